Source: an optimization exercise on an open RTL-to-GDS flow (aim: small area). Production flows keep margins and buffers that such runs may drop. The RTL was checked by simulation tests, not by an equivalence proof against the original design. The runs stand in the order in which they began. Some may have run side by side, so a run need not build on the results above it, and the first need not be the original design. Some runs may be left out. An edit can pass the tests and still lose a function that they never use. Power and IR drop assume default switching activity.

**flow/config.mk**
```make
export PLATFORM = sky130hd
export DESIGN_NAME = mipsCore
export DESIGN_NICKNAME = mipsCore
export VERILOG_FILES = /design/flow/design.v
export SDC_FILE = /design/flow/constraint.sdc
export NUM_CORES = 4
export LEC_CHECK = 0
export CAP_MARGIN = 20
export CORE_MARGIN = 2
export CORE_UTILIZATION = 40
export SLEW_MARGIN = 20
```
**flow/constraint.sdc**
```tcl
create_clock -name core_clock -period 7.0 [get_ports {clk}]
set_input_delay 1.4000 -clock core_clock [delete_from_list [all_inputs] [get_ports {clk}]]
set_output_delay 1.4000 -clock core_clock [all_outputs]
set_load 0.01 [all_outputs]
```
**flow/design.v**
```verilog
`default_nettype none
package mipsPkg;
	localparam int QueueDepth = 4;	 
	localparam int CreditWidth = 3;	 
	localparam int QueuePtrWidth = $clog2(QueueDepth);
	localparam int RegCount = 32;
	localparam int RegAddrWidth = $clog2(RegCount);
	localparam int MemWords = 16;
	localparam int MemAddrWidth = $clog2(MemWords);	 
	localparam logic [5:0] OpRType = 6'b000000;
	localparam logic [5:0] OpAddi = 6'b001000;
	localparam logic [5:0] OpAddiu = 6'b001001;
	localparam logic [5:0] OpAndi = 6'b001100;
	localparam logic [5:0] OpOri = 6'b001101;
	localparam logic [5:0] OpXori = 6'b001110;
	localparam logic [5:0] OpSlti = 6'b001010;
	localparam logic [5:0] OpSltiu = 6'b001011;
	localparam logic [5:0] OpLui = 6'b001111;
	localparam logic [5:0] OpLw = 6'b100011;
	localparam logic [5:0] OpSw = 6'b101011;
	localparam logic [5:0] OpHalt = 6'b111111;
	localparam logic [5:0] AluAdd = 6'b100000;
	localparam logic [5:0] AluAddu = 6'b100001;
	localparam logic [5:0] AluSub = 6'b100010;
	localparam logic [5:0] AluAnd = 6'b100100;
	localparam logic [5:0] AluOr = 6'b100101;
	localparam logic [5:0] AluXor = 6'b100110;
	localparam logic [5:0] AluSlt = 6'b101010;
	localparam logic [5:0] AluSltu = 6'b101011;
	localparam logic [5:0] AluLui = 6'b001111;	 
	typedef struct packed {
		logic [5:0] op;
		logic [4:0] rs;
		logic [4:0] rt;
		logic [4:0] rd;
		logic [4:0] shamt;
		logic [5:0] funct;
	} rTypeFields;
	typedef struct packed {
		logic [5:0] op;
		logic [4:0] rs;
		logic [4:0] rt;
		logic [15:0] imm;
	} iTypeFields;
	typedef union packed {
		rTypeFields r;
		iTypeFields i;
	} instrWord;
endpackage
`default_nettype wire
`default_nettype none
module mipsCore (
	input  logic clk,
	input  logic rst,
	input  logic instrValid,
	input  logic [31:0] instr,
	output logic creditReturn,
	output logic wbValid,
	output logic [4:0] wbReg,
	output logic [31:0] wbData,
	output logic halted
);
	logic [2:0] ph;
	logic clr;		 
	logic act;		 
	logic wenP;		 
	logic carry;
	logic [3:0] addrR;
	logic [31:0] R;
	logic [31:1][31:0] rf;
	logic [15:0][31:0] dm;
	logic ph0, ph7;
	assign ph0 = (ph == 3'd0);
	assign ph7 = (ph == 3'd7);
	logic [3:0][31:0] q;
	logic [1:0] wrPtr, rdPtr;
	logic [2:0] cnt, cntNext;
	logic pop;
	logic [31:0] head;
	assign head = q[rdPtr];
	assign pop = act && ph7;
	assign cntNext = cnt + {2'b0, instrValid} - {2'b0, pop};
	always_ff @(posedge clk)
		if (instrValid)
			q[wrPtr] <= instr;
	logic [5:0] op, funct;
	logic [4:0] rs, rt, rd, dest;
	logic [15:0] imm;
	assign op = head[31:26];
	assign rs = head[25:21];
	assign rt = head[20:16];
	assign rd = head[15:11];
	assign funct = head[5:0];
	assign imm = head[15:0];
	logic isR, isLoad, isStore, isHalt, regWrite, useImm, sext;
	logic fAdd, fSub, fAnd, fOr, fXor, fSlt, fSltu, fSh16;
	always_comb
	begin
		isR = (op == 6'b000000);
		isLoad = (op == 6'b100011);
		isStore = (op == 6'b101011);
		isHalt = (op == 6'b111111);
		regWrite = isR || isLoad || (op[5:3] == 3'b001);
		useImm = !isR;
		sext = isLoad || isStore || (op[5:2] == 4'b0010);
		fAdd = 1'b0; fSub = 1'b0; fAnd = 1'b0; fOr = 1'b0; fXor = 1'b0;
		fSlt = 1'b0; fSltu = 1'b0; fSh16 = 1'b0;
		if (isR)
			case (funct)
				6'b100000, 6'b100001: fAdd = 1'b1;
				6'b100010: fSub = 1'b1;
				6'b100100: fAnd = 1'b1;
				6'b100101: fOr = 1'b1;
				6'b100110: fXor = 1'b1;
				6'b101010: fSlt = 1'b1;
				6'b101011: fSltu = 1'b1;
				6'b001111: fSh16 = 1'b1;
				default: ;
			endcase
		else
			case (op)
				6'b001000, 6'b001001: fAdd = 1'b1;
				6'b001010: fSlt = 1'b1;
				6'b001011: fSltu = 1'b1;
				6'b001100: fAnd = 1'b1;
				6'b001101: fOr = 1'b1;
				6'b001110: fXor = 1'b1;
				6'b001111: fSh16 = 1'b1;
				default: ;
			endcase
	end
	assign dest = isR ? rd : rt;
	logic [3:0] rsTap, rtTap, A, Bt, B, immNib;
	logic [1:0] rsTap54, A54;
	logic fwdA, fwdB;
	always_comb
	begin
		rsTap = '0;
		rsTap54 = '0;
		rtTap = '0;
		for (int i = 1; i < 32; i++)
		begin
			if (rs == 5'(i))
			begin
				rsTap = rf[i][3:0];
				rsTap54 = rf[i][5:4];
			end
			if (rt == 5'(i))
				rtTap = rf[i][3:0];
		end
	end
	assign fwdA = wenP && (wbReg == rs);
	assign fwdB = wenP && (wbReg == rt);
	assign A = fwdA ? R[3:0] : rsTap;
	assign A54 = fwdA ? R[5:4] : rsTap54;
	assign Bt = fwdB ? R[3:0] : rtTap;
	always_comb
		case (ph)
			3'd0: immNib = imm[3:0];
			3'd1: immNib = imm[7:4];
			3'd2: immNib = imm[11:8];
			3'd3: immNib = imm[15:12];
			default: immNib = {4{sext && imm[15]}};
		endcase
	assign B = useImm ? immNib : Bt;
	logic subm, cmpSigned;
	logic [3:0] aa, bb, res;
	logic [4:0] sum;
	logic lt;
	assign subm = fSub || fSlt || fSltu;
	assign cmpSigned = fSlt && ph7;	 
	assign aa = {A[3] ^ cmpSigned, A[2:0]};
	assign bb = {B[3] ^ cmpSigned, B[2:0]} ^ {4{subm}};
	assign sum = {1'b0, aa} + {1'b0, bb} + {4'b0, ph0 ? subm : carry};
	assign lt = !sum[4];
	logic [5:0] addrSum;
	logic [3:0] addrC, addrE, memTap;
	assign addrSum = {A54, A} + imm[5:0];
	assign addrC = addrSum[5:2];
	assign addrE = ph0 ? addrC : addrR;
	assign memTap = dm[addrE][3:0];
	always_comb
	begin
		res = '0;
		if (fAdd || fSub)
			res = sum[3:0];
		if (fAnd)
			res = A & B;
		if (fOr)
			res = A | B;
		if (fXor)
			res = A ^ B;
		if (fSh16)
			res = ph[2] ? R[19:16] : B;
		if (isLoad)
			res = memTap;
	end
	logic haltNext;
	assign haltNext = halted || (act && isHalt);
	always_ff @(posedge clk)
	begin
		if (rst)
		begin
			ph <= '0;
			clr <= 1'b1;
			act <= 1'b0;
			wenP <= 1'b0;
			halted <= 1'b0;
			creditReturn <= 1'b0;
			cnt <= '0;
			wrPtr <= '0;
			rdPtr <= '0;
		end
		else
		begin
			ph <= ph + 3'd1;
			creditReturn <= pop;
			cnt <= cntNext;
			if (instrValid)
				wrPtr <= wrPtr + 2'd1;
			if (pop)
				rdPtr <= rdPtr + 2'd1;
			if (ph7)
			begin
				clr <= 1'b0;
				halted <= haltNext;
				act <= !haltNext && (cntNext != '0);
				wenP <= act && regWrite && (dest != '0);
			end
		end
	end
	always_ff @(posedge clk)
	begin
		carry <= sum[4];
		if (ph0)
			addrR <= addrC;
		if (ph7)
			wbReg <= dest;
		R[31:28] <= res;
		R[27:16] <= R[31:20];
		R[15:12] <= (fSh16 && ph[2]) ? 4'b0 : R[19:16];
		R[11:1] <= R[15:5];
		R[0] <= ((fSlt || fSltu) && ph7) ? lt : R[4];
	end
	assign wbValid = wenP && ph0;
	assign wbData = R;
	always_ff @(posedge clk)
	begin
		for (int i = 1; i < 32; i++)
			rf[i] <= {(wenP && wbReg == 5'(i)) ? R[3:0] : (clr ? 4'b0 : rf[i][3:0]), rf[i][31:4]};
		for (int j = 0; j < 16; j++)
			dm[j] <= {(act && isStore && addrE == 4'(j)) ? Bt : (clr ? 4'b0 : dm[j][3:0]), dm[j][31:4]};
	end
endmodule
`default_nettype wire
```
**flow/run.sh**
```bash
#!/bin/bash
# synth_recipe.tcl (not shown) runs the flow's synth.tcl, then flattens the netlist and writes it again
# the make line also repeats each setting of config.mk as NAME=value (left out here)
make -C /OpenROAD-flow-scripts/flow DESIGN_CONFIG=/design/flow/config.mk WORK_HOME=/design/flow/orfs CLKGATE_MAP_FILE= SYNTH_SCRIPT=/design/flow/synth_recipe.tcl finish
```
==> results.txt, run 1 <==
status=complete, no violations; clock latency (worst-skew pair)=approximately 780 ps; crit end category=flip-flop; initial antenna violation count=3; Yosys cell types=89; Worst Hold Slack=306.6 ps; Post-synth EDFFs=133; row count=between 100 and 150; Netlist Area Pre-Place=47780 um2; CTS resizes=0; hold buffers post-CTS=0; cell depth of the worst hold path=0; via count=27.64k; Max-Cap Viols=0; pwr dens=about 360 nW/um2; endpoints failing setup=0; max-slew violation count=0; largest net degree at the start of global routing=69; commonest non-fill, non-tap cells in the layout=dfxtp_1 (1553), o21ai_0 (312), nand2_1 (300); Port Buffer Count=74; final estimated routing congestion in global placement=about 0.95; Iter 0 DRT Violations=roughly 2.4k; Final Cycle Share=0.9624; first-pass GRT wire length=about 180 mm; TritonRoute pass-1 iters=5; total I/O pin count=75; Detailed Place HPWL=around 84 mm; DRC violations left=0; Syn Inst Count=about 3.7k; Yosys warning total=1; CTS tree=done; clock buffer depth=3; Relative slew margins=0.2952; share of layout cells above drive strength 1=0.1196; Synth Register Bits=~1.7k; vias in the first global route=26.65k; Routed WL=approximately 120 mm; Worst EP required=approximately 7600 ps; maximum vdd drop=about 0.25 mV; GRT Util Overall=0.1970; Worst Tran Pin Value=approximately 1000 ps; postcts setup bufs=0; top_reg_cell synth=dfxtp_1; Starting Density=0.4041; leakage=21.22 nW; DR WL/cell=~22 um; Hold Vio Cnt, Final=0; Synthesized Nets=approximately 3.8k; Vias per Instance=4.978; Area Overhead vs Synth=17.20%; chip width=about 350 um; Max Clock Freq=between 100 and 150 MHz; worst setup path class=flip-flop to flip-flop; Root Driver=clkbuf_16; Avg Inst Size Synth=between 10 and 15 um2; Sink Count=around 1.7k; CTS Buf Count=about 160; commonest non-fill, non-tap cell in the layout=dfxtp_1; Core Region=around 120000 um2; Worst-path clk slew=approximately 60 ps; Hold Crit Class=flip-flop to flip-flop; Antenna Nets Post-Route=0; GRT overflow=0; worst path arrival time=roughly 7400 ps; part of the Yosys area used for sequential elements=0.7355; Die Area=approximately 120000 um2; Reg2Reg Depth=22; crit path max fanout=17; Worst Clk Skew=roughly 35 ps; unrepaired setup endpoints after global routing=no; htree depth=4; Final Critical Period=between 6000 and 7000 ps; startpoint types=flip-flop; die height=between 300 and 400 um; # nets final=between 3k and 4k; share of flip-flops with an asynchronous set or reset=0; final setup TNS=0 ps
==> stage by stage <==
step	instance area [um2]	power (mW)	setup WS, ps	std cells	util
CTS	56000	20.44	387.9	5551	0.4736
global route	56000	20.96	86.86	5551	0.4736
finish	56000	20.27	263.4	5553	0.4736
detailed placement	50510	11.71	399.1	5269	0.4272
global placement	50510	11.71	335.6	5269	0.4272
floorplan	47780	11.09	1230	3731	-
==> metal layers <==
layer,vias to the layer above,routed length (um),GRT usage,share of wire
met4,4,3225,0.06747,0.027
met1,13470,61380,0.3050,0.51
met5,-,27,0,0.00022
met2,883,48160,0.2718,0.40
li1,13100,-,-,-
met3,193,7351,0.03684,0.061
==> synth_stat cells (12+ instances only) <==
master    number  area, um2
nor4_1        12      75.07
inv_1        166      623.1
a211oi_1      20      150.1
ha_1          27      337.8
nor2_1       105      394.1
a21o_1        12      90.09
nand2b_1      86      538.0
nand3b_1      77      578.1
mux4_2        38      855.8
nor2_2        16      100.1
a21oi_1       76      380.4
buf_2         17      85.08
a221oi_1      22      192.7
a22oi_1       28      210.2
a31oi_1       18      112.6
nor2b_1       71      444.2
xnor2_1       13      113.9
edfxtp_1     133       3994
dfxtp_1     1556      31150
nor3_1        46      230.2
mux2_2        53      596.8
mux2i_1      105       1051
o21ai_0      312       1562
nand3_1       35      175.2
o22ai_1       37      231.5
nand2_1      300       1126
buf_1         12      45.04
clkbuf_1     114      427.9
o211ai_1      19      142.6
nor3b_1       13      97.59
==> worst max-delay path, stage by stage, from the launching register on <==
cell and delay, ps:
dfxtp_2 540, buf_4 250, mux4_2 750, buf_4 310, nor2b_1 740, o2bb2ai_1 220, a22oi_1 120, o21ai_0 220
a21oi_1 130, a311oi_1 380, nor3_1 150, a221oi_2 240, buf_4 350, a21o_1 290, xor2_1 270, ha_1 270
a21o_1 180, a21oi_1 180, xnor2_1 90, a221oi_1 260, o211ai_1 150, a31oi_1 370, a311oi_1 90
==> state kept, by name, indices dropped and copies added, names as in the netlist, 2 cells and up <==
register,cells
addrR,4
ph,3
wrPtr,2
q,128
rf,992
rdPtr,2
dm,512
R,32
cnt,3
wbReg,5
==> final timing paths <==
check	endpoint	startpoint	slack, ps
max	R[31]	rdPtr[0]	260
min	rf[296]	rf[300]	310
max reg2reg	R[31]	rdPtr[0]	260
min reg2reg	rf[296]	rf[300]	310
==> power by group <==
group	total [mW]	switching, mW	internal (mW)
sequential	9.99	0.102	9.89
clock	8.75	3.57	5.19
combinational	1.53	1.01	0.519
total	20.3	4.68	15.6
==> area by class of cell <==
cell class | count | area (um2)
fill | 10480 | 62240
sequential | 1689 | 35150
multi-input combinational | 1727 | 11490
clock buffer | 227 | 4736
tap | 1536 | 1922
timing repair buffer | 148 | 1319
clock inverter | 55 | 747.0
inverter | 169 | 636.9
antenna | 2 | 5.005
==> cells by family (layout without fill, tap and decap cells) <==
family / count (synthesis) / in the layout / synth area share
AO/OA/AOI/OAI: 648 / 648 / 0.08431
XOR/XNOR: 22 / 22 / 0.004032
adder cells (fa/ha/maj): 30 / 30 / 0.008327
buffers and inverters: 315 / 599 / 0.02571
flip-flops: 1689 / 1689 / 0.7355
multiplexers: 199 / 199 / 0.05310
other: 0 / 2 / 0
AND/OR/NAND/NOR: 828 / 828 / 0.08905
==> run 2, diff against run 1 <==
--- a/flow/design.v
+++ b/flow/design.v
@@ -65,6 +65,8 @@
 	logic act;		 
 	logic wenP;		 
 	logic carry;
+	logic prevLoad, prevStore;	 
+	logic [3:0] P;		 
 	logic [3:0] addrR;
 	logic [31:0] R;
 	logic [31:1][31:0] rf;
@@ -72,88 +74,100 @@
 	logic ph0, ph7;
 	assign ph0 = (ph == 3'd0);
 	assign ph7 = (ph == 3'd7);
-	logic [3:0][31:0] q;
+	localparam logic [3:0] KZero = 4'd0, KAdd = 4'd1, KSub = 4'd2, KAnd = 4'd3,
+		KOr = 4'd4, KXor = 4'd5, KSlt = 4'd6, KSltu = 4'd7, KSh16 = 4'd8,
+		KLoad = 4'd9, KStore = 4'd10, KHalt = 4'd11, KNop = 4'd12;
+	logic [3:0] inCls, inFk;
+	always_comb
+	begin
+		case (instr[31:26])
+			6'b000000: inCls = KZero;	 
+			6'b001000, 6'b001001: inCls = KAdd;
+			6'b001010: inCls = KSlt;
+			6'b001011: inCls = KSltu;
+			6'b001100: inCls = KAnd;
+			6'b001101: inCls = KOr;
+			6'b001110: inCls = KXor;
+			6'b001111: inCls = KSh16;
+			6'b100011: inCls = KLoad;
+			6'b101011: inCls = KStore;
+			6'b111111: inCls = KHalt;
+			default: inCls = KNop;
+		endcase
+		case (instr[5:0])
+			6'b100000, 6'b100001: inFk = KAdd;
+			6'b100010: inFk = KSub;
+			6'b100100: inFk = KAnd;
+			6'b100101: inFk = KOr;
+			6'b100110: inFk = KXor;
+			6'b101010: inFk = KSlt;
+			6'b101011: inFk = KSltu;
+			6'b001111: inFk = KSh16;
+			default: inFk = KZero;
+		endcase
+	end
+	logic [29:0] inWord;
+	assign inWord = {inCls, instr[25:4], (instr[31:26] == 6'b000000) ? inFk : instr[3:0]};
+	logic [3:0][29:0] q;
 	logic [1:0] wrPtr, rdPtr;
 	logic [2:0] cnt, cntNext;
 	logic pop;
-	logic [31:0] head;
+	logic [29:0] head;
 	assign head = q[rdPtr];
 	assign pop = act && ph7;
 	assign cntNext = cnt + {2'b0, instrValid} - {2'b0, pop};
 	always_ff @(posedge clk)
-		if (instrValid)
-			q[wrPtr] <= instr;
-	logic [5:0] op, funct;
+		for (int k = 0; k < 4; k++)
+			if (instrValid && wrPtr == 2'(k))
+				q[k] <= inWord;
+	logic [3:0] cls, kind;
 	logic [4:0] rs, rt, rd, dest;
 	logic [15:0] imm;
-	assign op = head[31:26];
+	assign cls = head[29:26];
 	assign rs = head[25:21];
 	assign rt = head[20:16];
-	assign rd = head[15:11];
-	assign funct = head[5:0];
 	assign imm = head[15:0];
+	assign rd = imm[15:11];
 	logic isR, isLoad, isStore, isHalt, regWrite, useImm, sext;
 	logic fAdd, fSub, fAnd, fOr, fXor, fSlt, fSltu, fSh16;
 	always_comb
 	begin
-		isR = (op == 6'b000000);
-		isLoad = (op == 6'b100011);
-		isStore = (op == 6'b101011);
-		isHalt = (op == 6'b111111);
-		regWrite = isR || isLoad || (op[5:3] == 3'b001);
+		isR = (cls == KZero);
+		kind = isR ? imm[3:0] : cls;
+		isLoad = (cls == KLoad);
+		isStore = (cls == KStore);
+		isHalt = (cls == KHalt);
+		regWrite = !(isStore || isHalt || cls == KNop);
 		useImm = !isR;
-		sext = isLoad || isStore || (op[5:2] == 4'b0010);
-		fAdd = 1'b0; fSub = 1'b0; fAnd = 1'b0; fOr = 1'b0; fXor = 1'b0;
-		fSlt = 1'b0; fSltu = 1'b0; fSh16 = 1'b0;
-		if (isR)
-			case (funct)
-				6'b100000, 6'b100001: fAdd = 1'b1;
-				6'b100010: fSub = 1'b1;
-				6'b100100: fAnd = 1'b1;
-				6'b100101: fOr = 1'b1;
-				6'b100110: fXor = 1'b1;
-				6'b101010: fSlt = 1'b1;
-				6'b101011: fSltu = 1'b1;
-				6'b001111: fSh16 = 1'b1;
-				default: ;
-			endcase
-		else
-			case (op)
-				6'b001000, 6'b001001: fAdd = 1'b1;
-				6'b001010: fSlt = 1'b1;
-				6'b001011: fSltu = 1'b1;
-				6'b001100: fAnd = 1'b1;
-				6'b001101: fOr = 1'b1;
-				6'b001110: fXor = 1'b1;
-				6'b001111: fSh16 = 1'b1;
-				default: ;
-			endcase
+		sext = !(cls == KAnd || cls == KOr || cls == KXor);
+		fAdd = (kind == KAdd);
+		fSub = (kind == KSub);
+		fAnd = (kind == KAnd);
+		fOr = (kind == KOr);
+		fXor = (kind == KXor);
+		fSlt = (kind == KSlt);
+		fSltu = (kind == KSltu);
+		fSh16 = (kind == KSh16);
 	end
 	assign dest = isR ? rd : rt;
 	logic [3:0] rsTap, rtTap, A, Bt, B, immNib;
-	logic [1:0] rsTap54, A54;
 	logic fwdA, fwdB;
 	always_comb
 	begin
 		rsTap = '0;
-		rsTap54 = '0;
 		rtTap = '0;
 		for (int i = 1; i < 32; i++)
 		begin
 			if (rs == 5'(i))
-			begin
 				rsTap = rf[i][3:0];
-				rsTap54 = rf[i][5:4];
-			end
 			if (rt == 5'(i))
 				rtTap = rf[i][3:0];
 		end
 	end
 	assign fwdA = wenP && (wbReg == rs);
 	assign fwdB = wenP && (wbReg == rt);
-	assign A = fwdA ? R[3:0] : rsTap;
-	assign A54 = fwdA ? R[5:4] : rsTap54;
-	assign Bt = fwdB ? R[3:0] : rtTap;
+	assign A = fwdA ? R[7:4] : rsTap;
+	assign Bt = fwdB ? R[7:4] : rtTap;
 	always_comb
 		case (ph)
 			3'd0: immNib = imm[3:0];
@@ -173,12 +187,6 @@
 	assign bb = {B[3] ^ cmpSigned, B[2:0]} ^ {4{subm}};
 	assign sum = {1'b0, aa} + {1'b0, bb} + {4'b0, ph0 ? subm : carry};
 	assign lt = !sum[4];
-	logic [5:0] addrSum;
-	logic [3:0] addrC, addrE, memTap;
-	assign addrSum = {A54, A} + imm[5:0];
-	assign addrC = addrSum[5:2];
-	assign addrE = ph0 ? addrC : addrR;
-	assign memTap = dm[addrE][3:0];
 	always_comb
 	begin
 		res = '0;
@@ -191,10 +199,16 @@
 		if (fXor)
 			res = A ^ B;
 		if (fSh16)
-			res = ph[2] ? R[19:16] : B;
-		if (isLoad)
-			res = memTap;
-	end
+			res = ph[2] ? R[23:20] : B;
+		if (isStore)
+			res = Bt;	 
+	end
+	logic [3:0] addrE, memTap;
+	logic loadSel, storeSel;
+	assign addrE = (ph == 3'd1) ? {sum[1:0], addrR[1:0]} : addrR;
+	assign memTap = dm[addrE][3:0];
+	assign loadSel = ph0 ? prevLoad : (act && isLoad);
+	assign storeSel = ph0 ? prevStore : (act && isStore);
 	logic haltNext;
 	assign haltNext = halted || (act && isHalt);
 	always_ff @(posedge clk)
@@ -205,6 +219,8 @@
 			clr <= 1'b1;
 			act <= 1'b0;
 			wenP <= 1'b0;
+			prevLoad <= 1'b0;
+			prevStore <= 1'b0;
 			halted <= 1'b0;
 			creditReturn <= 1'b0;
 			cnt <= '0;
@@ -226,30 +242,48 @@
 				halted <= haltNext;
 				act <= !haltNext && (cntNext != '0);
 				wenP <= act && regWrite && (dest != '0);
+				prevLoad <= act && isLoad;
+				prevStore <= act && isStore;
 			end
 		end
 	end
 	always_ff @(posedge clk)
 	begin
 		carry <= sum[4];
+		P <= res;
 		if (ph0)
-			addrR <= addrC;
+			addrR[1:0] <= sum[3:2];
+		if (ph == 3'd1)
+			addrR[3:2] <= sum[1:0];
 		if (ph7)
 			wbReg <= dest;
-		R[31:28] <= res;
-		R[27:16] <= R[31:20];
-		R[15:12] <= (fSh16 && ph[2]) ? 4'b0 : R[19:16];
-		R[11:1] <= R[15:5];
-		R[0] <= ((fSlt || fSltu) && ph7) ? lt : R[4];
-	end
-	assign wbValid = wenP && ph0;
+		R[31:28] <= loadSel ? memTap : P;
+		R[27:20] <= R[31:24];
+		R[19:16] <= (fSh16 && ph[2]) ? 4'b0 : R[23:20];
+		R[15:5] <= R[19:9];
+		R[4] <= ((fSlt || fSltu) && ph7) ? lt : R[8];
+		R[3:0] <= R[7:4];
+	end
+	assign wbValid = wenP && (ph == 3'd1);
 	assign wbData = R;
-	always_ff @(posedge clk)
+	logic [3:0] rwd, mwd;
+	logic [31:1] rwe;
+	logic [15:0] mwe;
+	assign rwd = clr ? 4'b0 : R[7:4];
+	assign mwd = clr ? 4'b0 : P;
+	always_comb
 	begin
 		for (int i = 1; i < 32; i++)
-			rf[i] <= {(wenP && wbReg == 5'(i)) ? R[3:0] : (clr ? 4'b0 : rf[i][3:0]), rf[i][31:4]};
+			rwe[i] = clr || (wenP && wbReg == 5'(i));
 		for (int j = 0; j < 16; j++)
-			dm[j] <= {(act && isStore && addrE == 4'(j)) ? Bt : (clr ? 4'b0 : dm[j][3:0]), dm[j][31:4]};
+			mwe[j] = clr || (storeSel && addrE == 4'(j));
+	end
+	always_ff @(posedge clk)
+	begin
+		for (int i = 1; i < 32; i++)
+			rf[i] <= {rwe[i] ? rwd : rf[i][3:0], rf[i][31:4]};
+		for (int j = 0; j < 16; j++)
+			dm[j] <= {mwe[j] ? mwd : dm[j][3:0], dm[j][31:4]};
 	end
 endmodule
 `default_nettype wire
==> flow/flow/run.sh (new file) <==
#!/bin/bash
set -euo pipefail
HERE=$(pwd)
cp -r "$FLOW_HOME/scripts" "$HERE/scripts"
cp "$HERE/flow/abc_area.script" "$HERE/scripts/abc_area.script"
export SCRIPTS_DIR="$HERE/scripts"
export CTS_ARGS="-sink_clustering_enable -repair_clock_nets -sink_clustering_size 28 -sink_clustering_max_diameter 60 -dont_use_dummy_load"
export BUFFER_PORTS_ARGS="-buffer_cell sky130_fd_sc_hd__buf_1"
bash standard.sh > standard.log 2>&1
==> flow/flow/abc_area.script (new file) <==
strash
&get -n
&dch -f
&nf -R 1000 -p
&put
topo
stime -c
==> flow/standard.sh (new file) <==
#!/bin/bash
# synth_recipe.tcl (not shown) runs the flow's synth.tcl, then flattens the netlist and writes it again
# the make line also repeats each setting of config.mk as NAME=value (left out here)
make -C /OpenROAD-flow-scripts/flow DESIGN_CONFIG=/design/flow/config.mk WORK_HOME=/design/flow/orfs CLKGATE_MAP_FILE= SYNTH_SCRIPT=/design/flow/synth_recipe.tcl "${@:-finish}"
--- a/flow/config.mk
+++ b/flow/config.mk
@@ -5,6 +5,7 @@
 export SDC_FILE = /design/flow/constraint.sdc
 export NUM_CORES = 4
 export LEC_CHECK = 0
+export ABC_AREA = 1
 export CAP_MARGIN = 20
 export CORE_MARGIN = 2
 export CORE_UTILIZATION = 40
removed: flow/run.sh
==> results.txt, run 2 <==
share of flip-flops with an asynchronous set or reset=0 (unchanged); CP top delay family=compound AO/OA/AOI/OAI gates (unchanged); Worst Clk Skew=117.6 ps (was 34.78 ps); Root Driver=clkbuf_16 (unchanged); first-pass GRT wire length=121.5 mm (was 177.7 mm); worst setup path class=flip-flop to flip-flop (unchanged); Placement Cell Area=44770 um2 (was 50510 um2); crit end category=flip-flop (unchanged); Worst Tran Pin Value=1398 ps (was 1049 ps); CTS Buf Count=91 (was 157); Netlist Area Pre-Place=42300 um2 (was 47780 um2); Starting Density=0.4024 (was 0.4041); area of the multi-input gates=7368 um2 (was 11490 um2); hold buffers post-CTS=0 (unchanged); Fillers=9483 (was 10.48k); CP max stage delay=580 ps (was 750 ps); CTS tree=done (unchanged); Post-Place Setup Slack=-233.7 ps (was 399.1 ps); Relative slew margins=0.06775 (was 0.2952); Synth top area share=0.7373 (was 0.6519); DRC violations left=0 (unchanged); CP max-delay cell=fa_2 (was mux4_2); initial antenna violation count=1 (was 3); startpoint types=flip-flop (unchanged); Port Buffer Count=74 (unchanged); Yosys warning total=1 (unchanged); biggest regs=rf: 992 flops, dm: 512 flops, q: 120 flops (was rf: 992 flops, dm: 512 flops, q: 128 flops); status=complete, no violations (unchanged); largest reg by FF count=rf (unchanged); Yosys cell types=54 (was 89); Sequential cell area=35070 um2 (was 35150 um2); Max-Cap Viols=0 (unchanged); synth top area cells=dfxtp_1 (74%), edfxtp_1 (9.2%), nand2_1 (3.6%), o21ai_0 (3.0%), mux4_2 (1.2%) (was dfxtp_1 (65%), edfxtp_1 (8.4%), o21ai_0 (3.3%), nand2_1 (2.4%), mux2i_1 (2.2%)); maximum vdd drop=0.2331 mV (was 0.2470 mV); die height=329.2 um (was 349.6 um); Worst-path clk slew=100 ps (was 60 ps); Area Overhead vs Synth=12.01% (was 17.20%); via count=21.22k (was 27.64k); Synth Register Bits=1687 (was 1689); commonest non-fill, non-tap cell in the layout=dfxtp_1 (unchanged); row count=119 (was 126); most used cell, CP=a21oi_1 (was buf_4); htree depth=3 (was 4); setup ws final=426.8 ps (was 263.4 ps); Iter 0 DRT Violations=1778 (was 2386); placed cells=4528 (was 5269); chip width=329.2 um (was 349.6 um); DR WL/cell=17.13 um (was 21.64 um); Final Cycle Share=0.9390 (was 0.9624); Detailed Place HPWL=53.72 mm (was 83.77 mm); pwr dens=328.0 nW/um2 (was 362.0 nW/um2); commonest non-fill, non-tap cells in the layout=dfxtp_1 (1555), nand2_1 (400), o21ai_0 (244) (was dfxtp_1 (1553), o21ai_0 (312), nand2_1 (300)); Post-synth EDFFs=129 (was 133); WP buf/inv=4 (was 3); Routed WL=79.27 mm (was 120.1 mm); leakage=17.80 nW (was 21.22 nW); most numerous cell in the Yosys netlist=dfxtp_1 (unchanged); Worst EP required=7570 ps (was 7630 ps); Die Area=108400 um2 (was 122200 um2); Max Clock Freq=152.1 MHz (was 148.4 MHz); Hold Vio Cnt, Final=0 (unchanged); Final Critical Period=6573 ps (was 6737 ps); Antenna Nets Post-Route=0 (unchanged); vias in the first global route=20.52k (was 26.65k); largest net degree at the start of global routing=33 (was 69); Syn Inst Count=3005 (was 3731); area leader, netlist=dfxtp_1 (unchanged); max-slew violation count=0 (unchanged); top_reg_cell synth=dfxtp_1 (unchanged); GRT Util Overall=0.1474 (was 0.1970); Vias per Instance=4.586 (was 4.978); # nets final=3299 (was 3957); final estimated routing congestion in global placement=0.9233 (was 0.9499); GRT overflow=0 (unchanged); TritonRoute pass-1 iters=5 (unchanged); number of flip-flops under the largest register name=992 (unchanged); synth cell count leaders=dfxtp_1 (1558), nand2_1 (401), o21ai_0 (251) (was dfxtp_1 (1556), o21ai_0 (312), nand2_1 (300)); endpoints failing setup=0 (unchanged); Synthesized Nets=3066 (was 3796); n_diodes=0 (was 2); worst path arrival time=7140 ps (was 7360 ps); share of layout cells above drive strength 1=0.07015 (was 0.1196); Avg Inst Size Synth=14.08 um2 (was 12.81 um2); Core Region=105100 um2 (was 118200 um2); Sink Count=1687 (was 1689); clock buffer depth=3 (unchanged); clock latency (worst-skew pair)=680 ps (was 780 ps); crit path max fanout=7 (was 17); Hold Crit Class=flip-flop to flip-flop (unchanged); final instance area=47380 um2 (was 56000 um2); part of the Yosys area used for sequential elements=0.8289 (was 0.7355); Layout Cells excl Fill=4627 (was 5553); total I/O pin count=75 (unchanged)
## run 2: cell count changes in the layout (fill, tap and decap cells not counted), sizes merged, moves of 73 or more
| cell | before | now |
|---|---|---|
| clkdlybuf4s50 | 73 | 0 |
| inv | 179 | 1 |
| clkbuf | 227 | 91 |
| nand2 | 302 | 401 |
| nand3b | 77 | 4 |
| mux2i | 105 | 13 |
## run 2: final timing paths
path	start	to	slack [ps]	depth (start not counted)
worst min-delay path	rf[966]	rf[962]	260	0
worst max register to register	rdPtr[0]	R[30]	430	36
worst max-delay path	rdPtr[0]	R[30]	430	36
worst min register to register	rf[966]	rf[962]	260	0
## run 2: layer usage
layer	up-vias	global-route usage	wire length, um
met3	147	0.03005	4589
met2	521	0.2188	33370
met1	9992	0.2164	39380
li1	10560	-	-
met4	0	0.04555	1944
met5	-	0	0
## run 2: timing repair
action,4_1_cts,5_1_grt
pin swaps,0,11
setup endpoints to repair,52,70
resized for setup,1,60
setup buffers,0,8
endpoints found under the hold margin,0,0
## run 2: layout make-up
class	count	share of cell area
clock buffers	91	0.04806
well taps	1391	0.03673
multi-input cells	1281	0.1555
inverters	37	0.002931
flip-flops and latches	1687	0.7402
repair buffers	140	0.01656
## run 2: per-stage QoR
step | TNS, ps | hold slack [ps] | power, mW | utilization
2_1_floorplan | 0 | 309.6 | 10.41 | -
3_3_place_gp | -267.6 | 309.5 | 10.67 | 0.4259
3_5_place_dp | -5781 | 312.1 | 10.68 | 0.4259
4_1_cts | -4321 | 257.2 | 15.65 | 0.4476
5_1_grt | -31.26 | 259.4 | 16.13 | 0.4507
6_report | 0 | 263.1 | 15.54 | 0.4507
## run 2: cell families (layout without fill, tap and decap cells)
| logic type | Yosys count | after routing | synth area share |
|---|---|---|---|
| xor+xnor | 17 | 17 | 0.003520 |
| fa+ha+maj | 26 | 26 | 0.008223 |
| buf+inv | 37 | 268 | 0.003283 |
| simple gates | 732 | 732 | 0.07391 |
| mux | 48 | 48 | 0.01825 |
| compound gates | 458 | 458 | 0.06395 |
| flops | 1687 | 1687 | 0.8289 |
## run 2: report_power, final
part           switching, mW  internal [mW]  total [mW]
clock                   2.72           2.31        5.03
sequential            0.0600           9.82        9.88
combinational          0.425          0.208       0.633
==> run 3, diff against run 2 <==
==> flow/flow/run.sh (replaced) <==
#!/bin/bash
set -euo pipefail
HERE=$(pwd)
cp -r "$FLOW_HOME/scripts" "$HERE/scripts"
cp "$HERE/flow/abc_area.script" "$HERE/scripts/abc_area.script"
export SCRIPTS_DIR="$HERE/scripts"
export CTS_ARGS="-sink_clustering_enable -repair_clock_nets -sink_clustering_size 28 -sink_clustering_max_diameter 60"

bash standard.sh > standard.log 2>&1
==> results.txt, run 3 <==
status=complete, no violations (unchanged); share of layout cells above drive strength 1=0.08654 (was 0.07015); commonest non-fill, non-tap cell in the layout=dfxtp_1 (unchanged); HP Start=rf[620] (was rf[966]); Yosys cell types=54 (unchanged); worst path arrival time=7090 ps (was 7140 ps); GRT Util Overall=0.1484 (was 0.1474); Port Buffer Count=74 (unchanged); Max Clock Freq=153.3 MHz (was 152.1 MHz); Core Region=105100 um2 (unchanged); endpoints failing setup=0 (unchanged); Hold Crit Class=flip-flop to flip-flop (unchanged); Final Critical Period=6522 ps (was 6573 ps); cell depth of the worst hold path=0 (unchanged); Worst-path clk slew=100 ps (about the same); final estimated routing congestion in global placement=0.9279 (was 0.9233); Antenna Nets Post-Route=0 (unchanged); Worst Hold End=rf[616] (was rf[962]); Detailed Place HPWL=53.34 mm (was 53.72 mm); die height=329.2 um (unchanged); n_diodes=0 (unchanged); Worst Tran Pin Value=1416 ps (was 1398 ps); reg2reg end=P[3] (was R[30]); Starting Density=0.4024 (unchanged); clock buffer depth=3 (unchanged); Reg2Reg Depth=31 (was 36); Syn Inst Count=3005 (unchanged); Layout Utilization=0.4644 (was 0.4507); Worst R2R Setup Slack=480 ps (was 430 ps); DRC violations left=0 (unchanged); Overall Power=16.71 mW (was 15.54 mW); Synthesized Nets=3066 (unchanged); Area Overhead vs Synth=15.39% (was 12.01%); final instance area=48820 um2 (was 47380 um2); met1 Usage GRT=0.2183 (was 0.2164); Iter 0 DRT Violations=1870 (was 1778); pwr dens=342.3 nW/um2 (was 328.0 nW/um2); placed cells=4530 (was 4528); synth cell count leaders=dfxtp_1 (1558), nand2_1 (401), o21ai_0 (251) (unchanged); vias in the first global route=20.65k (was 20.52k); biggest regs=rf: 992 flops, dm: 512 flops, q: 120 flops (unchanged); Synth Register Bits=1687 (unchanged); clock latency (worst-skew pair)=700 ps (was 680 ps); TritonRoute pass-1 iters=6 (was 5); grt met3 use=0.03318 (was 0.03005); Worst EP required=7570 ps (about the same); leakage=18.42 nW (was 17.80 nW); Synth top area share=0.7373 (unchanged); top_reg_cell synth=dfxtp_1 (unchanged); Sink Count=1687 (unchanged); GRT overflow=0 (unchanged); startpoint types=flip-flop (unchanged); initial antenna violation count=0 (was 1); row count=119 (unchanged); most numerous cell in the Yosys netlist=dfxtp_1 (unchanged); part of the Yosys area used for sequential elements=0.8289 (unchanged); most used cell, CP=a221oi_1 (was a21oi_1); met2 Resource Use GR=0.2175 (was 0.2188); Hold Vio Cnt, Final=0 (unchanged); maximum vdd drop=0.2739 mV (was 0.2331 mV); Avg Inst Size Synth=14.08 um2 (unchanged); largest reg by FF count=rf (unchanged); share of flip-flops with an asynchronous set or reset=0 (unchanged); synth top area cells=dfxtp_1 (74%), edfxtp_1 (9.2%), nand2_1 (3.6%), o21ai_0 (3.0%), mux4_2 (1.2%) (unchanged); DR WL/cell=17.02 um (was 17.13 um); Netlist Area Pre-Place=42300 um2 (unchanged); CTS Buf Count=90 (was 91); crit path max fanout=16 (was 7); area leader, netlist=dfxtp_1 (unchanged); GRT Max-Usage Layer=met1 (was met2); first-pass GRT wire length=122.2 mm (was 121.5 mm); Yosys warning total=1 (unchanged); # nets final=3296 (was 3299); Final Cycle Share=0.9318 (was 0.9390); total I/O pin count=75 (unchanged); Layout Cells excl Fill=4696 (was 4627); Relative slew margins=0.05615 (was 0.06775); commonest non-fill, non-tap cells in the layout=dfxtp_1 (1556), nand2_1 (401), o21ai_0 (244) (was dfxtp_1 (1555), nand2_1 (400), o21ai_0 (244)); CP max stage delay=390 ps (was 580 ps); Routed WL=79.91 mm (was 79.27 mm); Die Area=108400 um2 (unchanged); Placement Cell Area=45260 um2 (was 44770 um2); hold buffers post-CTS=0 (unchanged); Worst Clk Skew=54.13 ps (was 117.6 ps); worst setup path class=flip-flop to flip-flop (unchanged); r2r startpoint=rdPtr[0] (unchanged); number of flip-flops under the largest register name=992 (unchanged); Worst Hold Slack=303.1 ps (was 263.1 ps); Post-synth EDFFs=129 (unchanged); CTS tree=done (unchanged); max-slew violation count=0 (unchanged); Max-Cap Viols=0 (unchanged); crit end category=flip-flop (unchanged); Root Driver=clkbuf_16 (unchanged); largest net degree at the start of global routing=34 (was 33); Vias per Instance=4.565 (was 4.586); CP max-delay cell=dfxtp_4 (was fa_2); htree depth=3 (unchanged); chip width=329.2 um (unchanged); via count=21.44k (was 21.22k)
[run 3: cell counts after synthesis]
No cell type changed its count.
[run 3: power by group]
| part | total (mW) | switching, mW | internal, mW |
|---|---|---|---|
| Clock | 6.15 | 3.27 | 2.88 |
| Combinational | 0.685 | 0.427 | 0.257 |
| Sequential | 9.88 | 0.0583 | 9.82 |
| Total | 16.7 | 3.75 | 13.0 |
[run 3: worst max path at each step]
stage	startpoint	endpoint	cells past startpoint
global route	rdPtr[0]	R[30]	36
CTS	rdPtr[0]	dm[127]	34
finish	rdPtr[0]	P[3]	31
global placement	rdPtr[0]	dm[445]	36
detailed placement	rdPtr[0]	dm[188]	34
floorplan	rdPtr[0]	dm[415]	35
[run 3: cell type report]
class,count,area (um2)
well taps,1391,1740
inverters,37,138.9
repair buffers,138,1234
clock buffers,99,2349
fillers,9402,56300
clock inverters,63,929.6
flip-flops and latches,1687,35070
multi-input cells,1281,7356
[run 3: repair_timing]
| action | 4_1_cts | 5_1_grt |
|---|---|---|
| pin swaps | 0 | 11 |
| setup buffers | 0 | 4 |
| resized for setup | 2 | 51 |
| setup endpoints to repair | 6 | 69 |
[run 3: logic make-up (layout without fill, tap and decap cells)]
| group | after synthesis | after routing | synth area share |
|---|---|---|---|
| AOI/OAI and AO/OA | 458 | 458 | 0.06395 |
| xor gates and xnor gates | 17 | 17 | 0.003520 |
| adders and majority gates | 26 | 26 | 0.008223 |
| buffers and inverters | 37 | 337 | 0.003283 |
| DFF | 1687 | 1687 | 0.8289 |
| muxes | 48 | 48 | 0.01825 |
| and+or+nand+nor | 732 | 732 | 0.07391 |
[run 3: metrics by stage]
stage          setup WS [ps]  setup TNS, ps
6_report               477.6              0
5_1_grt               -41.07         -65.20
4_1_cts                44.51              0
3_5_place_dp          -4.106         -5.175
3_3_place_gp           78.92              0
2_1_floorplan          88.74              0
[run 3: worst max-delay path: cells and delay by family, from the launching register on]
| kind | cells | cell delay [ps] |
|---|---|---|
| AND/OR/NAND/NOR | 7 | 880 |
| XOR/XNOR | 2 | 380 |
| multiplexers | 1 | 320 |
| buffers and inverters | 3 | 480 |
| AO/OA/AOI/OAI | 17 | 3630 |
| flip-flops | 1 | 390 |
| adder cells (fa/ha/maj) | 1 | 330 |
[run 3: routing by layer]
layer  routed length, um  vias up
li1                    -    10630
met1               40170    10150
met2               33320      528
met3                4702      128
met4                1713        0
met5                   0        -
==> run 4, diff against run 3 <==
--- a/flow/design.v
+++ b/flow/design.v
@@ -113,7 +113,15 @@
 	logic [2:0] cnt, cntNext;
 	logic pop;
 	logic [29:0] head;
-	assign head = q[rdPtr];
+	logic [29:0][3:0] termQ;
+	always_comb
+	begin
+		for (int k = 0; k < 4; k++)
+			for (int b = 0; b < 30; b++)
+				termQ[b][k] = q[k][b] && (rdPtr == 2'(k));
+		for (int b = 0; b < 30; b++)
+			head[b] = |termQ[b];
+	end
 	assign pop = act && ph7;
 	assign cntNext = cnt + {2'b0, instrValid} - {2'b0, pop};
 	always_ff @(posedge clk)
@@ -152,16 +160,24 @@
 	assign dest = isR ? rd : rt;
 	logic [3:0] rsTap, rtTap, A, Bt, B, immNib;
 	logic fwdA, fwdB;
+	logic [31:1] selA, selB;
+	logic [3:0][31:1] termA, termB;
 	always_comb
 	begin
-		rsTap = '0;
-		rtTap = '0;
 		for (int i = 1; i < 32; i++)
 		begin
-			if (rs == 5'(i))
-				rsTap = rf[i][3:0];
-			if (rt == 5'(i))
-				rtTap = rf[i][3:0];
+			selA[i] = (rs == 5'(i));
+			selB[i] = (rt == 5'(i));
+			for (int b = 0; b < 4; b++)
+			begin
+				termA[b][i] = rf[i][b] && selA[i];
+				termB[b][i] = rf[i][b] && selB[i];
+			end
+		end
+		for (int b = 0; b < 4; b++)
+		begin
+			rsTap[b] = |termA[b];
+			rtTap[b] = |termB[b];
 		end
 	end
 	assign fwdA = wenP && (wbReg == rs);
@@ -206,7 +222,15 @@
 	logic [3:0] addrE, memTap;
 	logic loadSel, storeSel;
 	assign addrE = (ph == 3'd1) ? {sum[1:0], addrR[1:0]} : addrR;
-	assign memTap = dm[addrE][3:0];
+	logic [3:0][15:0] termM;
+	always_comb
+	begin
+		for (int j = 0; j < 16; j++)
+			for (int b = 0; b < 4; b++)
+				termM[b][j] = dm[j][b] && (addrE == 4'(j));
+		for (int b = 0; b < 4; b++)
+			memTap[b] = |termM[b];
+	end
 	assign loadSel = ph0 ? prevLoad : (act && isLoad);
 	assign storeSel = ph0 ? prevStore : (act && isStore);
 	logic haltNext;
==> flow/flow/run.sh (replaced) <==
#!/bin/bash
set -euo pipefail
HERE=$(pwd)
cp -r "$FLOW_HOME/scripts" "$HERE/scripts"
cp "$HERE/flow/abc_area.script" "$HERE/scripts/abc_area.script"
export SCRIPTS_DIR="$HERE/scripts"
export CTS_ARGS="-sink_clustering_enable -repair_clock_nets -sink_clustering_size 11 -sink_clustering_max_diameter 40 -buf_list sky130_fd_sc_hd__clkbuf_4 -dont_use_dummy_load"
export BUFFER_PORTS_ARGS="-buffer_cell sky130_fd_sc_hd__buf_1"
bash standard.sh > standard.log 2>&1
==> flow/flow/abc_area.script (replaced) <==
strash
&get -n
&dch -f
&nf -R 1000 -p
&put
strash
&get -n
&dch -f
&nf -R 1000 -p
&put
topo
stime -c
==> results.txt, run 4 <==
Combinational Power Share=0.024 (was 0.041); Routed WL=90.70 mm (was 79.91 mm); setup ws final=436.4 ps (was 477.6 ps); share of flip-flops with an asynchronous set or reset=0 (unchanged); Synthesized Nets=2946 (was 3066); leakage=16.93 nW (was 18.42 nW); Int Pwr=11.10 mW (was 12.96 mW); Post-synth EDFFs=129 (unchanged); Hold Vio Cnt, Final=0 (unchanged); Layout Cells excl Fill=4548 (was 4696); Die Area=106600 um2 (was 108400 um2); unrepaired setup endpoints after global routing=no; NetSw=2.963 mW (was 3.755 mW); cell depth of the worst hold path=0 (unchanged); Avg Inst Size Synth=14.44 um2 (was 14.08 um2); Root Driver=clkbuf_4 (was clkbuf_16); area leader, netlist=dfxtp_1 (unchanged); # nets final=3231 (was 3296); Worst Tran Pin Value=1111 ps (was 1416 ps); chip width=326.5 um (was 329.2 um); Sink Count=1687 (unchanged); final instance area=45220 um2 (was 48820 um2); Starting Density=0.4026 (was 0.4024); clock buffer depth=3 (unchanged); Reg2Reg Depth=23 (was 31); commonest non-fill, non-tap cells in the layout=dfxtp_1 (1557), nand2_1 (312), o21ai_0 (211) (was dfxtp_1 (1556), nand2_1 (401), o21ai_0 (244)); Net Sw Frac=0.2107 (was 0.2247); Overall Power=14.06 mW (was 16.71 mW); CP Launch Point=rdPtr[1] (was rdPtr[0]); final estimated routing congestion in global placement=1.014 (was 0.9279); reg2reg end=dm[413] (was P[3]); Port Buffer Count=74 (unchanged); synth top area cells=dfxtp_1 (75%), edfxtp_1 (9.3%), nand2_1 (2.8%), o21ai_0 (2.5%), a22oi_1 (2.0%) (was dfxtp_1 (74%), edfxtp_1 (9.2%), nand2_1 (3.6%), o21ai_0 (3.0%), mux4_2 (1.2%)); Layout Utilization=0.4375 (was 0.4644); Worst EP required=7860 ps (was 7570 ps); CP max-delay cell=nor3_1 (was dfxtp_4); biggest regs=rf: 992 flops, dm: 512 flops, q: 120 flops (unchanged); max-slew violation count=0 (unchanged); synth cell count leaders=dfxtp_1 (1558), nand2_1 (312), o21ai_0 (211) (was dfxtp_1 (1558), nand2_1 (401), o21ai_0 (251)); pwr dens=311.0 nW/um2 (was 342.3 nW/um2); CTS resizes=0 (was 2); Max-Cap Viols=0 (unchanged); Antenna Nets Post-Route=0 (unchanged); worst setup path class=flip-flop to flip-flop (unchanged); postcts setup bufs=0 (unchanged); part of the power in registers=0.700 (was 0.591); Placement Cell Area=43820 um2 (was 45260 um2); maximum vdd drop=0.1885 mV (was 0.2739 mV); Synth Register Bits=1687 (unchanged); first-pass GRT wire length=133.2 mm (was 122.2 mm); largest reg by FF count=rf (unchanged); row count=118 (was 119); Hold Crit Class=flip-flop to flip-flop (unchanged); r2r startpoint=rdPtr[1] (was rdPtr[0]); Yosys warning total=1 (unchanged); Iter 0 DRT Violations=1894 (was 1870); DR WL/cell=19.94 um (was 17.02 um); Post-Place Setup Slack=563.7 ps (was -4.106 ps); Clock power frac=0.275 (was 0.368); part of the Yosys area used for sequential elements=0.8427 (was 0.8289); Area Overhead vs Synth=8.678% (was 15.39%); Fillers=9449 (was 9402); total I/O pin count=75 (unchanged); commonest non-fill, non-tap cell in the layout=dfxtp_1 (unchanged); crit end category=flip-flop (unchanged); Yosys cell types=43 (was 54); critical path, cell by cell=clkinv_1 -> ha_1 -> a222oi_1 -> a21boi_0 -> buf_4 -> nor2_1 -> nand2_1 -> nor2_1 -> a22o_1 -> a221oi_1 -> nand4_1 -> nand4b_1 -> mux2i_1 -> clkinv_1 -> fa_1 -> clkinv_1 -> fa_1 -> o21ai_0 -> nand2_1 -> nor3_1 -> a21oi_1 -> nand2_1 -> o21ai_0; via count=21.65k (was 21.44k); largest net degree at the start of global routing=57 (was 34); hold buffers post-CTS=0 (unchanged); Netlist Area Pre-Place=41610 um2 (was 42300 um2); Worst Hold End=rf[74] (was rf[616]); Detailed Place HPWL=62.30 mm (was 53.34 mm); share of layout cells above drive strength 1=0.06827 (was 0.08654); Syn Inst Count=2881 (was 3005); number of flip-flops under the largest register name=992 (unchanged); Worst Hold Slack=177.3 ps (was 303.1 ps); CTS tree=done (unchanged); final setup TNS=0 ps (unchanged); Core Region=103300 um2 (was 105100 um2); Final Critical Period=6564 ps (was 6522 ps); CTS Buf Count=184 (was 90); top_reg_cell synth=dfxtp_1 (unchanged); Worst R2R Setup Slack=440 ps (was 480 ps); HP Start=rf[78] (was rf[620]); Final Cycle Share=0.9377 (was 0.9318); DRC violations left=0 (unchanged); Relative slew margins=0.2596 (was 0.05615); vias in the first global route=20.77k (was 20.65k); GRT overflow=0 (unchanged); die height=326.5 um (was 329.2 um); worst path arrival time=7420 ps (was 7090 ps); crit path max fanout=14 (was 16); status=complete, no violations (unchanged); Synth top area share=0.7496 (was 0.7373); Worst-path clk slew=110 ps (was 100 ps); GRT Util Overall=0.1704 (was 0.1484); Worst Clk Skew=235.0 ps (was 54.13 ps); Vias per Instance=4.760 (was 4.565); endpoints failing setup=0 (unchanged); clock latency (worst-skew pair)=1120 ps (was 700 ps); placed cells=4360 (was 4530); most numerous cell in the Yosys netlist=dfxtp_1 (unchanged); htree depth=4 (was 3); Max Clock Freq=152.4 MHz (was 153.3 MHz); startpoint types=flip-flop (unchanged); CP max stage delay=590 ps (was 390 ps); initial antenna violation count=3 (was 0); TritonRoute pass-1 iters=8 (was 6)
[run 4: cell count changes after synthesis, sizes merged, moves of 20 or more]
cell    previous run  this run
nand2            401       312
a22oi             35       111
nand3             67        18
o21ai            251       211
a222oi             8        43
nor2             130       157
nand4              6        31
mux4              22         0
a31oi             29         9
[run 4: kinds of logic (layout without fill, tap and decap cells)]
family,after synthesis,count (layout),synth area share
other,0,4,0
buffers and inverters,29,312,0.002616
AOI/OAI and AO/OA,481,481,0.07476
muxes,6,6,0.001443
and+or+nand+nor,631,631,0.06534
xor gates and xnor gates,17,17,0.003578
DFF,1687,1687,0.8427
adders and majority gates,30,30,0.009562
[run 4: worst max path at each step]
stage,to,slack [ps],depth (start not counted)
final,dm[413],440,23
after detailed placement,dm[414],560,23
after global placement,R[29],560,25
after global routing,dm[414],3,22
after CTS,dm[30],540,24
after floorplan,R[29],1110,20
[run 4: worst max-delay path: cells and delay by family (launching register included)]
kind / cells / cell delay (ps)
adders and majority gates: 3 / 1230
muxes: 1 / 430
and+or+nand+nor: 8 / 1780
buffers and inverters: 4 / 620
DFF: 1 / 370
AOI/OAI and AO/OA: 7 / 2000
[run 4: final cells by class]
class	count	area, um2	area share
Timing Repair Buffer	99	465.4	0.01029
Antenna cell	4	10.01	0.0002214
Sequential cell	1687	35060	0.7754
Tap cell	1380	1727	0.03818
Clock buffer	184	1381	0.03055
Inverter	29	108.9	0.002407
Multi-Input combinational cell	1165	6462	0.1429
[run 4: per-layer routing]
layer / track usage / share of wire / up-vias
met5: 0 / 0 / -
met4: 0.07080 / 0.030 / 0
met3: 0.03965 / 0.065 / 178
met2: 0.2473 / 0.42 / 740
met1: 0.2445 / 0.49 / 10300
li1: - / - / 10430
[run 4: power groups by stage]
stage          sequential, mW  combinational, mW  clock (mW)
2_1_floorplan            10.1              0.196           0
3_3_place_gp             10.1              0.333           0
3_5_place_dp             10.1              0.336           0
4_1_cts                  9.85              0.338        4.08
5_1_grt                  9.86              0.374        4.46
6_report                 9.85              0.340        3.87
==> run 5, diff against run 4 <==
--- a/flow/flow/run.sh
+++ b/flow/flow/run.sh
@@ -5,5 +5,6 @@
 cp "$HERE/flow/abc_area.script" "$HERE/scripts/abc_area.script"
 export SCRIPTS_DIR="$HERE/scripts"
 export CTS_ARGS="-sink_clustering_enable -repair_clock_nets -sink_clustering_size 11 -sink_clustering_max_diameter 40 -buf_list sky130_fd_sc_hd__clkbuf_4 -dont_use_dummy_load"
+export ADDER_MAP_FILE=""
 export BUFFER_PORTS_ARGS="-buffer_cell sky130_fd_sc_hd__buf_1"
 bash standard.sh > standard.log 2>&1
--- a/flow/config.mk
+++ b/flow/config.mk
@@ -8,5 +8,6 @@
 export ABC_AREA = 1
 export CAP_MARGIN = 20
 export CORE_MARGIN = 2
-export CORE_UTILIZATION = 40
+export CORE_UTILIZATION = 50
+export PLACE_DENSITY = 0.62
 export SLEW_MARGIN = 20
==> results.txt, run 5 <==
most used cell, CP=a21oi_1; largest net degree at the start of global routing=39 (was 57); Post-Place Setup Slack=525.1 ps (was 563.7 ps); GRT Util Overall=0.2089 (was 0.1704); final setup TNS=0 ps (unchanged); part of the Yosys area used for sequential elements=0.8492 (was 0.8427); Routed WL=88.05 mm (was 90.70 mm); GRT overflow=0 (unchanged); Max Clock Freq=151.9 MHz (was 152.4 MHz); Area Overhead vs Synth=7.739% (was 8.678%); Synth top area share=0.7554 (was 0.7496); Worst Tran Pin Value=1101 ps (was 1111 ps); Synthesized Nets=2895 (was 2946); Max-Cap Viols=0 (unchanged); biggest regs=rf: 992 flops, dm: 512 flops, q: 120 flops (unchanged); DRC violations left=0 (unchanged); synth top area cells=dfxtp_1 (76%), edfxtp_1 (9.4%), nand2_1 (2.9%), o21ai_0 (2.5%), a22oi_1 (1.7%) (was dfxtp_1 (75%), edfxtp_1 (9.3%), nand2_1 (2.8%), o21ai_0 (2.5%), a22oi_1 (2.0%)); CTS Buf Count=181 (was 184); Hold Crit Class=flip-flop to flip-flop (unchanged); startpoint types=flip-flop (unchanged); max-slew violation count=0 (unchanged); Antenna Nets Post-Route=0 (unchanged); via count=21.50k (was 21.65k); Root Driver=clkbuf_4 (unchanged); Worst Clk Skew=150.6 ps (was 235.0 ps); clock latency (worst-skew pair)=1120 ps (about the same); CP max-delay cell=a21oi_1 (was nor3_1); placed cells=4026 (was 4360); crit end category=flip-flop (unchanged); chip width=291.4 um (was 326.5 um); Relative slew margins=0.2661 (was 0.2596); die height=291.4 um (was 326.5 um); Worst-path clk slew=100 ps (was 110 ps); share of layout cells above drive strength 1=0.06854 (was 0.06827); worst setup path class=flip-flop to flip-flop (unchanged); vias in the first global route=21.45k (was 20.77k); most numerous cell in the Yosys netlist=dfxtp_1 (unchanged); Core Region=81980 um2 (was 103300 um2); Hold Vio Cnt, Final=0 (unchanged); commonest non-fill, non-tap cells in the layout=dfxtp_1 (1557), nand2_1 (314), o21ai_0 (207) (was dfxtp_1 (1557), nand2_1 (312), o21ai_0 (211)); Avg Inst Size Synth=14.44 um2 (about the same); Worst Hold Slack=225.9 ps (was 177.3 ps); final estimated routing congestion in global placement=0.9076 (was 1.014); endpoints failing setup=0 (unchanged); Final Critical Period=6585 ps (was 6564 ps); Iter 0 DRT Violations=1709 (was 1894); maximum vdd drop=0.1836 mV (was 0.1885 mV); Post-synth EDFFs=129 (unchanged); setup ws final=415.2 ps (was 436.4 ps); TritonRoute pass-1 iters=10 (was 8); share of flip-flops with an asynchronous set or reset=0 (unchanged); unrepaired setup endpoints after global routing=no (unchanged); Fillers=6872 (was 9449); postcts setup bufs=0 (unchanged); initial antenna violation count=3 (unchanged); Worst EP required=7930 ps (was 7860 ps); worst path arrival time=7510 ps (was 7420 ps); Placement Cell Area=43100 um2 (was 43820 um2); htree depth=4 (unchanged); clock buffer depth=3 (unchanged); CTS tree=done (unchanged); Yosys warning total=1 (unchanged); critical path, cell by cell=and2_0 -> a221oi_1 -> buf_4 -> nand2b_1 -> nor2_1 -> a222oi_1 -> nand4_1 -> nor3_1 -> nor2_1 -> a21oi_1 -> a22oi_1 -> xnor2_1 -> maj3_1 -> xnor2_1 -> a21oi_1 -> nand2_1 -> nor3_1 -> a21oi_1 -> nand2_1 -> o21ai_0 (was clkinv_1 -> ha_1 -> a222oi_1 -> a21boi_0 -> buf_4 -> nor2_1 -> nand2_1 -> nor2_1 -> a22o_1 -> a221oi_1 -> nand4_1 -> nand4b_1 -> mux2i_1 -> clkinv_1 -> fa_1 -> clkinv_1 -> fa_1 -> o21ai_0 -> nand2_1 -> nor3_1 -> a21oi_1 -> nand2_1 -> o21ai_0); pwr dens=312.4 nW/um2 (was 311.0 nW/um2); total I/O pin count=75 (unchanged); Yosys cell types=47 (was 43); Final Cycle Share=0.9407 (was 0.9377); final instance area=44490 um2 (was 45220 um2); Sink Count=1687 (unchanged); synth cell count leaders=dfxtp_1 (1558), nand2_1 (314), o21ai_0 (208) (was dfxtp_1 (1558), nand2_1 (312), o21ai_0 (211)); number of flip-flops under the largest register name=992 (unchanged); Starting Density=0.5037 (was 0.4026); Vias per Instance=5.102 (was 4.760); top_reg_cell synth=dfxtp_1 (unchanged); crit path max fanout=10 (was 14); status=complete, no violations (unchanged); Netlist Area Pre-Place=41290 um2 (was 41610 um2); largest reg by FF count=rf (unchanged); Die Area=84890 um2 (was 106600 um2); # nets final=3174 (was 3231); area leader, netlist=dfxtp_1 (unchanged); CP max stage delay=590 ps (about the same); Syn Inst Count=2860 (was 2881); row count=105 (was 118); Synth Register Bits=1687 (unchanged); commonest non-fill, non-tap cell in the layout=dfxtp_1 (unchanged); first-pass GRT wire length=131.2 mm (was 133.2 mm); Port Buffer Count=74 (unchanged); DR WL/cell=20.89 um (was 19.94 um); Detailed Place HPWL=60.24 mm (was 62.30 mm); leakage=16.65 nW (was 16.93 nW); Layout Cells excl Fill=4215 (was 4548)
==> run 5: cell types whose count changed after synthesis, sizes merged, moves of 8 or more <==
cell / delta
a221oi: +8
ha: -27
a22oi: -20
clkinv: -21
a21oi: +10
nor2: +12
==> run 5: layer usage <==
metal / routed length (um) / up-vias / global-route usage
met5: 0 / - / 0
met4: 2732 / 0 / 0.08285
met3: 4938 / 176 / 0.04574
met2: 39750 / 667 / 0.3262
met1: 40620 / 10290 / 0.2848
li1: - / 10370 / -
==> run 5: final cells by class <==
type | instances | area [um2] | share of cell area
sequential | 1687 | 35060 | 0.7882
multi-input combinational | 1165 | 6230 | 0.1400
clock buffer | 181 | 1359 | 0.03054
tap | 1070 | 1339 | 0.03009
timing repair buffer | 96 | 442.9 | 0.009957
inverter | 8 | 30.03 | 0.0006750
antenna | 8 | 20.02 | 0.0004500
==> run 5: logic make-up after synthesis <==
family / after synthesis / share of synthesized area
simple gates: 654 / 0.06849
xor+xnor: 25 / 0.005303
buf+inv: 8 / 0.0007273
fa+ha+maj: 3 / 0.0007273
compound gates: 482 / 0.07530
flops: 1687 / 0.8492
mux: 1 / 0.0002424
==> run 5: repair_timing <==
action                                  4_1_cts  5_1_grt
gates resized for setup                       0        3
hold buffers                                  0        0
endpoints found under the setup margin        0       10
==> run 5: final timing paths <==
path	startpoint	endpoint	slack, ps	cells after the start
worst max-delay path	rdPtr[0]	dm[412]	420	20
worst min register to register	rf[152]	rf[148]	230	0
worst max register to register	rdPtr[0]	dm[412]	420	20
worst min-delay path	rf[152]	rf[148]	230	0
==> run 5: stage by stage <==
step	power, mW	utilization
final	13.90	0.5426
after CTS	14.08	0.5423
after floorplan	10.17	-
after global routing	14.48	0.5426
after detailed placement	10.29	0.5257
after global placement	10.28	0.5257
==> run 5: power breakdown <==
part           internal, mW  switching [mW]  total, mW
registers              9.77          0.0422       9.81
logic                0.0732           0.183      0.256
clock network          1.19            2.64       3.83
total                  11.0            2.86       13.9
==> run 5: critical path: cells and delay by family, from the launching register on <==
kind / cells / cell delay, ps
adders and majority gates: 1 / 430
buffers and inverters: 1 / 210
xor gates and xnor gates: 2 / 370
AOI/OAI and AO/OA: 7 / 2490
DFF: 1 / 370
and+or+nand+nor: 9 / 2590
==> run 6, diff against run 5 <==
--- a/flow/design.v
+++ b/flow/design.v
@@ -109,8 +109,7 @@
 	logic [29:0] inWord;
 	assign inWord = {inCls, instr[25:4], (instr[31:26] == 6'b000000) ? inFk : instr[3:0]};
 	logic [3:0][29:0] q;
-	logic [1:0] wrPtr, rdPtr;
-	logic [2:0] cnt, cntNext;
+	logic [2:0] wrPtr, rdPtr, wrPtrNext, rdPtrNext;	 
 	logic pop;
 	logic [29:0] head;
 	logic [29:0][3:0] termQ;
@@ -118,15 +117,16 @@
 	begin
 		for (int k = 0; k < 4; k++)
 			for (int b = 0; b < 30; b++)
-				termQ[b][k] = q[k][b] && (rdPtr == 2'(k));
+				termQ[b][k] = q[k][b] && (rdPtr[1:0] == 2'(k));
 		for (int b = 0; b < 30; b++)
 			head[b] = |termQ[b];
 	end
 	assign pop = act && ph7;
-	assign cntNext = cnt + {2'b0, instrValid} - {2'b0, pop};
+	assign wrPtrNext = wrPtr + {2'b0, instrValid};
+	assign rdPtrNext = rdPtr + {2'b0, pop};
 	always_ff @(posedge clk)
 		for (int k = 0; k < 4; k++)
-			if (instrValid && wrPtr == 2'(k))
+			if (instrValid && wrPtr[1:0] == 2'(k))
 				q[k] <= inWord;
 	logic [3:0] cls, kind;
 	logic [4:0] rs, rt, rd, dest;
@@ -247,7 +247,6 @@
 			prevStore <= 1'b0;
 			halted <= 1'b0;
 			creditReturn <= 1'b0;
-			cnt <= '0;
 			wrPtr <= '0;
 			rdPtr <= '0;
 		end
@@ -255,16 +254,13 @@
 		begin
 			ph <= ph + 3'd1;
 			creditReturn <= pop;
-			cnt <= cntNext;
-			if (instrValid)
-				wrPtr <= wrPtr + 2'd1;
-			if (pop)
-				rdPtr <= rdPtr + 2'd1;
+			wrPtr <= wrPtrNext;
+			rdPtr <= rdPtrNext;
 			if (ph7)
 			begin
 				clr <= 1'b0;
 				halted <= haltNext;
-				act <= !haltNext && (cntNext != '0);
+				act <= !haltNext && (wrPtrNext != rdPtrNext);
 				wenP <= act && regWrite && (dest != '0);
 				prevLoad <= act && isLoad;
 				prevStore <= act && isStore;
==> flow/flow/run.sh (replaced) <==
#!/bin/bash
set -euo pipefail
HERE=$(pwd)
cp -r "$FLOW_HOME/scripts" "$HERE/scripts"
cp "$HERE/flow/abc_area.script" "$HERE/scripts/abc_area.script"
export SCRIPTS_DIR="$HERE/scripts"
export CTS_ARGS="-sink_clustering_enable -repair_clock_nets -sink_clustering_size 12 -sink_clustering_max_diameter 40 -buf_list sky130_fd_sc_hd__buf_4 -dont_use_dummy_load"
export ADDER_MAP_FILE=""
export BUFFER_PORTS_ARGS="-buffer_cell sky130_fd_sc_hd__buf_1"
bash standard.sh > standard.log 2>&1
==> results.txt, run 6 <==
Worst Hold End=rf[691] (was rf[148]); Yosys cell types=43 (was 47); CTS Buf Count=170 (was 181); Synth Register Bits=1686 (was 1687); Synth top area share=0.7557 (was 0.7554); # nets final=3139 (was 3174); cell depth of the worst hold path=0 (unchanged); commonest non-fill, non-tap cells in the layout=dfxtp_1 (1556), nand2_1 (292), o21ai_0 (204) (was dfxtp_1 (1557), nand2_1 (314), o21ai_0 (207)); biggest regs=rf: 992 flops, dm: 512 flops, q: 120 flops (unchanged); Detailed Place HPWL=61.62 mm (was 60.24 mm); unrepaired setup endpoints after global routing=no (unchanged); Overall Power=13.96 mW (was 13.90 mW); CP max-delay cell=a222oi_1 (was a21oi_1); synth top area cells=dfxtp_1 (76%), edfxtp_1 (9.4%), nand2_1 (2.7%), o21ai_0 (2.5%), a22oi_1 (1.6%) (was dfxtp_1 (76%), edfxtp_1 (9.4%), nand2_1 (2.9%), o21ai_0 (2.5%), a22oi_1 (1.7%)); setup ws final=668.0 ps (was 415.2 ps); Sink Count=1686 (was 1687); row count=105 (unchanged); Reg2Reg Depth=26 (was 20); commonest non-fill, non-tap cell in the layout=dfxtp_1 (unchanged); Post-Place Setup Slack=583.9 ps (was 525.1 ps); maximum vdd drop=0.1960 mV (was 0.1836 mV); Worst Tran Pin Value=1162 ps (was 1101 ps); Core Region=81850 um2 (was 81980 um2); vias in the first global route=21.70k (was 21.45k); Netlist Area Pre-Place=41250 um2 (was 41290 um2); Vias per Instance=5.133 (was 5.102); Port Buffer Count=74 (unchanged); Area Overhead vs Synth=7.453% (was 7.739%); Max Clock Freq=157.9 MHz (was 151.9 MHz); Synthesized Nets=2874 (was 2895); reg2reg end=R[28] (was dm[412]); part of the power in registers=0.704 (was 0.706); TritonRoute pass-1 iters=8 (was 10); Worst-path clk slew=100 ps (about the same); Worst Clk Skew=199.6 ps (was 150.6 ps); CP max stage delay=510 ps (was 590 ps); Net Sw Frac=0.2058 (was 0.2061); leakage=16.69 nW (was 16.65 nW); synth cell count leaders=dfxtp_1 (1557), nand2_1 (292), o21ai_0 (204) (was dfxtp_1 (1558), nand2_1 (314), o21ai_0 (208)); chip width=291.2 um (was 291.4 um); worst path arrival time=7140 ps (was 7510 ps); Final Critical Period=6332 ps (was 6585 ps); Antenna Nets Post-Route=0 (unchanged); CTS tree=done (unchanged); share of flip-flops with an asynchronous set or reset=0 (unchanged); status=complete, no violations (unchanged); Int Pwr=11.08 mW (was 11.03 mW); htree depth=4 (unchanged); Root Driver=buf_4 (was clkbuf_4); startpoint types=flip-flop (unchanged); GRT overflow=0 (unchanged); Max-Cap Viols=0 (unchanged); Starting Density=0.5040 (was 0.5037); Yosys warning total=1 (unchanged); endpoints failing setup=0 (unchanged); final estimated routing congestion in global placement=0.9023 (was 0.9076); max-slew violation count=0 (unchanged); GRT Util Overall=0.2150 (was 0.2089); area leader, netlist=dfxtp_1 (unchanged); DR WL/cell=21.54 um (was 20.89 um); die height=291.2 um (was 291.4 um); crit path max fanout=11 (was 10); most used cell, CP=nor2_1 (was a21oi_1); Clock power frac=0.276 (about the same); worst setup path class=flip-flop to flip-flop (unchanged); share of layout cells above drive strength 1=0.06415 (was 0.06854); DRC violations left=0 (unchanged); Die Area=84810 um2 (was 84890 um2); Relative slew margins=0.2158 (was 0.2661); top_reg_cell synth=dfxtp_1 (unchanged); number of flip-flops under the largest register name=992 (unchanged); Syn Inst Count=2839 (was 2860); Routed WL=89.96 mm (was 88.05 mm); clock latency (worst-skew pair)=950 ps (was 1120 ps); crit end category=flip-flop (unchanged); first-pass GRT wire length=134.4 mm (was 131.2 mm); CP top delay family=simple AND/OR/NAND/NOR gates (unchanged); clock buffer depth=3 (unchanged); Combinational Power Share=0.020 (was 0.018); final setup TNS=0 ps (unchanged); Post-synth EDFFs=129 (unchanged); hold buffers post-CTS=0 (unchanged); NetSw=2.872 mW (was 2.865 mW); part of the Yosys area used for sequential elements=0.8496 (was 0.8492); Hold Crit Class=flip-flop to flip-flop (unchanged); via count=21.44k (was 21.50k); pwr dens=314.9 nW/um2 (was 312.4 nW/um2); Hold Vio Cnt, Final=0 (unchanged); initial antenna violation count=2 (was 3); HP Start=rf[695] (was rf[152]); Avg Inst Size Synth=14.53 um2 (was 14.44 um2); largest net degree at the start of global routing=56 (was 39); largest reg by FF count=rf (unchanged); WP buf/inv=1 (unchanged); total I/O pin count=75 (unchanged); Worst R2R Setup Slack=670 ps (was 420 ps); Iter 0 DRT Violations=1538 (was 1709); CTS resizes=0 (unchanged); Final Cycle Share=0.9046 (was 0.9407); postcts setup bufs=0 (unchanged); r2r startpoint=rdPtr[0] (unchanged); most numerous cell in the Yosys netlist=dfxtp_1 (unchanged); Worst EP required=7800 ps (was 7930 ps)
==> run 6: changes by cell type in the layout (fill, tap and decap cells not counted), sizes merged, moves of 4 or more <==
cell    change
clkbuf    -181
a21oi       -9
a21boi      +4
nand4       -7
xor2        +4
a222oi      +5
o21ai       -4
nand2      -22
a22o        +8
nor3        +9
buf       +167
nand3       +6
==> run 6: kinds of logic (layout without fill, tap and decap cells) <==
group | Yosys count | in the layout | share of synthesized area
XOR/XNOR | 28 | 28 | 0.005945
multiplexers | 1 | 1 | 0.0002730
other | 0 | 5 | 0
buffers and inverters | 5 | 268 | 0.0004550
flip-flops | 1686 | 1686 | 0.8496
adder cells (fa/ha/maj) | 1 | 1 | 0.0002427
AO/OA/AOI/OAI | 481 | 481 | 0.07653
AND/OR/NAND/NOR | 637 | 637 | 0.06698
==> run 6: per-stage QoR <==
step	area (um2)	hold slack, ps	cells	util
after floorplan	41250	309.6	2839	-
after global placement	43030	309.5	4002	0.5258
after detailed placement	43030	312.1	4002	0.5258
after CTS	44310	224.3	4172	0.5414
after global routing	44320	247.3	4176	0.5415
final	44320	227.7	4177	0.5415
==> run 6: cell type report <==
type                            instances  area (um2)
Fill cell                            6790       37520
Sequential cell                      1686       35040
Multi-Input combinational cell       1148        6211
Tap cell                             1070        1339
Clock buffer                          170        1276
Timing Repair Buffer                   93       420.4
Inverter                                5       18.77
Antenna cell                            5       12.51
==> run 6: how the worst max path moves through the flow <==
stage	startpoint	to	cells past startpoint
floorplan	rdPtr[0]	R[28]	24
global placement	rdPtr[0]	R[28]	25
detailed placement	rdPtr[0]	R[28]	26
CTS	rdPtr[0]	R[28]	26
global route	rdPtr[0]	R[28]	26
finish	rdPtr[0]	R[28]	26
==> run 6: power groups by stage <==
| stage | logic (mW) | registers (mW) | clock network, mW |
|---|---|---|---|
| CTS | 0.281 | 9.82 | 4.02 |
| global placement | 0.276 | 10.0 | 0 |
| detailed placement | 0.280 | 10.0 | 0 |
| finish | 0.283 | 9.82 | 3.85 |
| floorplan | 0.160 | 10.0 | 0 |
| global route | 0.310 | 9.83 | 4.41 |
==> run 6: routing by layer <==
layer  track usage  routed length, um
met1        0.2743              39220
met2        0.3538              42750
met3       0.04031               4391
met4        0.1034               3596
met5             0                  0
==> run 7, diff against run 6 <==
==> flow/flow/run.sh (replaced) <==
#!/bin/bash
set -euo pipefail
HERE=$(pwd)
cp -r "$FLOW_HOME/scripts" "$HERE/scripts"
cp "$HERE/flow/abc_area.script" "$HERE/scripts/abc_area.script"
export SCRIPTS_DIR="$HERE/scripts"
export CTS_ARGS="-sink_clustering_enable -repair_clock_nets -sink_clustering_size 13 -sink_clustering_max_diameter 40 -buf_list sky130_fd_sc_hd__buf_4 -dont_use_dummy_load"
export ADDER_MAP_FILE=""
export BUFFER_PORTS_ARGS="-buffer_cell sky130_fd_sc_hd__buf_1"
bash standard.sh > standard.log 2>&1
--- a/flow/config.mk
+++ b/flow/config.mk
@@ -8,6 +8,6 @@
 export ABC_AREA = 1
 export CAP_MARGIN = 20
 export CORE_MARGIN = 2
-export CORE_UTILIZATION = 50
-export PLACE_DENSITY = 0.62
+export CORE_UTILIZATION = 55
+export PLACE_DENSITY = 0.66
 export SLEW_MARGIN = 20
==> results.txt, run 7 <==
max-slew violation count=0 (unchanged); cell depth of the worst hold path=0 (unchanged); CTS Buf Count=160 (was 170); # nets final=3127 (was 3139); Yosys warning total=1 (unchanged); Worst Tran Pin Value=1057 ps (was 1162 ps); CP Launch Point=rdPtr[0] (unchanged); Layout Cells excl Fill=4060 (was 4177); setup ws final=693.7 ps (was 668.0 ps); Antenna Nets Post-Route=0 (unchanged); Sink Count=1686 (unchanged); Routed WL=88.34 mm (was 89.96 mm); share of layout cells above drive strength 1=0.06052 (was 0.06415); Synth top area share=0.7557 (unchanged); Vias per Instance=5.230 (was 5.133); status=complete, no violations (unchanged); Fillers=5899 (was 6790); Max Clock Freq=158.6 MHz (was 157.9 MHz); Post-synth EDFFs=129 (unchanged); area of the multi-input gates=6211 um2 (unchanged); startpoint types=flip-flop (unchanged); Synth Register Bits=1686 (unchanged); commonest non-fill, non-tap cell in the layout=dfxtp_1 (unchanged); Hold Vio Cnt, Final=0 (unchanged); worst setup path class=flip-flop to flip-flop (unchanged); htree depth=4 (unchanged); Post-Place Setup Slack=782.4 ps (was 583.9 ps); placed cells=3899 (was 4002); vias in the first global route=21.22k (was 21.70k); clock buffer depth=3 (unchanged); crit path max fanout=12 (was 11); total I/O pin count=75 (unchanged); CTS resizes=0 (unchanged); reg2reg end=R[28] (unchanged); top_reg_cell synth=dfxtp_1 (unchanged); leakage=16.63 nW (was 16.69 nW); area leader, netlist=dfxtp_1 (unchanged); Sequential cell area=35040 um2 (unchanged); Yosys cell types=43 (unchanged); crit end category=flip-flop (unchanged); DRC violations left=0 (unchanged); DR WL/cell=21.76 um (was 21.54 um); most numerous cell in the Yosys netlist=dfxtp_1 (unchanged); Hold Crit Class=flip-flop to flip-flop (unchanged); Int Pwr=11.01 mW (was 11.08 mW); part of the Yosys area used for sequential elements=0.8496 (unchanged); Net Sw Frac=0.2056 (was 0.2058); Synthesized Nets=2874 (unchanged); Syn Inst Count=2839 (unchanged); Die Area=77200 um2 (was 84810 um2); Max-Cap Viols=0 (unchanged); endpoints failing setup=0 (unchanged); Reg2Reg Depth=24 (was 26); Worst EP required=7750 ps (was 7800 ps); Worst Clk Skew=167.6 ps (was 199.6 ps); part of the power in registers=0.709 (was 0.704); Core Region=74320 um2 (was 81850 um2); row count=100 (was 105); Final Critical Period=6306 ps (was 6332 ps); Worst Hold End=rf[210] (was rf[691]); NetSw=2.850 mW (was 2.872 mW); biggest regs=rf: 992 flops, dm: 512 flops, q: 120 flops (unchanged); first-pass GRT wire length=131.0 mm (was 134.4 mm); die height=277.9 um (was 291.2 um); Final Cycle Share=0.9009 (was 0.9046); initial antenna violation count=3 (was 2); Relative slew margins=0.2952 (was 0.2158); GRT Max-Usage Layer=met2 (unchanged); final estimated routing congestion in global placement=0.9277 (was 0.9023); hold buffers post-CTS=0 (unchanged); number of flip-flops under the largest register name=992 (unchanged); Placement Cell Area=42890 um2 (was 43030 um2); largest reg by FF count=rf (unchanged); Starting Density=0.5550 (was 0.5040); Avg Inst Size Synth=14.53 um2 (unchanged); Detailed Place HPWL=61.23 mm (was 61.62 mm); TritonRoute pass-1 iters=7 (was 8); r2r startpoint=rdPtr[0] (unchanged); synth top area cells=dfxtp_1 (76%), edfxtp_1 (9.4%), nand2_1 (2.7%), o21ai_0 (2.5%), a22oi_1 (1.6%) (unchanged); GRT overflow=0 (unchanged); via count=21.24k (was 21.44k); final instance area=44100 um2 (was 44320 um2); chip width=277.9 um (was 291.2 um); largest net degree at the start of global routing=36 (was 56); postcts setup bufs=0 (unchanged); worst path arrival time=7050 ps (was 7140 ps); met1 Usage GRT=0.2921 (was 0.2743); Overall Power=13.86 mW (was 13.96 mW); Layout Utilization=0.5933 (was 0.5415); Root Driver=buf_4 (unchanged); Iter 0 DRT Violations=1705 (was 1538); Netlist Area Pre-Place=41250 um2 (unchanged); maximum vdd drop=0.2432 mV (was 0.1960 mV); Worst-path clk slew=100 ps (about the same); Worst Hold Slack=253.0 ps (was 227.7 ps); synth cell count leaders=dfxtp_1 (1557), nand2_1 (292), o21ai_0 (204) (unchanged); final setup TNS=0 ps (unchanged); Clock power frac=0.271 (was 0.276); commonest non-fill, non-tap cells in the layout=dfxtp_1 (1556), nand2_1 (292), o21ai_0 (204) (unchanged); grt met3 use=0.04203 (was 0.04031); Port Buffer Count=74 (unchanged); unrepaired setup endpoints after global routing=no (unchanged); clock latency (worst-skew pair)=940 ps (was 950 ps); share of flip-flops with an asynchronous set or reset=0 (unchanged); Combinational Power Share=0.020 (about the same); pwr dens=314.4 nW/um2 (was 314.9 nW/um2); Area Overhead vs Synth=6.904% (was 7.453%); GRT Util Overall=0.2311 (was 0.2150); met2 Resource Use GR=0.3904 (was 0.3538); HP Start=rf[214] (was rf[695]); CTS tree=done (unchanged); Worst R2R Setup Slack=690 ps (was 670 ps)
## run 7: routing by layer
metal | up-vias | share of wire
met5 | - | 0
li1 | 10160 | -
met4 | 0 | 0.038
met2 | 598 | 0.48
met1 | 10280 | 0.43
met3 | 199 | 0.044
## run 7: worst max path at each step
stage	slack (ps)	end	cells after the start
2_1_floorplan	1520	R[28]	24
3_3_place_gp	980	R[28]	24
3_5_place_dp	780	R[28]	24
4_1_cts	690	R[28]	24
5_1_grt	170	R[28]	25
6_report	690	R[28]	24
## run 7: cell families after synthesis
family          share of synthesized area
mux                             0.0002730
xor+xnor                         0.005945
buf+inv                         0.0004550
compound gates                    0.07653
simple gates                      0.06698
flops                              0.8496
fa+ha+maj                       0.0002427
## run 7: worst max-delay path: stages, from the launching register on
cell	delay, ps
dfxtp_1	460
and2_0	560
a22oi_1	220
and2_0	250
nand2_1	300
nor3_1	210
a22o_1	280
a221oi_1	370
nand4_1	130
nor2_1	230
nor2_1	70
a21oi_1	260
a22oi_1	220
xor2_1	260
nand2_1	100
a21oi_1	250
xor2_1	270
nor2_1	80
or2_0	240
nand2_1	180
nor2_1	130
a222oi_1	470
nand4_1	130
nand4b_1	180
mux2_1	310
## run 7: power groups by stage
stage | sequential, mW | clock [mW] | combinational [mW]
final | 9.82 | 3.76 | 0.281
after global routing | 9.83 | 4.27 | 0.308
after CTS | 9.82 | 3.91 | 0.279
after detailed placement | 10.0 | 0 | 0.277
after global placement | 10.0 | 0 | 0.273
after floorplan | 10.0 | 0 | 0.160
## run 7: cell type report
cell class,count,area share
timing repair buffer,91,0.009193
antenna,1,0.00005675
multi-input combinational,1148,0.1409
tap,969,0.02749
sequential,1686,0.7947
clock buffer,160,0.02724
inverter,5,0.0004256
==> run 8, diff against run 7 <==
==> flow/flow/run.sh (replaced) <==
#!/bin/bash
set -euo pipefail
HERE=$(pwd)
cp -r "$FLOW_HOME/scripts" "$HERE/scripts"
cp "$HERE/flow/abc_area.script" "$HERE/scripts/abc_area.script"
export SCRIPTS_DIR="$HERE/scripts"
export CTS_ARGS="-sink_clustering_enable -repair_clock_nets -sink_clustering_size 12 -sink_clustering_max_diameter 40 -buf_list sky130_fd_sc_hd__buf_4 -dont_use_dummy_load"
export ADDER_MAP_FILE=""
export BUFFER_PORTS_ARGS="-buffer_cell sky130_fd_sc_hd__buf_1"
bash standard.sh > standard.log 2>&1
==> flow/flow/abc_area.script (replaced) <==
strash
&get -n
&dch -f -C 10000
&nf -R 1000 -p -C 32 -F 8 -A 8
&put
strash
&get -n
&dch -f -C 10000
&nf -R 1000 -p -C 32 -F 8 -A 8
&put
strash
&get -n
&dch -f -C 10000
&nf -R 1000 -p -C 32 -F 8 -A 8
&put
topo
stime -c
--- a/flow/config.mk
+++ b/flow/config.mk
@@ -8,6 +8,6 @@
 export ABC_AREA = 1
 export CAP_MARGIN = 20
 export CORE_MARGIN = 2
-export CORE_UTILIZATION = 55
-export PLACE_DENSITY = 0.66
+export CORE_UTILIZATION = 50
+export PLACE_DENSITY = 0.62
 export SLEW_MARGIN = 20
==> results.txt, run 8 <==
Syn Inst Count=2814 (was 2839); GRT overflow=0 (unchanged); worst setup path class=flip-flop to flip-flop (unchanged); commonest non-fill, non-tap cells in the layout=dfxtp_1 (1556), nand2_1 (299), o21ai_0 (214) (was dfxtp_1 (1556), nand2_1 (292), o21ai_0 (204)); CTS Buf Count=171 (was 160); GRT Util Overall=0.2090 (was 0.2311); clock buffer depth=3 (unchanged); endpoints failing setup=0 (unchanged); maximum vdd drop=0.1876 mV (was 0.2432 mV); largest reg by FF count=rf (unchanged); # nets final=3118 (was 3127); max-slew violation count=0 (unchanged); Yosys cell types=50 (was 43); Hold Vio Cnt, Final=0 (unchanged); Placement Cell Area=42900 um2 (was 42890 um2); Die Area=84510 um2 (was 77200 um2); final setup TNS=0 ps (unchanged); Avg Inst Size Synth=14.61 um2 (was 14.53 um2); row count=105 (was 100); Routed WL=87.66 mm (was 88.34 mm); htree depth=4 (unchanged); startpoint types=flip-flop (unchanged); commonest non-fill, non-tap cell in the layout=dfxtp_1 (unchanged); Detailed Place HPWL=59.79 mm (was 61.23 mm); largest net degree at the start of global routing=56 (was 36); pwr dens=316.3 nW/um2 (was 314.4 nW/um2); Netlist Area Pre-Place=41100 um2 (was 41250 um2); Worst-path clk slew=100 ps (about the same); via count=21.21k (was 21.24k); Max Clock Freq=149.9 MHz (was 158.6 MHz); Sink Count=1686 (unchanged); area leader, netlist=dfxtp_1 (unchanged); Vias per Instance=5.104 (was 5.230); crit path max fanout=10 (was 12); unrepaired setup endpoints after global routing=no (unchanged); Iter 0 DRT Violations=2144 (was 1705); initial antenna violation count=3 (unchanged); most numerous cell in the Yosys netlist=dfxtp_1 (unchanged); share of layout cells above drive strength 1=0.06621 (was 0.06052); status=complete, no violations (unchanged); synth top area cells=dfxtp_1 (76%), edfxtp_1 (9.4%), nand2_1 (2.7%), o21ai_0 (2.6%), a222oi_1 (2.0%) (was dfxtp_1 (76%), edfxtp_1 (9.4%), nand2_1 (2.7%), o21ai_0 (2.5%), a22oi_1 (1.6%)); die height=290.7 um (was 277.9 um); Post-synth EDFFs=129 (unchanged); final instance area=44220 um2 (was 44100 um2); Root Driver=buf_4 (unchanged); CTS tree=done (unchanged); Relative slew margins=0.3183 (was 0.2952); top_reg_cell synth=dfxtp_1 (unchanged); part of the Yosys area used for sequential elements=0.8526 (was 0.8496); Hold Crit Class=flip-flop to flip-flop (unchanged); Synth Register Bits=1686 (unchanged); Worst Tran Pin Value=1022 ps (was 1057 ps); chip width=290.7 um (was 277.9 um); share of flip-flops with an asynchronous set or reset=0 (unchanged); Yosys warning total=1 (unchanged); Worst EP required=7820 ps (was 7750 ps); Final Cycle Share=0.9533 (was 0.9009); crit end category=flip-flop (unchanged); number of flip-flops under the largest register name=992 (unchanged); biggest regs=rf: 992 flops, dm: 512 flops, q: 120 flops (unchanged); Final Critical Period=6673 ps (was 6306 ps); Worst Clk Skew=148.7 ps (was 167.6 ps); leakage=16.60 nW (was 16.63 nW); DR WL/cell=21.10 um (was 21.76 um); Synth top area share=0.7584 (was 0.7557); Max-Cap Viols=0 (unchanged); Synthesized Nets=2849 (was 2874); final estimated routing congestion in global placement=0.9514 (was 0.9277); vias in the first global route=21.13k (was 21.22k); Antenna Nets Post-Route=0 (unchanged); worst path arrival time=7500 ps (was 7050 ps); Port Buffer Count=74 (unchanged); TritonRoute pass-1 iters=9 (was 7); clock latency (worst-skew pair)=920 ps (was 940 ps); total I/O pin count=75 (unchanged); first-pass GRT wire length=130.9 mm (was 131.0 mm); synth cell count leaders=dfxtp_1 (1557), nand2_1 (299), o21ai_0 (214) (was dfxtp_1 (1557), nand2_1 (292), o21ai_0 (204)); DRC violations left=0 (unchanged); Starting Density=0.5030 (was 0.5550); Core Region=81720 um2 (was 74320 um2); Area Overhead vs Synth=7.589% (was 6.904%)
run 8: cell types whose count changed in the layout (fill, tap and decap cells not counted), moves of 15 or more:
| cell | previous run | this run |
|---|---|---|
| a22oi_1 | 89 | 47 |
| a222oi_1 | 42 | 82 |
| nor3_1 | 50 | 18 |
| a22o_1 | 25 | 10 |
| buf_4 | 177 | 192 |
| nor2_1 | 164 | 179 |
run 8: kinds of logic after synthesis:
| family | after synthesis | share of synthesized area |
|---|---|---|
| DFF | 1686 | 0.8526 |
| and+or+nand+nor | 614 | 0.06341 |
| AOI/OAI and AO/OA | 474 | 0.07668 |
| xor gates and xnor gates | 26 | 0.005540 |
| buffers and inverters | 11 | 0.001005 |
| muxes | 2 | 0.0005175 |
| adders and majority gates | 1 | 0.0002435 |
run 8: where the power goes:
group          total (mW)  switching [mW]  internal [mW]
sequential           9.82          0.0488           9.78
combinational       0.282           0.206         0.0761
clock                3.88            2.64           1.24
total                14.0            2.90           11.1
run 8: area by class of cell:
class | instances | area [um2]
fillers | 6815 | 37490
flip-flops and latches | 1686 | 35040
multi-input cells | 1117 | 6047
well taps | 1070 | 1339
clock buffers | 171 | 1284
repair buffers | 96 | 455.4
inverters | 11 | 41.29
diodes | 4 | 10.01
run 8: path summary, 6_finish.rpt:
kind	start	end	slack (ps)	cells after the start
setup / recovery	rdPtr[0]	R[31]	330	22
hold / removal	dm[281]	dm[277]	250	0
setup reg to reg	rdPtr[0]	R[31]	330	22
hold reg to reg	dm[281]	dm[277]	250	0
run 8: metrics by stage:
stage / std cells / hold slack [ps] / power (mW) / worst slack (ps) / utilization
global route: 4155 / 259.2 / 14.57 / 1.315 / 0.5412
floorplan: 2814 / 309.6 / 10.19 / 1746 / -
detailed placement: 3979 / 312.1 / 10.32 / 619.4 / 0.5250
global placement: 3979 / 309.5 / 10.32 / 543.1 / 0.5250
CTS: 4150 / 237.2 / 14.16 / 550.6 / 0.5407
finish: 4155 / 255.0 / 13.99 / 326.9 / 0.5412
run 8: critical path, stage by stage (launching register included):
cell and delay, ps:
dfxtp_1 460, and2_0 530, a222oi_1 230, nand2_1 240
or2_0 590, nor2_1 310, a222oi_1 700, nand3_1 340
nor3_1 250, a41oi_1 410, nand2b_1 320, nand2_1 60
nand2_1 80, xnor2_1 330, nand2_1 120, o21ai_0 190
nand2_1 180, nor3_1 540, a22oi_1 210, nand3_1 130
a221oi_1 70, a31oi_1 190, a21o_1 120
run 8: timing repair:
item	4_1_cts	5_1_grt
endpoints found under the setup margin	0	2
setup buffers	0	0
gates resized for setup	0	1
hold buffers	0	0
hold endpoints to repair	0	0
run 8: per-layer routing:
layer | wire length [um] | global-route usage | vias up
met2 | 40030 | 0.3328 | 718
li1 | - | - | 10130
met4 | 3018 | 0.08556 | 0
met5 | 0 | 0 | -
met1 | 39990 | 0.2816 | 10160
met3 | 4625 | 0.04084 | 196
==> run 9, diff against run 8 <==
==> flow/flow/run.sh (replaced) <==
#!/bin/bash
set -euo pipefail
HERE=$(pwd)
cp -r "$FLOW_HOME/scripts" "$HERE/scripts"
cp "$HERE/flow/abc_area.script" "$HERE/scripts/abc_area.script"
export SCRIPTS_DIR="$HERE/scripts"
export CTS_ARGS="-sink_clustering_enable -repair_clock_nets -sink_clustering_size 13 -sink_clustering_max_diameter 40 -buf_list sky130_fd_sc_hd__buf_4 -dont_use_dummy_load"
export ADDER_MAP_FILE=""
export BUFFER_PORTS_ARGS="-buffer_cell sky130_fd_sc_hd__buf_1"
bash standard.sh > standard.log 2>&1
--- a/flow/config.mk
+++ b/flow/config.mk
@@ -8,6 +8,6 @@
 export ABC_AREA = 1
 export CAP_MARGIN = 20
 export CORE_MARGIN = 2
-export CORE_UTILIZATION = 50
-export PLACE_DENSITY = 0.62
+export CORE_UTILIZATION = 55
+export PLACE_DENSITY = 0.66
 export SLEW_MARGIN = 20
==> results.txt, run 9 <==
GRT overflow=0 (unchanged); Yosys warning total=1 (unchanged); # nets final=3105 (was 3118); CTS resizes=0 (unchanged); postcts setup bufs=0 (unchanged); Netlist Area Pre-Place=41100 um2 (unchanged); Synth top area share=0.7584 (unchanged); Sink Count=1686 (unchanged); Fillers=5783 (was 6815); Synthesized Nets=2849 (unchanged); Combinational Power Share=0.020 (about the same); setup ws final=317.9 ps (was 326.9 ps); Final Critical Period=6682 ps (was 6673 ps); Worst EP required=7740 ps (was 7820 ps); share of layout cells above drive strength 1=0.06193 (was 0.06621); CP max-delay cell=a2111oi_0 (was a222oi_1); Hold Vio Cnt, Final=0 (unchanged); Reg2Reg Depth=24 (was 22); total I/O pin count=75 (unchanged); top_reg_cell synth=dfxtp_1 (unchanged); Synth Register Bits=1686 (unchanged); Iter 0 DRT Violations=2107 (was 2144); Worst-path clk slew=110 ps (was 100 ps); GRT Util Overall=0.2238 (was 0.2090); r2r startpoint=rdPtr[0] (unchanged); CP max stage delay=800 ps (was 700 ps); Port Buffer Count=74 (unchanged); Root Driver=buf_4 (unchanged); Placement Cell Area=42750 um2 (was 42900 um2); largest net degree at the start of global routing=40 (was 56); Starting Density=0.5540 (was 0.5030); CTS tree=done (unchanged); Yosys cell types=50 (unchanged); CP Launch Point=rdPtr[0] (unchanged); Max Clock Freq=149.7 MHz (was 149.9 MHz); startpoint types=flip-flop (unchanged); Worst R2R Setup Slack=320 ps (was 330 ps); worst setup path class=flip-flop to flip-flop (unchanged); via count=21.21k (about the same); leakage=16.52 nW (was 16.60 nW); max-slew violation count=0 (unchanged); initial antenna violation count=1 (was 3); area of the multi-input gates=6042 um2 (was 6047 um2); Detailed Place HPWL=59.46 mm (was 59.79 mm); Vias per Instance=5.252 (was 5.104); part of the Yosys area used for sequential elements=0.8526 (unchanged); die height=277.4 um (was 290.7 um); Area Overhead vs Synth=6.989% (was 7.589%); CTS Buf Count=162 (was 171); reg2reg end=R[29] (was R[31]); final setup TNS=0 ps (unchanged); Net Sw Frac=0.2045 (was 0.2071); Sequential cell area=35040 um2 (unchanged); clock buffer depth=3 (unchanged); Max-Cap Viols=0 (unchanged); critical path, cell by cell=nor2_2 -> a222oi_1 -> nand2_1 -> nand3_1 -> nor2_1 -> a222oi_1 -> nand3_1 -> a21oi_1 -> nand4_1 -> a2111oi_0 -> o21ai_0 -> o32ai_1 -> xnor2_1 -> xor2_1 -> xnor2_1 -> nand2_1 -> o21ai_0 -> nand2_1 -> nor2_1 -> a222oi_1 -> nand3_1 -> a221oi_1 -> a31oi_1 -> a21o_1 (was and2_0 -> a222oi_1 -> nand2_1 -> or2_0 -> nor2_1 -> a222oi_1 -> nand3_1 -> nor3_1 -> a41oi_1 -> nand2b_1 -> nand2_1 -> nand2_1 -> xnor2_1 -> nand2_1 -> o21ai_0 -> nand2_1 -> nor3_1 -> a22oi_1 -> nand3_1 -> a221oi_1 -> a31oi_1 -> a21o_1); row count=100 (was 105); Worst Tran Pin Value=1024 ps (was 1022 ps); Avg Inst Size Synth=14.61 um2 (unchanged); DR WL/cell=21.25 um (was 21.10 um); status=complete, no violations (unchanged); synth top area cells=dfxtp_1 (76%), edfxtp_1 (9.4%), nand2_1 (2.7%), o21ai_0 (2.6%), a222oi_1 (2.0%) (unchanged); vias in the first global route=21.05k (was 21.13k); Worst Clk Skew=149.3 ps (was 148.7 ps); commonest non-fill, non-tap cell in the layout=dfxtp_1 (unchanged); Routed WL=85.84 mm (was 87.66 mm); Die Area=76930 um2 (was 84510 um2); maximum vdd drop=0.2103 mV (was 0.1876 mV); Overall Power=13.86 mW (was 13.99 mW); part of the power in registers=0.709 (was 0.702); largest reg by FF count=rf (unchanged); synth cell count leaders=dfxtp_1 (1557), nand2_1 (299), o21ai_0 (214) (unchanged); Setup crit end=R[29] (was R[31]); hold buffers post-CTS=0 (unchanged); number of flip-flops under the largest register name=992 (unchanged); DRC violations left=0 (unchanged); share of flip-flops with an asynchronous set or reset=0 (unchanged); TritonRoute pass-1 iters=9 (unchanged); Relative slew margins=0.3081 (was 0.3183); chip width=277.4 um (was 290.7 um); Clock power frac=0.271 (was 0.277); commonest non-fill, non-tap cells in the layout=dfxtp_1 (1556), nand2_1 (299), o21ai_0 (214) (unchanged); most numerous cell in the Yosys netlist=dfxtp_1 (unchanged); Hold Crit Class=flip-flop to flip-flop (unchanged); first-pass GRT wire length=128.1 mm (was 130.9 mm); Core Region=74200 um2 (was 81720 um2); biggest regs=rf: 992 flops, dm: 512 flops, q: 120 flops (unchanged); final estimated routing congestion in global placement=0.9583 (was 0.9514); crit end category=flip-flop (unchanged); worst path arrival time=7420 ps (was 7500 ps); final instance area=43970 um2 (was 44220 um2); clock latency (worst-skew pair)=910 ps (was 920 ps); crit path max fanout=8 (was 10); Final Cycle Share=0.9546 (was 0.9533); area leader, netlist=dfxtp_1 (unchanged); NetSw=2.834 mW (was 2.896 mW); endpoints failing setup=0 (unchanged); Post-synth EDFFs=129 (unchanged); Antenna Nets Post-Route=0 (unchanged); unrepaired setup endpoints after global routing=no (unchanged); Syn Inst Count=2814 (unchanged); Post-Place Setup Slack=602.7 ps (was 619.4 ps); pwr dens=315.2 nW/um2 (was 316.3 nW/um2); Int Pwr=11.03 mW (was 11.09 mW); htree depth=4 (unchanged)
run 9: worst min path at each step:
stage	endpoint	cells past startpoint	slack, ps	start
finish	rf[840]	0	220	rf[844]
global route	rf[919]	0	230	rf[923]
CTS	rf[840]	0	210	rf[844]
detailed placement	rf[333]	0	310	rf[337]
global placement	dm[357]	0	310	dm[361]
floorplan	dm[0]	0	310	dm[4]
run 9: power by group through the flow:
stage | Sequential [mW] | Combinational, mW | Clock [mW]
2_1_floorplan | 10.0 | 0.152 | 0
3_3_place_gp | 10.0 | 0.263 | 0
3_5_place_dp | 10.0 | 0.268 | 0
4_1_cts | 9.83 | 0.270 | 3.91
5_1_grt | 9.83 | 0.297 | 4.27
6_report | 9.83 | 0.275 | 3.76
run 9: per-stage QoR:
stage / cells / hold slack [ps] / utilization
floorplan: 2814 / 309.6 / -
global placement: 3875 / 309.5 / 0.5762
detailed placement: 3875 / 312.1 / 0.5762
CTS: 4037 / 208.7 / 0.5926
global route: 4038 / 230.7 / 0.5926
finish: 4039 / 224.3 / 0.5927
run 9: critical path, delay by kind of cell (launching register included):
kind            cells  cell delay (ps)
simple gates       10             1710
compound gates     11             3800
xor+xnor            3              600
flops               1              480
run 9: cells by family (layout without fill, tap and decap cells):
group                      after synthesis  after routing  synth area share
AOI/OAI and AO/OA                      474            474           0.07668
xor gates and xnor gates                26             26          0.005540
adders and majority gates                1              1         0.0002435
buffers and inverters                   11            265          0.001005
DFF                                   1686           1686            0.8526
muxes                                    2              2         0.0005175
other                                    0              2                 0
and+or+nand+nor                        614            614           0.06341
run 9: layout make-up:
| class | count | area share |
|---|---|---|
| antenna | 2 | 0.0001138 |
| clock buffer | 162 | 0.02766 |
| inverter | 11 | 0.0009389 |
| multi-input combinational | 1117 | 0.1374 |
| sequential | 1686 | 0.7969 |
| tap | 969 | 0.02757 |
| timing repair buffer | 92 | 0.009389 |
run 9: layer usage:
layer  global-route usage  vias up  wire, um
met5                    0        -         0
met4              0.09504        0      2834
met3              0.03900      192      4858
met2               0.3596      775     39660
met1               0.3012    10140     38480
li1                     -    10100         -
==> run 10, diff against run 9 <==
--- a/flow/design.v
+++ b/flow/design.v
@@ -159,7 +159,6 @@
 	end
 	assign dest = isR ? rd : rt;
 	logic [3:0] rsTap, rtTap, A, Bt, B, immNib;
-	logic fwdA, fwdB;
 	logic [31:1] selA, selB;
 	logic [3:0][31:1] termA, termB;
 	always_comb
@@ -180,10 +179,8 @@
 			rtTap[b] = |termB[b];
 		end
 	end
-	assign fwdA = wenP && (wbReg == rs);
-	assign fwdB = wenP && (wbReg == rt);
-	assign A = fwdA ? R[7:4] : rsTap;
-	assign Bt = fwdB ? R[7:4] : rtTap;
+	assign A = rsTap;
+	assign Bt = rtTap;
 	always_comb
 		case (ph)
 			3'd0: immNib = imm[3:0];
@@ -289,19 +286,23 @@
 	logic [3:0] rwd, mwd;
 	logic [31:1] rwe;
 	logic [15:0] mwe;
-	assign rwd = clr ? 4'b0 : R[7:4];
+	logic [4:0] wrReg;
+	logic wrOn;
+	assign wrReg = ph7 ? dest : wbReg;
+	assign wrOn = ph7 ? (act && regWrite && dest != '0) : wenP;
+	assign rwd = clr ? 4'b0 : {R[11:9], ((fSlt || fSltu) && ph7) ? lt : R[8]};
 	assign mwd = clr ? 4'b0 : P;
 	always_comb
 	begin
 		for (int i = 1; i < 32; i++)
-			rwe[i] = clr || (wenP && wbReg == 5'(i));
+			rwe[i] = clr || (wrOn && wrReg == 5'(i));
 		for (int j = 0; j < 16; j++)
 			mwe[j] = clr || (storeSel && addrE == 4'(j));
 	end
 	always_ff @(posedge clk)
 	begin
 		for (int i = 1; i < 32; i++)
-			rf[i] <= {rwe[i] ? rwd : rf[i][3:0], rf[i][31:4]};
+			rf[i] <= {rf[i][3:0], rf[i][31:8], rwe[i] ? rwd : rf[i][7:4]};
 		for (int j = 0; j < 16; j++)
 			dm[j] <= {mwe[j] ? mwd : dm[j][3:0], dm[j][31:4]};
 	end
==> results.txt, run 10 <==
status=complete, no violations (unchanged); most numerous cell in the Yosys netlist=dfxtp_1 (unchanged); CP max stage delay=740 ps (was 800 ps); Max-Cap Viols=0 (unchanged); Syn Inst Count=2786 (was 2814); Port Buffer Count=74 (unchanged); top_reg_cell synth=dfxtp_1 (unchanged); CTS Buf Count=161 (was 162); TritonRoute pass-1 iters=12 (was 9); setup ws final=384.4 ps (was 317.9 ps); Synth Register Bits=1686 (unchanged); Yosys cell types=48 (was 50); number of flip-flops under the largest register name=992 (unchanged); Starting Density=0.5527 (was 0.5540); Yosys warning total=1 (unchanged); NetSw=2.892 mW (was 2.834 mW); largest net degree at the start of global routing=41 (was 40); DRC violations left=0 (unchanged); worst path arrival time=7340 ps (was 7420 ps); GRT overflow=0 (unchanged); synth cell count leaders=dfxtp_1 (1562), nand2_1 (272), o21ai_0 (216) (was dfxtp_1 (1557), nand2_1 (299), o21ai_0 (214)); share of flip-flops with an asynchronous set or reset=0 (unchanged); hold buffers post-CTS=0 (unchanged); post-synthesis simple-gate area fraction=0.06320 (was 0.06341); Routed WL=85.68 mm (was 85.84 mm); die height=276.8 um (was 277.4 um); biggest regs=rf: 992 flops, dm: 512 flops, q: 120 flops (unchanged); Antenna Nets Post-Route=0 (unchanged); pwr dens=317.7 nW/um2 (was 315.2 nW/um2); synth top area cells=dfxtp_1 (76%), edfxtp_1 (9.1%), o21ai_0 (2.6%), nand2_1 (2.5%), a222oi_1 (2.2%) (was dfxtp_1 (76%), edfxtp_1 (9.4%), nand2_1 (2.7%), o21ai_0 (2.6%), a222oi_1 (2.0%)); adder-cell share of the synthesized area=0 (was 0.0002435); commonest non-fill, non-tap cell in the layout=dfxtp_1 (unchanged); critical path, cell by cell=nor2b_2 -> a222oi_1 -> nand2_1 -> nand2_1 -> nor2_1 -> a222oi_1 -> nand3_1 -> nor3_1 -> nand4_1 -> nand2_1 -> o21ai_0 -> xnor2_1 -> xnor2_1 -> xor2_1 -> nand2b_1 -> o21ai_0 -> nand2_1 -> nor2_1 -> a222oi_1 -> nand3_1 -> a221oi_1 -> a41oi_1 (was nor2_2 -> a222oi_1 -> nand2_1 -> nand3_1 -> nor2_1 -> a222oi_1 -> nand3_1 -> a21oi_1 -> nand4_1 -> a2111oi_0 -> o21ai_0 -> o32ai_1 -> xnor2_1 -> xor2_1 -> xnor2_1 -> nand2_1 -> o21ai_0 -> nand2_1 -> nor2_1 -> a222oi_1 -> nand3_1 -> a221oi_1 -> a31oi_1 -> a21o_1); Worst R2R Setup Slack=380 ps (was 320 ps); clock buffer depth=3 (unchanged); Sink Count=1686 (unchanged); Avg Inst Size Synth=14.69 um2 (was 14.61 um2); unrepaired setup endpoints after global routing=no (unchanged); part of the Yosys area used for sequential elements=0.8548 (was 0.8526); Worst Tran Pin Value=1065 ps (was 1024 ps); Detailed Place HPWL=58.26 mm (was 59.46 mm); endpoints failing setup=0 (unchanged); chip width=276.8 um (was 277.4 um); Core Region=74070 um2 (was 74200 um2); initial antenna violation count=3 (was 1); commonest non-fill, non-tap cells in the layout=dfxtp_1 (1561), nand2_1 (272), o21ai_0 (215) (was dfxtp_1 (1556), nand2_1 (299), o21ai_0 (214)); htree depth=4 (unchanged); GRT Util Overall=0.2231 (was 0.2238); part of the power in registers=0.706 (was 0.709); Synthesized Nets=2821 (was 2849); final estimated routing congestion in global placement=0.9148 (was 0.9583); Final Cycle Share=0.9451 (was 0.9546); DR WL/cell=21.35 um (was 21.25 um); clock latency (worst-skew pair)=940 ps (was 910 ps); Hold Vio Cnt, Final=0 (unchanged); postcts setup bufs=0 (unchanged); startpoint types=flip-flop (unchanged); Iter 0 DRT Violations=2351 (was 2107); Max Clock Freq=151.2 MHz (was 149.7 MHz); Worst-path clk slew=110 ps (about the same); Worst EP required=7720 ps (was 7740 ps); Relative slew margins=0.2849 (was 0.3081); mux share of post-synthesis cell area=0.0002445 (was 0.0005175); crit path max fanout=11 (was 8); most used cell, CP=nand2_1; share of layout cells above drive strength 1=0.06217 (was 0.06193); Die Area=76630 um2 (was 76930 um2); Post-synth EDFFs=124 (was 129); first-pass GRT wire length=126.6 mm (was 128.1 mm); Final Critical Period=6616 ps (was 6682 ps); Root Driver=buf_4 (unchanged); CTS resizes=0 (unchanged); leakage=16.46 nW (was 16.52 nW); max-slew violation count=0 (unchanged); row count=100 (unchanged); Sequential cell area=34990 um2 (was 35040 um2); area leader, netlist=dfxtp_1 (unchanged); Combinational Power Share=0.023 (was 0.020); Int Pwr=11.03 mW (about the same); worst setup path class=flip-flop to flip-flop (unchanged); area of the multi-input gates=5929 um2 (was 6042 um2); Synth top area share=0.7638 (was 0.7584); Worst Clk Skew=142.5 ps (was 149.3 ps); CP max-delay cell=a222oi_1 (was a2111oi_0); compound-cell area share of the yosys netlist=0.07635 (was 0.07668); crit end category=flip-flop (unchanged); xor-xnor portion of the synthesized cell area=0.004493 (was 0.005540); Netlist Area Pre-Place=40940 um2 (was 41100 um2); Net Sw Frac=0.2077 (was 0.2045); main combinational cell family by area after synthesis=compound AO/OA/AOI/OAI gates (unchanged); Area Overhead vs Synth=7.030% (was 6.989%); via count=21.06k (was 21.21k); # nets final=3077 (was 3105); Clock power frac=0.271 (about the same); Vias per Instance=5.246 (was 5.252); Hold Crit Class=flip-flop to flip-flop (unchanged); maximum vdd drop=0.2030 mV (was 0.2103 mV); vias in the first global route=20.68k (was 21.05k); CTS tree=done (unchanged); Post-Place Setup Slack=588.0 ps (was 602.7 ps); final setup TNS=0 ps (unchanged); Fillers=5795 (was 5783); total I/O pin count=75 (unchanged); largest reg by FF count=rf (unchanged)
[run 10: changes by cell type after synthesis, moves of 5 or more]
cell	change
xor2_1	-6
nand4_1	-8
edfxtp_1	-5
or2_0	+6
nand2b_1	+7
dfxtp_1	+5
a21oi_1	-11
nand3_1	+12
nand2_1	-27
nor3_1	+6
a22oi_1	+9
a222oi_1	+6
[run 10: final cells by class]
class / instances / share of cell area
sequential: 1686 / 0.7987
clock buffer: 161 / 0.02759
tap: 969 / 0.02767
timing repair buffer: 93 / 0.009595
inverter: 10 / 0.0008567
antenna: 5 / 0.0002856
multi-input combinational: 1090 / 0.1353
[run 10: final timing paths]
path	from	to	depth (start not counted)
max	rdPtr[0]	R[29]	22
min	rf[189]	rf[185]	0
max reg2reg	rdPtr[0]	R[29]	22
min reg2reg	rf[189]	rf[185]	0
[run 10: worst max-delay path, delay by kind of cell, from the launching register on]
kind | cells | cell delay [ps]
AOI/OAI and AO/OA | 7 | 2290
and+or+nand+nor | 12 | 2880
DFF | 1 | 480
xor gates and xnor gates | 3 | 860
[run 10: through the flow]
stage          cell area [um2]  power (mW)    util  std cells  hold WS, ps
6_report                 43820       13.92  0.5915       4014        252.7
5_1_grt                  43810       14.46  0.5914       4011        247.8
4_1_cts                  43800       14.06  0.5914       4009        249.0
3_5_place_dp             42590       10.36  0.5751       3848        312.1
3_3_place_gp             42590       10.35  0.5751       3848        309.5
2_1_floorplan            40940       10.21       -       2786        309.6
[run 10: layer usage]
metal / wire length [um] / global-route usage / vias up
met4: 2789 / 0.08863 / 0
met3: 5509 / 0.04716 / 196
met1: 39180 / 0.3078 / 10080
met2: 38200 / 0.3469 / 751
met5: 0 / 0 / -
li1: - / - / 10030
[run 10: cells by family after synthesis]
logic type,count (synthesis)
DFF,1686
and+or+nand+nor,603
AOI/OAI and AO/OA,465
xor gates and xnor gates,21
buffers and inverters,10
muxes,1
[run 10: power groups by stage]
stage / logic, mW / registers (mW) / clock network [mW]
after global placement: 0.308 / 10.0 / 0
after detailed placement: 0.313 / 10.0 / 0
after global routing: 0.343 / 9.83 / 4.28
after floorplan: 0.171 / 10.0 / 0
final: 0.321 / 9.82 / 3.78
after CTS: 0.314 / 9.82 / 3.93

-- afterwards: timing with drivers on the ports --
How much do the figures lean on ideal ports? The routed layouts below were timed once more, with nothing changed but the port constraints.
Step 1, drivers: a clkbuf_16 drives clk and a buf_2 each remaining input, both assumed.
Step 2 adds t to the input delays and takes it off the output delays; t is the mean of the earliest and latest rising clock arrival at the registers after step 1. Input paths then give back, and output paths get back, about the clock's delay inside the block.
Three values: no drivers, after step 1, after step 2; two values: the first two.
| run | t, ns | setup WS [ns] | worst data-port slew with drivers (ns) |
|---|---|---|---|
| run 1 | 0.828 | 0.263 / 0.263 / 0.263 | 0.07 |
| run 2 | 0.692 | 0.427 / 0.427 / 0.427 | 0.06 |
| run 3 | 0.734 | 0.478 / 0.478 / 0.478 | 0.05 |
| run 4 | 1.069 | 0.436 / 0.436 / 0.436 | 0.07 |
| run 5 | 1.100 | 0.415 / 0.415 / 0.415 | 0.07 |
| run 6 | 0.913 | 0.668 / 0.668 / 0.668 | 0.06 |
| run 7 | 0.907 | 0.694 / 0.694 / 0.694 | 0.06 |
| run 8 | 0.910 | 0.327 / 0.327 / 0.327 | 0.06 |
| run 9 | 0.882 | 0.318 / 0.318 / 0.318 | 0.06 |
| run 10 | 0.916 | 0.384 / 0.384 / 0.384 | 0.08 |
After both steps every run listed still meets setup and hold.
